Source: an optimization exercise on an open RTL-to-GDS flow (aim: a short achievable clock period and few clock cycles per item). Production flows keep margins and buffers that such runs may drop.
RTL that was checked went through simulation tests only; none was proved equivalent to the original.
Order is by start time. A run may have started before the one above it ended, and the first run may already hold edits.
Not every run is shown, and edits may drop behaviour that the tests do not exercise.
Function not checked in run 2: the RTL went through the layout flow alone.
The clock port is modelled as an ideal driver; clocking choices that lean on that would not hold on a real chip.
Power figures rest on the tool's default switching activity, not on a simulated workload.

$ cat flow/run.sh
#!/bin/bash
# synth_recipe.tcl (not shown) runs the flow's synth.tcl, then flattens the netlist and writes it again
# the make line also repeats each setting of config.mk as NAME=value (left out here)
make -C /OpenROAD-flow-scripts/flow DESIGN_CONFIG=/design/flow/config.mk WORK_HOME=/design/flow/orfs CLKGATE_MAP_FILE= SYNTH_SCRIPT=/design/flow/synth_recipe.tcl finish
$ cat flow/config.mk
export PLATFORM = sky130hd
export DESIGN_NAME = rmw_counter_pipe
export DESIGN_NICKNAME = rmw_counter_pipe
export VERILOG_FILES = /design/flow/design.v
export SDC_FILE = /design/flow/constraint.sdc
export NUM_CORES = 4
export LEC_CHECK = 0
export CAP_MARGIN = 20
export CORE_MARGIN = 2
export CORE_UTILIZATION = 35
export SLEW_MARGIN = 20
export SYNTH_MEMORY_MAX_BITS = 8192
$ cat flow/constraint.sdc
create_clock -name core_clock -period 4.4 [get_ports {clk}]
set_input_delay 0.8800 -clock core_clock [delete_from_list [all_inputs] [get_ports {clk}]]
set_output_delay 0.8800 -clock core_clock [all_outputs]
set_load 0.01 [all_outputs]
$ cat flow/design.v
module rmw_counter_pipe #(
    parameter int unsigned AW = 8,
    parameter int unsigned DW = 16,
    parameter int unsigned IW = 8
) (
    input  logic          clk,
    input  logic          rst_n,
    input  logic          cmd_valid,
    output logic          cmd_ready,
    input  logic [1:0]    cmd_op,
    input  logic [AW-1:0] cmd_addr,
    input  logic [IW-1:0] cmd_inc,
    output logic          rsp_valid,
    output logic [1:0]    rsp_op,
    output logic [AW-1:0] rsp_addr,
    output logic [DW-1:0] rsp_data,
    output logic          rsp_sat
);
    localparam int unsigned Depth = 1 << AW;
    localparam logic [1:0] OpInc   = 2'b00;
    localparam logic [1:0] OpClear = 2'b10;
    typedef enum logic [0:0] {StInit, StRun} state_e;
    state_e        state_q, state_d;
    logic [AW-1:0] ic_q, ic_d;
    logic          s1_valid_q, s1_valid_d;
    logic [1:0]    s1_op_q, s1_op_d;
    logic [AW-1:0] s1_addr_q, s1_addr_d;
    logic [IW-1:0] s1_inc_q, s1_inc_d;
    logic          s2_valid_q, s2_valid_d;
    logic [1:0]    s2_op_q, s2_op_d;
    logic [AW-1:0] s2_addr_q, s2_addr_d;
    logic [DW-1:0] s2_data_q, s2_data_d;
    logic          s2_sat_q, s2_sat_d;
    logic          wb_valid_q, wb_valid_d;
    logic [AW-1:0] wb_addr_q, wb_addr_d;
    logic [DW-1:0] wb_data_q, wb_data_d;
    logic [DW-1:0] mem_q [Depth];
    logic [DW-1:0] mem_rdata_q;
    logic          mem_we;
    logic [AW-1:0] mem_waddr;
    logic [DW-1:0] mem_wdata;
    logic          s2_is_write;
    logic [DW-1:0] operand;
    logic [DW-1:0] inc_result;
    logic          inc_sat;
    assign cmd_ready   = (state_q == StRun);
    assign s2_is_write = (s2_op_q == OpInc) || (s2_op_q == OpClear);
    always_comb begin
        state_d = state_q;
        ic_d    = ic_q;
        if (state_q == StInit) begin
            ic_d = ic_q + 1'b1;
            if (ic_q == {AW{1'b1}}) begin
                state_d = StRun;
            end
        end
    end
    always_comb begin
        mem_we    = 1'b0;
        mem_waddr = s2_addr_q;
        mem_wdata = s2_data_q;
        if (state_q == StInit) begin
            mem_we    = 1'b1;
            mem_waddr = ic_q;
            mem_wdata = '0;
        end else if (s2_valid_q && s2_is_write) begin
            mem_we = 1'b1;
        end
    end
    always_ff @(posedge clk) begin
        if (mem_we) begin
            mem_q[mem_waddr] <= mem_wdata;
        end
        mem_rdata_q <= mem_q[cmd_addr];
    end
    always_comb begin
        s1_valid_d = cmd_valid && cmd_ready;
        s1_op_d    = s1_op_q;
        s1_addr_d  = s1_addr_q;
        s1_inc_d   = s1_inc_q;
        if (s1_valid_d) begin
            s1_op_d   = cmd_op;
            s1_addr_d = cmd_addr;
            s1_inc_d  = cmd_inc;
        end
    end
    always_comb begin
        operand = mem_rdata_q;
        if (s2_valid_q && s2_is_write && (s2_addr_q == s1_addr_q)) begin
            operand = s2_data_q;
        end else if (wb_valid_q && (wb_addr_q == s1_addr_q)) begin
            operand = wb_data_q;
        end
    end
    logic [DW:0] inc_sum;
    assign inc_sum    = {1'b0, operand} + (DW+1)'(s1_inc_q);
    assign inc_sat    = inc_sum[DW];
    assign inc_result = inc_sum[DW] ? {DW{1'b1}} : inc_sum[DW-1:0];
    always_comb begin
        s2_valid_d = s1_valid_q;
        s2_op_d    = s2_op_q;
        s2_addr_d  = s2_addr_q;
        s2_data_d  = s2_data_q;
        s2_sat_d   = s2_sat_q;
        if (s1_valid_q) begin
            s2_op_d   = s1_op_q;
            s2_addr_d = s1_addr_q;
            s2_sat_d  = 1'b0;
            case (s1_op_q)
                OpInc: begin
                    s2_data_d = inc_result;
                    s2_sat_d  = inc_sat;
                end
                OpClear: s2_data_d = '0;
                default: s2_data_d = operand;
            endcase
        end
    end
    always_comb begin
        wb_valid_d = s2_valid_q && s2_is_write;
        wb_addr_d  = wb_addr_q;
        wb_data_d  = wb_data_q;
        if (wb_valid_d) begin
            wb_addr_d = s2_addr_q;
            wb_data_d = s2_data_q;
        end
    end
    always_ff @(posedge clk or negedge rst_n) begin
        if (!rst_n) begin
            state_q    <= StInit;
            ic_q       <= '0;
            s1_valid_q <= 1'b0;
            s1_op_q    <= '0;
            s1_addr_q  <= '0;
            s1_inc_q   <= '0;
            s2_valid_q <= 1'b0;
            s2_op_q    <= '0;
            s2_addr_q  <= '0;
            s2_data_q  <= '0;
            s2_sat_q   <= 1'b0;
            wb_valid_q <= 1'b0;
            wb_addr_q  <= '0;
            wb_data_q  <= '0;
        end else begin
            state_q    <= state_d;
            ic_q       <= ic_d;
            s1_valid_q <= s1_valid_d;
            s1_op_q    <= s1_op_d;
            s1_addr_q  <= s1_addr_d;
            s1_inc_q   <= s1_inc_d;
            s2_valid_q <= s2_valid_d;
            s2_op_q    <= s2_op_d;
            s2_addr_q  <= s2_addr_d;
            s2_data_q  <= s2_data_d;
            s2_sat_q   <= s2_sat_d;
            wb_valid_q <= wb_valid_d;
            wb_addr_q  <= wb_addr_d;
            wb_data_q  <= wb_data_d;
        end
    end
    assign rsp_valid = s2_valid_q;
    assign rsp_op    = s2_op_q;
    assign rsp_addr  = s2_addr_q;
    assign rsp_data  = s2_data_q;
    assign rsp_sat   = s2_sat_q;
endmodule
==> impl_results.md, run 1 <==
- Multi-input logic area: approximately 34000 um^2
- # port buffers: 49
- CP peak stage delay: about 0.44 ns
- Pwr/cell area: roughly 430 nW/um^2
- Synth-to-Final Area Change: 15.9%
- DR vias: 74500
- CTS root buf: clkbuf_16
- Die Ht: between 600 and 700 um
- Die area: 465000 um^2
- Cell area after synthesis: 161000 um^2
- Met2 usage: 0.279
- Cell mode on critical path: o21ai_0
- Global-route wire length before repair: roughly 570 mm
- Share of post-route cells with drive strength above 1: 0.332
- Run status: finished clean
- Residual DRC count: 0
- Min Tclk post-route: around 4.2 ns
- Top cell type's share of synthesized area: 0.764
- Post-synth top area cell: edfxtp_1
- Worst r2r src: s1_addr_q[1]
- Busiest grt layer: met2
- Post-synthesis mux area share: 0.191
- Setup TNS: 0 ns
- Final hold vios: 0
- Placed inst area: 173000 um^2
- Fin crit share: 0.955
- Synth unique cells: about 60
- Post-synthesis compound-gate area fraction: 0.00583
- H-tree depth: 5
- Final HPWL DP: about 250 mm
- Largest family of logic cells by synthesized area: multiplexers
- GPL Wtd Cong: about 0.85
- Ys Warns: 1
- Main synth FF type: edfxtp_1
- Filler cells: slightly below 40000
- Met3 Usage GRT: 0.0250
- Clock transition at path regs: 0.06 ns
- Worst r2r dst: s2_data_q[4]
- Number of global-route vias before repair: 75000
- Post-synth EDFFs: ~4100
- CTS Buf Count: approximately 420
- Core area: about 460000 um^2
- Slew HR: 0.270
- Leakage: 46.9 nW
- Critical path arrival: a little over 5 ns
- Syn nets: between 6000 and 7000
- Clock Tree Buf Depth: 4
- Max-Cap Viols: 0
- Xor and xnor area share after synthesis: 0.00158
- Seq cells post-synth: between 4000 and 5000
- Met1 global-route usage: 0.241
- Crit Path Class: flop to flop
- Async SR Flop Fraction: 0.0193
- Sequential group share of total power: 0.543
- Mean post-synth cell area: between 20 and 25 um^2
- Flop-to-flop setup slack: roughly 0.2 ns
- Adder-Cell Fraction of Synth Area: 0.000824
- Internal Power: roughly 64 mW
- Endpoints failing setup: 0
- Cell breakdown of the critical path: xor2_1 -> or3_4 -> nor3_4 -> buf_12 -> mux2i_1 -> a21oi_1 -> ha_1 -> inv_1 -> fa_1 -> nor2b_1 -> o21ai_0 -> a21oi_2 -> o21ai_0 -> nor2_1 -> and3_1 -> buf_4 -> a21oi_1 -> o21ai_0
- Most common cell in the netlist: edfxtp_1
- Sequential fraction of the synthesis area: 0.779
- Hold path endpoint: wb_data_q[5]
- # clock sinks: 4193
- Data required, critical path: 5.27 ns
- DRT iter0 DRCs: about 9600
- Fin util: 0.406
- Worst Setup SP: s1_addr_q[1]
- Largest cells by area after synthesis: edfxtp_1 76%, mux4_2 19%, dfrtp_1 1.3%, nor2_1 0.65%, clkbuf_1 0.52%
- Row Count: between 200 and 250
- R2R depth: 18
- GRT Total Usage: 0.171
- Initial Util: 0.351
- Hold path depth: 2
- Min-delay src: wb_data_q[5]
- Post-detailed-routing wire length: ~400 mm
- Simple logic cell fraction of the synthesized area: 0.0128
- CP endpoint kind: flop
- CTS tree: built
- First drt pass iteration count: 6
- Grt ovf: 0
- Max VDD drop: ~0.00034 V
- CP Launch Type: flop
- Worst Hold Class: flop to flop
- Initial antenna violation count: 23
- Worst-Skew Late Latency: 1.00 ns
- Clk network pwr share: 0.436
- Slowest CP cell: or3_4
- Slew @ Worst Pin: between 1 and 1.5 ns
- Critical Path Fanout Max: 13
- Vias per Instance: 5.40
- Sw power: 16.0 mW
- Synth Instances: roughly 6600
- Comb power frac: 0.021
- Register area: ~130000 um^2
- DR WL/cell: about 29 um
- Largest net degree at the start of global routing: around 170
- Number of max-slew violations in the final report: 0
- RSZ-0062 raised after global routing: false
- Post-DRT Antenna Nets: 0
- Die width: about 680 um
- # nets final: around 7300
- Finished Cell Area: between 150000 and 200000 um^2
- Top cells by count, synth: 4096 x edfxtp_1, 1344 x mux4_2, 278 x nor2_1, 224 x clkbuf_1, 133 x nand2_1
- Net Sw Frac: 0.201
- Fmax: ~240 MHz
- Clock Skews: between 0.07 and 0.08 ns
- I/O pin count: 50
## logic make-up after synthesis
family / after synthesis
buffers and inverters: 383
muxes: 1383
adders and majority gates: 10
and+or+nand+nor: 494
xor gates and xnor gates: 29
DFF: 4193
AOI/OAI and AO/OA: 140
## area by class of cell
| cell class | instances | area share |
|---|---|---|
| Timing Repair Buffer | 614 | 0.0321 |
| Sequential cell | 4193 | 0.672 |
| Antenna cell | 4 | 0.0000537 |
| Clock buffer | 521 | 0.0594 |
| Tap cell | 6149 | 0.0412 |
| Clock inverter | 255 | 0.0116 |
| Multi-Input combinational cell | 2056 | 0.183 |
| Inverter | 18 | 0.000362 |
## critical path, delay by kind of cell, from the launching register on
family | cells | cell delay, ns
AO/OA/AOI/OAI | 6 | 1.05
flip-flops | 1 | 0.42
buffers and inverters | 3 | 0.46
adder cells (fa/ha/maj) | 2 | 0.66
AND/OR/NAND/NOR | 5 | 1.18
multiplexers | 1 | 0.10
XOR/XNOR | 1 | 0.20
## placed cells by master (no fill, tap or decap), types with 76 or more instances in the layout
cell / n
buf_12: 96
clkbuf_1: 92
mux4_2: 1344
nor2_1: 274
clkbuf_16: 429
nand2_1: 133
edfxtp_1: 4096
dfrtp_1: 81
buf_4: 468
clkinv_1: 109
clkinv_2: 76
## sequential cells by signal (all words and copies together) (netlist names), 16 cells and up
register and flops:
mem_q 4096, mem_rdata_q 16, s2_data_q 16, wb_data_q 16
## how the worst max path moves through the flow
stage	endpoint	slack [ns]	cells after the start
2_1_floorplan	mem_q[0][8]	-0.89	3
3_3_place_gp	s2_data_q[13]	-0.007	17
3_5_place_dp	mem_rdata_q[4]	0.10	8
4_1_cts	s2_data_q[4]	0.13	18
5_1_grt	s2_data_q[4]	0.006	18
6_report	s2_data_q[4]	0.20	18
## power groups by stage
| stage | Combinational, mW | Clock [mW] | Sequential (mW) |
|---|---|---|---|
| 3_3_place_gp | 1.69 | 0 | 44.0 |
| 2_1_floorplan | 1.10 | 0 | 44.0 |
| 6_report | 1.67 | 34.6 | 43.2 |
| 4_1_cts | 1.71 | 35.3 | 43.2 |
| 3_5_place_dp | 1.70 | 0 | 44.0 |
| 5_1_grt | 1.77 | 36.8 | 43.1 |
## routing by layer
| metal | vias to the layer above | wire length [um] |
|---|---|---|
| met1 | 40900 | 165000 |
| met4 | 0 | 11800 |
| met3 | 524 | 29200 |
| li1 | 30000 | - |
| met5 | - | 0 |
| met2 | 3093 | 196000 |
## through the flow
step / power, mW / hold WS [ns] / std cells / worst slack [ns]
after floorplan: 45.1 / 0.379 / 6632 / -0.893
after global placement: 45.7 / 0.460 / 13000 / -0.00732
after detailed placement: 45.7 / 0.467 / 13000 / 0.102
after CTS: 80.2 / 0.471 / 13800 / 0.128
after global routing: 81.7 / 0.500 / 13800 / 0.00554
final: 79.5 / 0.480 / 13800 / 0.200
## what timing repair did
action	CTS	global route
hold buffers	1	0
setup buffers	0	3
setup endpoints to repair	0	13
hold endpoints to repair	44	0
gates resized for setup	0	5
Testbench counts, summed over its fixed seeds: cycles 24,008, items 24,000.
==> run 2, diff against run 1 <==
==> flow/design.v (replaced) <==
module rmw_counter_pipe #(
    parameter int unsigned AW = 8,
    parameter int unsigned DW = 16,
    parameter int unsigned IW = 8
) (
    input  logic          clk,
    input  logic          rst_n,
    input  logic          cmd_valid,
    output logic          cmd_ready,
    input  logic [1:0]    cmd_op,
    input  logic [AW-1:0] cmd_addr,
    input  logic [IW-1:0] cmd_inc,
    output logic          rsp_valid,
    output logic [1:0]    rsp_op,
    output logic [AW-1:0] rsp_addr,
    output logic [DW-1:0] rsp_data,
    output logic          rsp_sat
);
    localparam logic [1:0] OpInc   = 2'b00;
    localparam logic [1:0] OpClear = 2'b10;
    function automatic logic [8:0] add8(input logic [7:0] x, input logic [7:0] a);
        logic [7:0] g, p, gk, pk, gn, pn;
        g  = x & a;
        p  = x ^ a;
        gk = g;
        pk = p;
        for (int d = 1; d < 8; d = d * 2) begin
            gn = gk;
            pn = pk;
            for (int i = d; i < 8; i++) begin
                gn[i] = gk[i] | (pk[i] & gk[i-d]);
                pn[i] = pk[i] & pk[i-d];
            end
            gk = gn;
            pk = pn;
        end
        add8 = {gk[7], p ^ {gk[6:0], 1'b0}};
    endfunction
    function automatic logic [8:0] inc8(input logic [7:0] x, input logic c);
        logic [8:0] t, tk, tn;
        tk = {x, c};
        for (int d = 1; d < 9; d = d * 2) begin
            tn = tk;
            for (int i = d; i < 9; i++) tn[i] = tk[i] & tk[i-d];
            tk = tn;
        end
        inc8 = {tk[8], x ^ tk[7:0]};
    endfunction
    logic       run_q, ready_q;
    logic [7:0] ic_q;
    assign cmd_ready = ready_q;
    always_ff @(posedge clk or negedge rst_n) begin
        if (!rst_n) begin
            run_q <= 1'b0;
            ic_q  <= '0;
        end else if (!run_q) begin
            ic_q <= ic_q + 1'b1;
            if (ic_q == 8'hFF) run_q <= 1'b1;
        end
    end
    always_ff @(posedge clk or negedge rst_n) begin
        if (!rst_n) ready_q <= 1'b0;
        else        ready_q <= ready_q | (ic_q == 8'hFF);
    end
    logic v0_q, v1_q, v2_q, v3_q, v4_q, v5_q;
    always_ff @(posedge clk or negedge rst_n) begin
        if (!rst_n) begin
            v0_q <= 1'b0;
            v1_q <= 1'b0;
            v2_q <= 1'b0;
            v3_q <= 1'b0;
            v4_q <= 1'b0;
            v5_q <= 1'b0;
        end else begin
            v0_q <= cmd_valid && run_q;
            v1_q <= v0_q;
            v2_q <= v1_q;
            v3_q <= v2_q;
            v4_q <= v3_q;
            v5_q <= v4_q;
        end
    end
    logic [1:0]   op0_q;
    logic [7:0]   a0_q;
    logic [7:0]   inc0_q;
    logic [255:0] rsel_q;         
    always_ff @(posedge clk) begin
        op0_q  <= cmd_op;
        a0_q   <= cmd_addr;
        inc0_q <= cmd_inc;
        for (int i = 0; i < 256; i++) rsel_q[i] <= (cmd_addr == 8'(i));
    end
    logic [15:0] mem_q [256];
    logic [15:0] wb_gen_q, wb_ren_q;
    logic [7:0]  wb_a_q;
    logic [15:0] wb_d_q;
    for (genvar i = 0; i < 256; i++) begin : g_mem
        always_ff @(posedge clk) begin
            if (wb_gen_q[i/16] && wb_ren_q[i%16]) mem_q[i] <= wb_d_q;
        end
    end
    logic [1:0]  op1_q, op2_q, op3_q, op4_q;
    logic [7:0]  a1_q, a2_q, a3_q, a4_q;
    logic [7:0]  addend1_q, addend2_q;
    logic        clr1_q, clr2_q, clr3_q;
    logic        anz1_q, anz2_q, anz3_q;
    logic        h1_1_q, h1_2_q, h1_3_q;
    logic        h2_1_q, h2_2_q, h2_3_q;
    logic        sel_2_q, sel_3_q, sel_4_q, sel_5_q;
    logic [15:0] sel_g_q;
    logic [15:0] grp_d [16];
    logic [15:0] grp_q [16];
    logic        h2, h3, h4, h5;
    assign h2 = v2_q && (a2_q == a0_q);
    assign h3 = v3_q && (a3_q == a0_q);
    assign h4 = v4_q && (a4_q == a0_q);
    assign h5 = v5_q && (wb_a_q == a0_q);
    always_ff @(posedge clk) begin
        op1_q     <= op0_q;
        a1_q      <= a0_q;
        addend1_q <= (op0_q == OpInc) ? inc0_q : 8'd0;
        anz1_q    <= (op0_q == OpInc) && (inc0_q != 8'd0);
        clr1_q    <= (op0_q == OpClear);
        h1_1_q    <= v1_q && (a1_q == a0_q);
        h2_1_q    <= h2;
        sel_2_q   <= h2;
        sel_3_q   <= !h2 && h3;
        sel_4_q   <= !h2 && !h3 && h4;
        sel_5_q   <= !h2 && !h3 && !h4 && h5;
        for (int g = 0; g < 16; g++) begin
            sel_g_q[g] <= !(h2 || h3 || h4 || h5) && (a0_q[7:4] == 4'(g));
        end
    end
    for (genvar g = 0; g < 16; g++) begin : g_grp
        always_comb begin
            grp_d[g] = '0;
            for (int r = 0; r < 16; r++) grp_d[g] = grp_d[g] | ({16{rsel_q[g*16+r]}} & mem_q[g*16+r]);
        end
    end
    always_ff @(posedge clk) begin
        for (int g = 0; g < 16; g++) grp_q[g] <= grp_d[g];
    end
    logic [15:0] pre_d, pre_q;
    logic [7:0]  lo_q;            
    logic [15:0] data_q;          
    logic [15:0] wb_d2_q;         
    always_comb begin
        pre_d = ({16{sel_2_q}} & {8'd0, lo_q}) | ({16{sel_3_q}} & data_q)
              | ({16{sel_4_q}} & wb_d_q) | ({16{sel_5_q}} & wb_d2_q);
        for (int g = 0; g < 16; g++) pre_d = pre_d | ({16{sel_g_q[g]}} & grp_q[g]);
    end
    always_ff @(posedge clk) begin
        op2_q     <= op1_q;
        a2_q      <= a1_q;
        addend2_q <= addend1_q;
        anz2_q    <= anz1_q;
        clr2_q    <= clr1_q;
        h1_2_q    <= h1_1_q;
        h2_2_q    <= h2_1_q;
        pre_q     <= pre_d;
    end
    logic [8:0] lo_sum;
    logic       c8_q;
    logic [7:0] prehi_q;
    assign lo_sum = add8(h1_2_q ? lo_q : pre_q[7:0], addend2_q);
    always_ff @(posedge clk) begin
        op3_q   <= op2_q;
        a3_q    <= a2_q;
        anz3_q  <= anz2_q;
        clr3_q  <= clr2_q;
        h1_3_q  <= h1_2_q;
        h2_3_q  <= h2_2_q;
        prehi_q <= pre_q[15:8];
        lo_q    <= clr2_q ? 8'd0 : lo_sum[7:0];
        c8_q    <= !clr2_q && lo_sum[8];
    end
    logic [7:0] hi_q, hi2_q;
    logic       sat_q, sat2_q, rsat_q;
    logic [7:0] hi_b;
    logic       sat_b;
    logic [8:0] hi_sum;
    logic       sat_n;
    logic [7:0] hi_n;
    always_comb begin
        if (h1_3_q) begin
            hi_b  = hi_q;
            sat_b = sat_q;
        end else if (h2_3_q) begin
            hi_b  = hi2_q;
            sat_b = sat2_q;
        end else begin
            hi_b  = prehi_q;
            sat_b = 1'b0;
        end
        hi_sum = inc8(hi_b, c8_q);
        hi_n   = clr3_q ? 8'd0 : hi_sum[7:0];
        sat_n  = !clr3_q && (sat_b || hi_sum[8]);
    end
    always_ff @(posedge clk) begin
        op4_q  <= op3_q;
        a4_q   <= a3_q;
        hi_q   <= hi_n;
        sat_q  <= sat_n;
        hi2_q  <= hi_q;
        sat2_q <= sat_q;
        data_q <= sat_n ? 16'hFFFF : {hi_n, lo_q};
        rsat_q <= sat_b ? anz3_q : hi_sum[8];
    end
    logic       wb_we;
    logic [7:0] wb_a;
    assign wb_we = !run_q || (v4_q && (op4_q == OpInc || op4_q == OpClear));
    assign wb_a  = run_q ? a4_q : ic_q;
    always_ff @(posedge clk or negedge rst_n) begin
        if (!rst_n) wb_gen_q <= '0;
        else for (int g = 0; g < 16; g++) wb_gen_q[g] <= wb_we && (wb_a[7:4] == 4'(g));
    end
    always_ff @(posedge clk) begin
        for (int r = 0; r < 16; r++) wb_ren_q[r] <= (wb_a[3:0] == 4'(r));
        wb_a_q  <= wb_a;
        wb_d_q  <= run_q ? data_q : 16'd0;
        wb_d2_q <= wb_d_q;
    end
    assign rsp_valid = v4_q;
    assign rsp_op    = op4_q;
    assign rsp_addr  = a4_q;
    assign rsp_data  = data_q;
    assign rsp_sat   = rsat_q;
endmodule
==> flow/flow/run.sh (new file) <==
#!/bin/bash
# Standard ORFS layout with one change to clock tree synthesis (flow/pre_cts.tcl): right after
# the tree is built, its root buffer is removed so the clock port drives the four first-level
# buffers directly; timing repair then runs on that tree as usual.
set -euo pipefail
W=$(cd "$(dirname "$0")/.." && pwd)
cd "$W"
export PRE_CTS_TCL="$W/flow/pre_cts.tcl"
bash standard.sh finish > "$W/standard.log" 2>&1
==> flow/flow/pre_cts.tcl (new file) <==
# Run after ORFS's own clock_tree_synthesis call: remove the tree's root buffer before the
# timing repair that follows it in cts.tcl.
source [file join [file dirname [info script]] root_fix.tcl]
rename clock_tree_synthesis my_orig_clock_tree_synthesis
proc clock_tree_synthesis { args } {
  uplevel 1 [list my_orig_clock_tree_synthesis {*}$args]
  my_remove_clock_root clk
  estimate_parasitics -placement
  report_clock_latency
}
==> flow/flow/root_fix.tcl (new file) <==
proc my_remove_clock_root { port } {
  set block [ord::get_db_block]
  set clk_net [[$block findBTerm $port] getNet]
  set root_iterms [$clk_net getITerms]
  if { [llength $root_iterms] != 1 } { return }
  set root [[lindex $root_iterms 0] getInst]
  set out_net ""
  foreach it [$root getITerms] {
    if { [$it isOutputSignal] } { set out_net [$it getNet] }
  }
  set loads {}
  foreach it [$out_net getITerms] {
    if { [$it getInst] != $root } { lappend loads $it }
  }
  puts "root buffer [$root getName] drives [llength $loads] pins"
  if { [llength $loads] > 4 } { return }
  set clk_name [$clk_net getName]
  set out_name [$out_net getName]
  foreach it $loads {
    set pin "[[$it getInst] getName]/[[$it getMTerm] getName]"
    disconnect_pin $out_name $pin
    connect_pin $clk_name $pin
  }
  delete_instance [$root getName]
  delete_net $out_name
  puts "removed root clock buffer; clock port now drives [llength $loads] buffers"
}
==> flow/standard.sh (new file) <==
#!/bin/bash
# synth_recipe.tcl (not shown) runs the flow's synth.tcl, then flattens the netlist and writes it again
# the make line also repeats each setting of config.mk as NAME=value (left out here)
make -C /OpenROAD-flow-scripts/flow DESIGN_CONFIG=/design/flow/config.mk WORK_HOME=/design/flow/orfs CLKGATE_MAP_FILE= SYNTH_SCRIPT=/design/flow/synth_recipe.tcl "${@:-finish}"
--- a/flow/config.mk
+++ b/flow/config.mk
@@ -5,8 +5,12 @@
 export SDC_FILE = /design/flow/constraint.sdc
 export NUM_CORES = 4
 export LEC_CHECK = 0
+export ABC_CLOCK_PERIOD_IN_PS = 1500
 export CAP_MARGIN = 20
 export CORE_MARGIN = 2
-export CORE_UTILIZATION = 35
+export CORE_UTILIZATION = 45
+export CTS_CLUSTER_DIAMETER = 150
+export CTS_CLUSTER_SIZE = 30
+export SETUP_SLACK_MARGIN = 2.5
 export SLEW_MARGIN = 20
 export SYNTH_MEMORY_MAX_BITS = 8192
removed: flow/run.sh
==> impl_results.md, run 2 <==
- Cell area after synthesis: 167000 um^2 (+4.0%)
- DR vias: 93500 (+25%)
- Fin crit share: 0.508 (-0.447)
- Vias per Instance: 6.63 (+23%)
- Syn nets: 8968 (+35%)
- Seq cells post-synth: 4869 (+16%)
- DR WL/cell: 39.1 um (+34%)
- Most frequent cells in the layout: 4096 x edfxtp_1, 1066 x a22o_1, 1014 x a221oi_1, 617 x dfxtp_1, 354 x buf_4
- Fmax: 448 MHz (+88%)
- # nets final: 9004 (+23%)
- Filler cells: 29900 (-24%)
- Residual DRC count: 0 (unchanged)
- CP endpoint kind: flop
- Worst Hold Class: input port to asynchronous set/reset pin
- Ys Warns: 4 (+3)
- Clock transition at path regs: 0.12 ns (+0.06 ns)
- Most flop-heavy register: mem_q
- Run status: finished clean
- Worst r2r dst: lo_q[7]
- Largest net degree at the start of global routing: 178 (+5.3%)
- GPL Wtd Cong: 0.964 (+14%)
- Clock Skews: 0.0896 ns (+0.0166 ns)
- Top flop regs: mem_q x4096, grp_q x256, rsel_q x256
- Die width: 614 um (-10%)
- RSZ-0062 raised after global routing: true
- Data required, critical path: 5.00 ns (-0.27 ns)
- Initial antenna violation count: 68 (+200%)
- CTS tree: built
- Max-Cap Viols: 0 (unchanged)
- Endpoints failing setup: 0 (unchanged)
- Setup TNS: 0 ns (unchanged)
- I/O pin count: 50 (unchanged)
- Initial Util: 0.453 (+0.102)
- Die Ht: 614 um (-10%)
- # port buffers: 49 (unchanged)
- R2R depth: 9 (-9)
- Top cells by count, synth: 4096 x edfxtp_1, 1067 x a221oi_1, 1066 x a22o_1, 741 x dfxtp_1, 609 x clkbuf_1
- Post-synth top area cell: edfxtp_1
- DRT iter0 DRCs: 15900 (+65%)
- Most common cell after layout, fill and taps aside: edfxtp_1
- Mean post-synth cell area: 18.7 um^2 (-23%)
- Final hold vios: 0 (unchanged)
- Global-route wire length before repair: 739 mm (+29%)
- Most common cell in the netlist: edfxtp_1
- Number of max-slew violations in the final report: 0 (unchanged)
- Post-synth EDFFs: 4096 (unchanged)
- Post-detailed-routing wire length: 551 mm (+37%)
- CTS Buf Count: 184 (-56%)
- CP peak stage delay: 0.43 ns (about the same)
- Row Count: 223 (-10%)
- Synth-to-Final Area Change: 9.23%
- Critical Path Fanout Max: 4 (-9)
- Final HPWL DP: 331 mm (+32%)
- Post-DRT Antenna Nets: 0 (unchanged)
- Critical path arrival: 2.84 ns (-2.23 ns)
- Min Tclk post-route: 2.23 ns (-1.97 ns)
- Largest cells by area after synthesis: edfxtp_1 73%, dfxtp_1 8.9%, a221oi_1 5.6%, a22o_1 5.6%, clkbuf_1 1.4%
- First drt pass iteration count: 9 (+3)
- Main synth FF type: edfxtp_1
- Worst r2r src: h1_2_q
- Max FFs per register: 4096 (unchanged)
- Sequential fraction of the synthesis area: 0.828 (+0.0497)
- Share of post-route cells with drive strength above 1: 0.133 (-0.199)
- Cell breakdown of the critical path: buf_12 -> mux2i_4 -> inv_2 -> ha_4 -> a21oi_4 -> o211ai_1 -> nand2_1 -> a21oi_2 -> mux2_2
- # clock sinks: 4869 (+16%)
- Crit Path Class: flop to flop
- Slowest CP cell: dfxtp_4
- Synth Instances: 8936 (+35%)
- Number of global-route vias before repair: 87300 (+16%)
- # hold bufs at CTS: 0 (-1)
- GRT Total Usage: 0.284 (+0.114)
- Top cell type's share of synthesized area: 0.735 (-0.0292)
- CP Launch Type: flop
- Core area: 370000 um^2 (-19%)
- Worst-Skew Late Latency: 0.72 ns (-0.28 ns)
- Synth unique cells: 54 (-8.5%)
- Async SR Flop Fraction: 0.00657 (-0.0127)
- Slew @ Worst Pin: 1.25 ns (+0.157 ns)
- Grt ovf: 0 (unchanged)
- Flop-to-flop setup slack: 2.17 ns (+1.97 ns)
- Die area: 377000 um^2 (-19%)
- Slew HR: 0.164 (-0.106)
-- run 2: cell count changes in the layout (fill, tap and decap cells not counted), sizes merged, moves of 193 or more --
| cell | change |
|---|---|
| clkinv | -197 |
| clkbuf | -193 |
| dfxtp | +725 |
| a22o | +1066 |
| mux4 | -1344 |
| nand4 | +273 |
| a221oi | +1067 |
| and2 | +266 |
-- run 2: area by class of cell --
class	count	area [um^2]	share of cell area
Timing Repair Buffer	486	4630	0.0253
Clock buffer	323	5130	0.0280
Multi-Input combinational cell	3413	27600	0.151
Sequential cell	4869	139000	0.760
Inverter	19	71.3	0.000390
Antenna cell	26	65.1	0.000356
Tap cell	4950	6190	0.0339
Clock inverter	10	171	0.000938
-- run 2: cells by family after synthesis --
family | synth area share
muxes | 0.00208
DFF | 0.828
xor gates and xnor gates | 0.00283
adders and majority gates | 0.000867
AOI/OAI and AO/OA | 0.116
buffers and inverters | 0.0152
and+or+nand+nor | 0.0344
-- run 2: worst max-delay path by stage --
stage / startpoint / endpoint
floorplan: h1_2_q / lo_q[6]
global placement: cmd_addr[1] / rsel_q[110]
detailed placement: cmd_addr[1] / rsel_q[222]
CTS: v4_q / rsp_valid
global route: h1_2_q / lo_q[7]
finish: h1_2_q / lo_q[7]
-- run 2: stage by stage --
step | hold slack (ns) | setup slack [ns] | util | instance area, um^2 | std cells
detailed placement | 0.312 | 1.42 | 0.472 | 174000 | 13600
global placement | 0.311 | 1.49 | 0.472 | 174000 | 13600
floorplan | 0.310 | 2.31 | - | 167000 | 8936
finish | 0.172 | 2.17 | 0.495 | 183000 | 14100
global route | 0.175 | 2.09 | 0.494 | 183000 | 14100
CTS | 0.168 | 2.17 | 0.492 | 182000 | 14000
-- run 2: metal layers --
metal,up-vias,track usage,part of all wire
met1,49300,0.396,0.38
met3,953,0.0702,0.12
met2,6242,0.426,0.44
li1,36900,-,-
met4,38,0.124,0.054
met5,-,0,0.00049
-- run 2: timing repair --
| item | CTS | global route |
|---|---|---|
| setup buffers | 62 | 42 |
| pin swaps | 23 | 30 |
| resized for setup | 647 | 159 |
| endpoints found under the setup margin | 5412 | 1175 |
| gates cloned | 1 | 3 |
| endpoints found under the hold margin | 0 | 0 |
-- run 2: worst max-delay path: cells and delay by family, from the launching register on --
family	cells	cell delay, ns
muxes	2	0.61
AOI/OAI and AO/OA	3	0.50
DFF	1	0.43
adders and majority gates	1	0.28
buffers and inverters	2	0.19
and+or+nand+nor	1	0.13
Power of run 2 is not shown: the default activity estimate is doubtful for this run.
==> run 3, diff against run 2 <==
--- a/flow/design.v
+++ b/flow/design.v
@@ -106,6 +106,7 @@
     logic        anz1_q, anz2_q, anz3_q;
     logic        h1_1_q, h1_2_q, h1_3_q;
     logic        h2_1_q, h2_2_q, h2_3_q;
+    logic        sl2_q, sp2_q;        
     logic        sel_2_q, sel_3_q, sel_4_q, sel_5_q;
     logic [15:0] sel_g_q;
     logic [15:0] grp_d [16];
@@ -157,12 +158,16 @@
         clr2_q    <= clr1_q;
         h1_2_q    <= h1_1_q;
         h2_2_q    <= h2_1_q;
+        sl2_q     <= h1_1_q && !clr1_q;
+        sp2_q     <= !h1_1_q && !clr1_q;
         pre_q     <= pre_d;
     end
-    logic [8:0] lo_sum;
+    logic [8:0] sum_l, sum_p;
     logic       c8_q;
     logic [7:0] prehi_q;
-    assign lo_sum = add8(h1_2_q ? lo_q : pre_q[7:0], addend2_q);
+    logic [7:0] lo_d1_q;          
+    assign sum_l = add8(lo_q, addend2_q);
+    assign sum_p = add8(pre_q[7:0], addend2_q);
     always_ff @(posedge clk) begin
         op3_q   <= op2_q;
         a3_q    <= a2_q;
@@ -171,8 +176,8 @@
         h1_3_q  <= h1_2_q;
         h2_3_q  <= h2_2_q;
         prehi_q <= pre_q[15:8];
-        lo_q    <= clr2_q ? 8'd0 : lo_sum[7:0];
-        c8_q    <= !clr2_q && lo_sum[8];
+        lo_q    <= ({8{sl2_q}} & sum_l[7:0]) | ({8{sp2_q}} & sum_p[7:0]);
+        c8_q    <= (sl2_q & sum_l[8]) | (sp2_q & sum_p[8]);
     end
     logic [7:0] hi_q, hi2_q;
     logic       sat_q, sat2_q, rsat_q;
@@ -203,6 +208,7 @@
         sat_q  <= sat_n;
         hi2_q  <= hi_q;
         sat2_q <= sat_q;
+        lo_d1_q <= lo_q;
         data_q <= sat_n ? 16'hFFFF : {hi_n, lo_q};
         rsat_q <= sat_b ? anz3_q : hi_sum[8];
     end
@@ -217,7 +223,7 @@
     always_ff @(posedge clk) begin
         for (int r = 0; r < 16; r++) wb_ren_q[r] <= (wb_a[3:0] == 4'(r));
         wb_a_q  <= wb_a;
-        wb_d_q  <= run_q ? data_q : 16'd0;
+        wb_d_q  <= !run_q ? 16'd0 : (sat_q ? 16'hFFFF : {hi_q, lo_d1_q});
         wb_d2_q <= wb_d_q;
     end
     assign rsp_valid = v4_q;
==> impl_results.md, run 3 <==
- # hold bufs at CTS: 0 (unchanged)
- R2R depth: 8 (-1)
- Number of global-route vias before repair: 88400 (+1.2%)
- Row Count: 224 (+0.45%)
- Die width: 614 um (about the same)
- Max-Cap Viols: 0 (unchanged)
- Post-synth top area cell: edfxtp_1
- First drt pass iteration count: 6 (-3)
- Final hold vios: 0 (unchanged)
- Data required, critical path: 3.52 ns (-1.48 ns)
- Top cells by count, synth: 4096 x edfxtp_1, 1075 x a22o_1, 1068 x a221oi_1, 751 x dfxtp_1, 607 x clkbuf_1
- CP delay by family, top: flip-flops
- Top flop regs: mem_q x4096, grp_q x256, rsel_q x256
- DRT iter0 DRCs: 15200 (-3.9%)
- DR WL/cell: 38.2 um (-2.1%)
- Largest net degree at the start of global routing: 177 (-0.56%)
- Clock transition at path regs: 0.11 ns (about the same)
- Slew @ Worst Pin: 1.21 ns (-0.0450 ns)
- I/O pin count: 50 (unchanged)
- Synth unique cells: 58 (+7.4%)
- Number of max-slew violations in the final report: 0 (unchanged)
- CP peak stage delay: 0.51 ns (+0.08 ns)
- Worst hold slack: 0.157 ns (-0.0151 ns)
- Worst-Skew Late Latency: 0.70 ns (-0.02 ns)
- Synth Instances: 8939 (+0.034%)
- Vias per Instance: 6.60 (-0.44%)
- Post-detailed-routing wire length: 539 mm (-2.2%)
- Max FFs per register: 4096 (unchanged)
- Syn nets: 8980 (+0.13%)
- Grt ovf: 0 (unchanged)
- Slew HR: 0.194 (+0.0301)
- Residual DRC count: 0 (unchanged)
- CP endpoint kind: output pin
- Cell breakdown of the critical path: buf_6
- Post-synth EDFFs: 4096 (unchanged)
- # nets final: 8968 (-0.40%)
- DR vias: 93000 (-0.50%)
- Crit Path Class: flop to output pin
- Min Tclk post-route: 2.24 ns (+0.00725 ns)
- # port buffers: 49 (unchanged)
- Most common cell after layout, fill and taps aside: edfxtp_1
- Initial antenna violation count: 53 (-22%)
- Fin crit share: 0.509 (+0.00165)
- Buf/Inv on CP: 1 (-1)
- # clock sinks: 4879 (+0.21%)
- Largest cells by area after synthesis: edfxtp_1 73%, dfxtp_1 9.0%, a22o_1 5.6%, a221oi_1 5.6%, clkbuf_1 1.4%
- Clock Skews: 0.0442 ns (-0.0455 ns)
- Endpoints failing setup: 0 (unchanged)
- Stages on the worst setup path: 1 (-8)
- GRT Total Usage: 0.276 (-0.00882)
- Sequential fraction of the synthesis area: 0.828 (about the same)
- GPL Wtd Cong: 0.937 (-2.8%)
- Initial Util: 0.451 (-0.00171)
- Run status: finished clean
- Die area: 377000 um^2 (+0.14%)
- Most flop-heavy register: mem_q
- Critical Path Fanout Max: 2 (-2)
- CTS tree: built
- Critical path arrival: 1.36 ns (-1.48 ns)
- Async SR Flop Fraction: 0.00656 (-0.0000135)
- Most common cell in the netlist: edfxtp_1
- Slowest CP cell: dfrtp_2
- Global-route wire length before repair: 730 mm (-1.2%)
- Core area: 372000 um^2 (+0.52%)
- Synth-to-Final Area Change: 8.98%
- RSZ-0062 raised after global routing: true
- Main synth FF type: edfxtp_1
- Setup TNS: 0 ns (unchanged)
- Worst Hold Class: input port to asynchronous set/reset pin
- Die Ht: 614 um (about the same)
- Seq cells post-synth: 4879 (+0.21%)
- Top cell type's share of synthesized area: 0.734 (-0.00106)
- Ys Warns: 4 (unchanged)
- Post-DRT Antenna Nets: 0 (unchanged)
- Mean post-synth cell area: 18.8 um^2 (+0.11%)
- Cell area after synthesis: 168000 um^2 (+0.15%)
- Most frequent cells in the layout: 4096 x edfxtp_1, 1074 x a22o_1, 1010 x a221oi_1, 620 x dfxtp_1, 339 x nor2_1
- CP Launch Type: flop
- Final HPWL DP: 326 mm (-1.4%)
- Fmax: 446 MHz (-0.32%)
- Share of post-route cells with drive strength above 1: 0.128 (-0.00500)
- CTS Buf Count: 186 (+1.1%)
- Fin util: 0.492 (-0.00297)
## run 3: cell count changes in the layout (fill, tap and decap cells not counted), moves of 10 or more
cell,change
dfxtp_2,+17
and2_4,-16
and2_2,+26
nor3_2,-10
nand2b_1,-11
nor2_1,+22
o21a_1,+15
ha_1,+10
a22oi_2,-10
buf_4,-45
dfxtp_4,-10
and2_1,-25
diode_2,+12
## run 3: metrics by stage
step | setup slack, ns | cells | instance area, um^2
6_report | 2.16 | 14100 | 183000
5_1_grt | 2.15 | 14100 | 183000
4_1_cts | 2.16 | 14000 | 182000
3_5_place_dp | 1.26 | 13600 | 175000
3_3_place_gp | 1.37 | 13600 | 175000
2_1_floorplan | 2.51 | 8939 | 168000
## run 3: kinds of logic after synthesis
family / synth area share
multiplexers: 0.00169
AO/OA/AOI/OAI: 0.117
XOR/XNOR: 0.00340
AND/OR/NAND/NOR: 0.0327
flip-flops: 0.828
adder cells (fa/ha/maj): 0.00158
buffers and inverters: 0.0149
## run 3: repair_timing
action | 4_1_cts | 5_1_grt
pin swaps | 37 | 29
gates cloned | 0 | 0
resized for setup | 638 | 129
setup buffers | 51 | 22
endpoints found under the hold margin | 0 | 0
endpoints found under the setup margin | 5382 | 912
## run 3: worst paths after layout
path | end | slack [ns] | from
max | rsp_valid | 2.16 | v4_q
min in group core_clock | h2_3_q | 0.34 | h2_2_q
max reg2reg | data_q[0] | 2.34 | h2_3_q
min reg2reg | h2_3_q | 0.34 | h2_2_q
max in group asynchronous | wb_gen_q[6] | 3.77 | rst_n
min | ready_q | 0.16 | rst_n
## run 3: cell type report
type / instances / area [um^2]
antenna: 38 / 95.1
multi-input combinational: 3409 / 27600
fill: 30200 / 189000
sequential: 4879 / 139000
timing repair buffer: 436 / 4170
clock buffer: 327 / 5230
clock inverter: 11 / 161
tap: 4972 / 6220
inverter: 16 / 60.1
## run 3: per-layer routing
metal,vias up,routed length [um],track usage
li1,36900,-,-
met1,48900,206000,0.386
met2,6214,239000,0.412
met3,1018,64500,0.0595
met4,14,29800,0.129
met5,-,90,0
Testbench counts for the RTL of run 3, summed over its fixed seeds: cycles 24,032, items 24,000.
Power of run 3 is not shown: the default activity estimate is doubtful for this run.
==> run 4, diff against run 3 <==
--- a/flow/design.v
+++ b/flow/design.v
@@ -62,7 +62,9 @@
         if (!rst_n) ready_q <= 1'b0;
         else        ready_q <= ready_q | (ic_q == 8'hFF);
     end
-    logic v0_q, v1_q, v2_q, v3_q, v4_q, v5_q;
+    logic v0_q, v1_q, v2_q, v3_q, v4_q;
+    logic w4_q, w5_q;             
+    logic w3;
     always_ff @(posedge clk or negedge rst_n) begin
         if (!rst_n) begin
             v0_q <= 1'b0;
@@ -70,21 +72,27 @@
             v2_q <= 1'b0;
             v3_q <= 1'b0;
             v4_q <= 1'b0;
-            v5_q <= 1'b0;
+            w4_q <= 1'b0;
+            w5_q <= 1'b0;
         end else begin
             v0_q <= cmd_valid && run_q;
             v1_q <= v0_q;
             v2_q <= v1_q;
             v3_q <= v2_q;
             v4_q <= v3_q;
-            v5_q <= v4_q;
+            w4_q <= w3;
+            w5_q <= w4_q;
         end
     end
     logic [1:0]   op0_q;
     logic [7:0]   a0_q;
     logic [7:0]   inc0_q;
     logic [255:0] rsel_q;         
-    always_ff @(posedge clk) begin
+    logic         h4_0_q, h5_0_q;   
+    logic [7:0]   wa4_q;          
+    always_ff @(posedge clk) begin
+        h4_0_q <= w3 && (cmd_addr == a3_q);
+        h5_0_q <= w4_q && (cmd_addr == wa4_q);
         op0_q  <= cmd_op;
         a0_q   <= cmd_addr;
         inc0_q <= cmd_inc;
@@ -92,15 +100,14 @@
     end
     logic [15:0] mem_q [256];
     logic [15:0] wb_gen_q, wb_ren_q;
-    logic [7:0]  wb_a_q;
     logic [15:0] wb_d_q;
     for (genvar i = 0; i < 256; i++) begin : g_mem
         always_ff @(posedge clk) begin
             if (wb_gen_q[i/16] && wb_ren_q[i%16]) mem_q[i] <= wb_d_q;
         end
     end
-    logic [1:0]  op1_q, op2_q, op3_q, op4_q;
-    logic [7:0]  a1_q, a2_q, a3_q, a4_q;
+    logic [1:0]  op1_q, op2_q, op3_q;
+    logic [7:0]  a1_q, a2_q, a3_q;
     logic [7:0]  addend1_q, addend2_q;
     logic        clr1_q, clr2_q, clr3_q;
     logic        anz1_q, anz2_q, anz3_q;
@@ -114,8 +121,8 @@
     logic        h2, h3, h4, h5;
     assign h2 = v2_q && (a2_q == a0_q);
     assign h3 = v3_q && (a3_q == a0_q);
-    assign h4 = v4_q && (a4_q == a0_q);
-    assign h5 = v5_q && (wb_a_q == a0_q);
+    assign h4 = h4_0_q;
+    assign h5 = h5_0_q;
     always_ff @(posedge clk) begin
         op1_q     <= op0_q;
         a1_q      <= a0_q;
@@ -144,9 +151,13 @@
     logic [15:0] pre_d, pre_q;
     logic [7:0]  lo_q;            
     logic [15:0] data_q;          
+    logic [7:0]  hi_q;            
+    logic        sat_q;           
+    logic [7:0]  lo_d1_q;         
     logic [15:0] wb_d2_q;         
     always_comb begin
-        pre_d = ({16{sel_2_q}} & {8'd0, lo_q}) | ({16{sel_3_q}} & data_q)
+        pre_d = ({16{sel_2_q}} & {8'd0, lo_q}) | ({16{sel_3_q && sat_q}})
+              | ({16{sel_3_q}} & {hi_q, lo_d1_q})
               | ({16{sel_4_q}} & wb_d_q) | ({16{sel_5_q}} & wb_d2_q);
         for (int g = 0; g < 16; g++) pre_d = pre_d | ({16{sel_g_q[g]}} & grp_q[g]);
     end
@@ -164,8 +175,9 @@
     end
     logic [8:0] sum_l, sum_p;
     logic       c8_q;
-    logic [7:0] prehi_q;
-    logic [7:0] lo_d1_q;          
+    logic [7:0] hb_q;
+    logic       sb_q;
+    assign w3    = v3_q && (op3_q == OpInc || op3_q == OpClear);
     assign sum_l = add8(lo_q, addend2_q);
     assign sum_p = add8(pre_q[7:0], addend2_q);
     always_ff @(posedge clk) begin
@@ -175,54 +187,52 @@
         clr3_q  <= clr2_q;
         h1_3_q  <= h1_2_q;
         h2_3_q  <= h2_2_q;
-        prehi_q <= pre_q[15:8];
+        hb_q    <= h2_2_q ? hi_q : pre_q[15:8];
+        sb_q    <= h2_2_q && sat_q;
         lo_q    <= ({8{sl2_q}} & sum_l[7:0]) | ({8{sp2_q}} & sum_p[7:0]);
         c8_q    <= (sl2_q & sum_l[8]) | (sp2_q & sum_p[8]);
     end
-    logic [7:0] hi_q, hi2_q;
-    logic       sat_q, sat2_q, rsat_q;
-    logic [7:0] hi_b;
-    logic       sat_b;
-    logic [8:0] hi_sum;
-    logic       sat_n;
+    logic [8:0] inc_l, inc_p;
     logic [7:0] hi_n;
+    logic       sat_b, ovf, sat_n;
+    logic [1:0] op4_q;
+    logic [7:0] a4_q;
+    logic       rsat_q;
+    assign inc_l = inc8(hi_q, 1'b1);
+    assign inc_p = inc8(hb_q, 1'b1);
     always_comb begin
         if (h1_3_q) begin
-            hi_b  = hi_q;
+            hi_n  = c8_q ? inc_l[7:0] : hi_q;
+            ovf   = c8_q && inc_l[8];
             sat_b = sat_q;
-        end else if (h2_3_q) begin
-            hi_b  = hi2_q;
-            sat_b = sat2_q;
         end else begin
-            hi_b  = prehi_q;
-            sat_b = 1'b0;
-        end
-        hi_sum = inc8(hi_b, c8_q);
-        hi_n   = clr3_q ? 8'd0 : hi_sum[7:0];
-        sat_n  = !clr3_q && (sat_b || hi_sum[8]);
-    end
-    always_ff @(posedge clk) begin
-        op4_q  <= op3_q;
-        a4_q   <= a3_q;
-        hi_q   <= hi_n;
-        sat_q  <= sat_n;
-        hi2_q  <= hi_q;
-        sat2_q <= sat_q;
+            hi_n  = c8_q ? inc_p[7:0] : hb_q;
+            ovf   = c8_q && inc_p[8];
+            sat_b = sb_q;
+        end
+        if (clr3_q) hi_n = 8'd0;
+        sat_n = !clr3_q && (sat_b || ovf);
+    end
+    always_ff @(posedge clk) begin
+        op4_q   <= op3_q;
+        a4_q    <= a3_q;
+        hi_q    <= hi_n;
+        sat_q   <= sat_n;
         lo_d1_q <= lo_q;
-        data_q <= sat_n ? 16'hFFFF : {hi_n, lo_q};
-        rsat_q <= sat_b ? anz3_q : hi_sum[8];
+        data_q  <= sat_n ? 16'hFFFF : {hi_n, lo_q};
+        rsat_q  <= sat_b ? anz3_q : ovf;
+        if (w3) wa4_q <= a3_q;
     end
     logic       wb_we;
     logic [7:0] wb_a;
-    assign wb_we = !run_q || (v4_q && (op4_q == OpInc || op4_q == OpClear));
-    assign wb_a  = run_q ? a4_q : ic_q;
+    assign wb_we = !run_q || w4_q;
+    assign wb_a  = run_q ? wa4_q : ic_q;
     always_ff @(posedge clk or negedge rst_n) begin
         if (!rst_n) wb_gen_q <= '0;
         else for (int g = 0; g < 16; g++) wb_gen_q[g] <= wb_we && (wb_a[7:4] == 4'(g));
     end
     always_ff @(posedge clk) begin
         for (int r = 0; r < 16; r++) wb_ren_q[r] <= (wb_a[3:0] == 4'(r));
-        wb_a_q  <= wb_a;
         wb_d_q  <= !run_q ? 16'd0 : (sat_q ? 16'hFFFF : {hi_q, lo_d1_q});
         wb_d2_q <= wb_d_q;
     end
==> impl_results.md, run 4 <==
- Synth Instances: 8987 (+0.54%)
- CTS Buf Count: 184 (-1.1%)
- Seq cells post-synth: 4872 (-0.14%)
- Core area: 372000 um^2 (unchanged)
- Slew @ Worst Pin: 1.22 ns (+0.0105 ns)
- Mean post-synth cell area: 18.7 um^2 (-0.42%)
- GPL Wtd Cong: 0.977 (+4.3%)
- Max FFs per register: 4096 (unchanged)
- Share of post-route cells with drive strength above 1: 0.125 (-0.00277)
- Synth-to-Final Area Change: 8.59%
- Slew HR: 0.189 (-0.00590)
- CTS tree: built
- Fmax: 432 MHz (-3.1%)
- Final HPWL DP: 329 mm (+0.94%)
- Setup TNS: 0 ns (unchanged)
- Final hold vios: 0 (unchanged)
- Cell area after synthesis: 168000 um^2 (+0.11%)
- Run status: finished clean
- Die width: 615 um (about the same)
- Non-filler instance count after layout: 14100 (-0.27%)
- Main synth FF type: edfxtp_1
- Top cells by count, synth: 4104 x edfxtp_1, 1054 x a22o_1, 1048 x a221oi_1, 736 x dfxtp_1, 611 x clkbuf_1
- Die Ht: 615 um (about the same)
- Global-route wire length before repair: 735 mm (+0.64%)
- Clock Skews: 0.0694 ns (+0.0252 ns)
- I/O pin count: 50 (unchanged)
- Most frequent cells in the layout: 4104 x edfxtp_1, 1054 x a22o_1, 954 x a221oi_1, 604 x dfxtp_1, 331 x nor2_1
- Grt ovf: 0 (unchanged)
- # nets final: 8935 (-0.37%)
- Worst Hold Class: input port to asynchronous set/reset pin
- Top cell type's share of synthesized area: 0.734 (about the same)
- # port buffers: 49 (unchanged)
- CP endpoint kind: output pin
- Cell breakdown of the critical path: buf_6
- Initial Util: 0.452 (+0.000495)
- Number of max-slew violations in the final report: 0 (unchanged)
- Max-Cap Viols: 0 (unchanged)
- First drt pass iteration count: 6 (unchanged)
- DRT iter0 DRCs: 15200 (-0.54%)
- Most common cell after layout, fill and taps aside: edfxtp_1
- Async SR Flop Fraction: 0.00657 (+0.00000942)
- Synth unique cells: 61 (+5.2%)
- Largest cells by area after synthesis: edfxtp_1 73%, dfxtp_1 8.8%, a22o_1 5.5%, a221oi_1 5.5%, clkbuf_1 1.4%
- Critical path arrival: 1.43 ns (+0.07 ns)
- CP Launch Type: flop
- # clock sinks: 4872 (-0.14%)
- DR WL/cell: 38.6 um (+0.85%)
- Row Count: 224 (unchanged)
- GRT Total Usage: 0.278 (+0.00230)
- Worst-Skew Late Latency: 0.78 ns (+0.08 ns)
- Clock transition at path regs: 0.12 ns (about the same)
- Largest net degree at the start of global routing: 162 (-8.5%)
- RSZ-0062 raised after global routing: true
- Syn nets: 9029 (+0.55%)
- Initial antenna violation count: 50 (-5.7%)
- Fin crit share: 0.525 (+0.0160)
- Residual DRC count: 0 (unchanged)
- Critical Path Fanout Max: 2 (unchanged)
- Post-detailed-routing wire length: 542 mm (+0.57%)
- # hold bufs at CTS: 0 (unchanged)
- Ys Warns: 4 (unchanged)
- Post-synth EDFFs: 4104 (+0.20%)
- Endpoints failing setup: 0 (unchanged)
- Sequential fraction of the synthesis area: 0.827 (-0.00127)
- CP peak stage delay: 0.50 ns (about the same)
- CP delay by family, top: flip-flops
- Crit Path Class: flop to output pin
- Min Tclk post-route: 2.31 ns (+0.0705 ns)
- Placed insts: 13600 (-0.029%)
- Top flop regs: mem_q x4096, grp_q x256, rsel_q x256
- Data required, critical path: 3.52 ns (about the same)
- Most flop-heavy register: mem_q
- Post-DRT Antenna Nets: 0 (unchanged)
- Buf/Inv on CP: 1 (unchanged)
- Most common cell in the netlist: edfxtp_1
- Die area: 378000 um^2 (+0.11%)
- Post-synth top area cell: edfxtp_1
- Number of global-route vias before repair: 87200 (-1.3%)
- DR vias: 92500 (-0.57%)
- Slowest CP cell: dfrtp_2
- Fin util: 0.490 (-0.00124)
- Vias per Instance: 6.58 (-0.30%)
## run 4: cell count changes after synthesis, moves of 11 or more
cell	change
nand4_1	+17
a31oi_1	+11
nand2_1	-13
xnor2_1	-15
a22oi_1	+32
dfxtp_1	-15
a22o_1	-21
a221oi_1	-20
o21ai_0	+20
xor2_1	+16
## run 4: layer usage
metal | track usage | vias to the layer above | share of wire
met5 | 0 | - | 0.00033
met4 | 0.127 | 22 | 0.054
met3 | 0.0654 | 964 | 0.12
met2 | 0.429 | 5991 | 0.45
met1 | 0.375 | 48600 | 0.38
li1 | - | 36900 | -
## run 4: cell families (layout without fill, tap and decap cells)
kind of cell    count (synthesis)  count (layout)  share of synthesized area
compound gates               2293            2293                      0.118
xor+xnor                       66              66                    0.00344
fa+ha+maj                      21              21                    0.00166
buf+inv                       663             721                     0.0152
flops                        4872            4872                      0.827
mux                            12              12                   0.000857
other cells                     0              31                          0
simple gates                 1060            1062                     0.0341
## run 4: worst register-to-register path, stage by stage, from the launching register on
cell	delay, ns
dfxtp_1	0.67
a221oi_1	0.55
nand4_1	0.49
## run 4: timing repair
item	CTS	global route
hold endpoints to repair	0	0
endpoints found under the setup margin	5729	837
resized for setup	692	118
gates cloned	0	3
pin swaps	36	29
setup buffers	32	11
## run 4: final timing paths
check	endpoint	cells past startpoint	slack [ns]	start
min in group core_clock	h1_3_q	0	0.33	h1_2_q
max reg2reg	grp_q[10][12]	2	2.37	rsel_q[164]
max	cmd_ready	1	2.09	ready_q
min reg2reg	h1_3_q	0	0.33	h1_2_q
max in group asynchronous	run_q	1	3.36	rst_n
min	wb_gen_q[7]	1	0.28	rst_n
## run 4: through the flow
stage	setup slack, ns	hold slack [ns]	instance area (um^2)
4_1_cts	2.14	0.329	182000
3_5_place_dp	1.26	0.312	175000
6_report	2.09	0.277	182000
2_1_floorplan	2.52	0.310	168000
5_1_grt	2.11	0.335	182000
3_3_place_gp	1.26	0.314	174000
## run 4: final cells by class
type | instances | area, um^2
antenna | 31 | 77.6
clock inverter | 10 | 136
tap | 4972 | 6220
fill | 30300 | 189000
multi-input combinational | 3454 | 27900
clock buffer | 329 | 5170
inverter | 15 | 56.3
sequential | 4872 | 139000
timing repair buffer | 367 | 3570
Testbench counts for the RTL of run 4, summed over its fixed seeds: cycles 24,032, items 24,000.
Power of run 4 is not shown: the default activity estimate is doubtful for this run.
==> run 5, diff against run 4 <==
==> flow/flow/run.sh (replaced) <==
#!/bin/bash
# Standard ORFS layout with two changes at clock tree synthesis (flow/pre_cts.tcl): before it,
# each output port's register is moved beside the port's buffer; right after the tree is built,
# its root buffer is removed so the clock port drives the four first-level buffers directly.
# Timing repair then runs on that tree as usual.
set -euo pipefail
W=$(cd "$(dirname "$0")/.." && pwd)
cd "$W"
export PRE_CTS_TCL="$W/flow/pre_cts.tcl"
bash standard.sh finish > "$W/standard.log" 2>&1
==> flow/flow/out_regs.tcl (new file) <==
# Place each output port's register right beside the port's buffer, so the register drives a
# short wire; detailed placement then makes the moves legal.
proc my_pull_output_regs { } {
  set block [ord::get_db_block]
  set moved 0
  foreach bterm [$block getBTerms] {
    if { [$bterm getIoType] != "OUTPUT" } { continue }
    set net [$bterm getNet]
    if { $net == "NULL" } { continue }
    set buf ""
    foreach it [$net getITerms] {
      if { [$it isOutputSignal] } { set buf [$it getInst] }
    }
    if { $buf == "" } { continue }
    set in_net ""
    foreach it [$buf getITerms] {
      if { [$it isInputSignal] } { set in_net [$it getNet] }
    }
    if { $in_net == "" || $in_net == "NULL" } { continue }
    set reg ""
    foreach it [$in_net getITerms] {
      if { [$it isOutputSignal] } { set reg [$it getInst] }
    }
    if { $reg == "" || ![[$reg getMaster] isSequential] } { continue }
    set loc [$buf getLocation]
    $reg setLocation [lindex $loc 0] [lindex $loc 1]
    $reg setPlacementStatus PLACED
    incr moved
    # a register that feeds back to itself through one gate takes that gate along
    foreach it [$reg getITerms] {
      if { ![$it isInputSignal] || [[$it getMTerm] getName] != "D" } { continue }
      set dnet [$it getNet]
      foreach dit [$dnet getITerms] {
        if { ![$dit isOutputSignal] } { continue }
        set gate [$dit getInst]
        set fb 0
        foreach git [$gate getITerms] {
          if { [$git isInputSignal] && [$git getNet] == $in_net } { set fb 1 }
        }
        if { $fb && [llength [$dnet getITerms]] == 2 } {
          $gate setLocation [lindex $loc 0] [lindex $loc 1]
          $gate setPlacementStatus PLACED
          incr moved
        }
      }
    }
  }
  puts "moved $moved output registers beside their port buffers"
}
==> flow/flow/pre_cts.tcl (replaced) <==
# Before clock tree synthesis: pull the output registers beside their port buffers. After
# ORFS's own clock_tree_synthesis call: remove the tree's root buffer before the timing repair
# that follows it in cts.tcl.
source [file join [file dirname [info script]] root_fix.tcl]
source [file join [file dirname [info script]] out_regs.tcl]
my_pull_output_regs
detailed_placement
check_placement -verbose
rename clock_tree_synthesis my_orig_clock_tree_synthesis
proc clock_tree_synthesis { args } {
  uplevel 1 [list my_orig_clock_tree_synthesis {*}$args]
  my_remove_clock_root clk
  estimate_parasitics -placement
  report_clock_latency
}
==> impl_results.md, run 5 <==
- Most common cell after layout, fill and taps aside: edfxtp_1
- Largest cells by area after synthesis: edfxtp_1 73%, dfxtp_1 8.8%, a22o_1 5.5%, a221oi_1 5.5%, clkbuf_1 1.4%
- Grt ovf: 0 (unchanged)
- Synth-to-Final Area Change: 8.80%
- Final hold vios: 0 (unchanged)
- Slew HR: 0.172 (-0.0164)
- Adder-Cell Fraction of Synth Area: 0.00166 (unchanged)
- Most frequent cells in the layout: 4104 x edfxtp_1, 1053 x a22o_1, 941 x a221oi_1, 589 x dfxtp_1, 329 x nor2_1
- Number of global-route vias before repair: 87700 (+0.53%)
- Most flop-heavy register: mem_q
- Share of post-route cells with drive strength above 1: 0.130 (+0.00452)
- CP peak stage delay: 0.39 ns (-0.11 ns)
- Post-synthesis compound-gate area fraction: 0.118 (unchanged)
- CTS Buf Count: 184 (unchanged)
- Critical Path Fanout Max: 1 (-1)
- Global-route wire length before repair: 737 mm (+0.32%)
- Xor and xnor area share after synthesis: 0.00344 (unchanged)
- Flop-to-flop setup slack: 2.38 ns (about the same)
- Endpoints failing setup: 0 (unchanged)
- Run status: finished clean
- Synth unique cells: 61 (unchanged)
- Final HPWL DP: 329 mm (unchanged)
- Finished Cell Area: 183000 um^2 (+0.19%)
- Cell area after synthesis: 168000 um^2 (unchanged)
- Most common cell in the netlist: edfxtp_1
- Top cells by count, synth: 4104 x edfxtp_1, 1054 x a22o_1, 1048 x a221oi_1, 736 x dfxtp_1, 611 x clkbuf_1
- Die Ht: 615 um (unchanged)
- Worst r2r src: sel_4_q
- First drt pass iteration count: 6 (unchanged)
- Seq cells post-synth: 4872 (unchanged)
- Top cell type's share of synthesized area: 0.734 (unchanged)
- Crit Path Class: flop to output pin
- Core area: 372000 um^2 (unchanged)
- Placed inst area: 175000 um^2 (unchanged)
- GRT Total Usage: 0.279 (+0.000965)
- Simple logic cell fraction of the synthesized area: 0.0341 (unchanged)
- Post-DRT Antenna Nets: 0 (unchanged)
- Cell breakdown of the critical path: buf_2
- Setup TNS: 0 ns (unchanged)
- Critical path arrival: 1.27 ns (-0.16 ns)
- Slew @ Worst Pin: 1.24 ns (+0.0228 ns)
- Syn nets: 9029 (unchanged)
- Die width: 615 um (unchanged)
- Initial antenna violation count: 56 (+12%)
- CP delay by family, top: flip-flops
- Largest family of logic cells by synthesized area: compound AO/OA/AOI/OAI gates
- Die area: 378000 um^2 (unchanged)
- Number of max-slew violations in the final report: 0 (unchanged)
- Largest net degree at the start of global routing: 162 (unchanged)
- Ys Warns: 4 (unchanged)
- RSZ-0062 raised after global routing: true
- Top flop regs: mem_q x4096, grp_q x256, rsel_q x256
- CTS tree: built
- Post-detailed-routing wire length: 544 mm (+0.38%)
- Initial Util: 0.452 (unchanged)
- Synth Instances: 8987 (unchanged)
- Vias per Instance: 6.60 (+0.16%)
- Slowest CP cell: dfrtp_1
- Clock transition at path regs: 0.11 ns (about the same)
- # clock sinks: 4872 (unchanged)
- Buf/Inv on CP: 1 (unchanged)
- Worst Hold Class: input port to asynchronous set/reset pin
- Main synth FF type: edfxtp_1
- Row Count: 224 (unchanged)
- Post-synth EDFFs: 4104 (unchanged)
- Worst r2r dst: pre_q[1]
- DRT iter0 DRCs: 14800 (-2.6%)
- DR WL/cell: 38.7 um (+0.27%)
- Fmax: 464 MHz (+7.3%)
- # port buffers: 49 (unchanged)
- Fin crit share: 0.490 (-0.0357)
- Post-synth top area cell: edfxtp_1
- Data required, critical path: 3.52 ns (about the same)
- Clock Skews: 0.0829 ns (+0.0135 ns)
- Sequential fraction of the synthesis area: 0.827 (unchanged)
- CP endpoint kind: output pin
- # nets final: 8936 (+0.011%)
- Worst-Skew Late Latency: 0.77 ns (about the same)
- GPL Wtd Cong: 0.977 (unchanged)
- Mean post-synth cell area: 18.7 um^2 (unchanged)
- Min Tclk post-route: 2.15 ns (-0.157 ns)
- Max-Cap Viols: 0 (unchanged)
- Max FFs per register: 4096 (unchanged)
- Async SR Flop Fraction: 0.00657 (unchanged)
- R2R depth: 5 (+3)
- Post-synthesis mux area share: 0.000857 (unchanged)
- I/O pin count: 50 (unchanged)
- Residual DRC count: 0 (unchanged)
- DR vias: 92800 (+0.27%)
- CP Launch Type: flop
-- run 5: logic make-up after synthesis --
kind of cell,after synthesis
DFF,4872
AOI/OAI and AO/OA,2293
and+or+nand+nor,1060
buffers and inverters,663
xor gates and xnor gates,66
adders and majority gates,21
muxes,12
-- run 5: timing repair --
action | 4_1_cts | 5_1_grt
gates cloned | 1 | 1
setup buffers | 35 | 10
pin swaps | 40 | 38
hold buffers | 0 | 0
endpoints found under the setup margin | 5570 | 954
resized for setup | 693 | 180
-- run 5: area by class of cell --
type / instances / area (um^2)
Tap cell: 4972 / 6220
Timing Repair Buffer: 368 / 3630
Inverter: 15 / 56.3
Antenna cell: 46 / 115
Sequential cell: 4872 / 139000
Multi-Input combinational cell: 3454 / 28100
Fill cell: 30300 / 189000
Clock buffer: 331 / 5220
Clock inverter: 8 / 106
-- run 5: routing by layer --
layer | up-vias | global-route usage | part of all wire
met4 | 28 | 0.132 | 0.054
met5 | - | 0 | 0.00035
met2 | 6000 | 0.430 | 0.45
met1 | 48800 | 0.374 | 0.38
li1 | 36900 | - | -
met3 | 990 | 0.0664 | 0.12
-- run 5: worst max-delay path by stage --
stage / from / end / slack [ns] / cells past startpoint
detailed placement: cmd_addr[4] / rsel_q[213] / 1.26 / 4
global placement: cmd_addr[4] / rsel_q[213] / 1.26 / 4
global route: ready_q / cmd_ready / 2.22 / 1
floorplan: cmd_addr[3] / rsel_q[123] / 2.52 / 5
finish: v4_q / rsp_valid / 2.25 / 1
CTS: v4_q / rsp_valid / 2.26 / 1
-- run 5: metrics by stage --
stage / util / hold slack, ns / setup slack, ns / instances
finish: 0.491 / 0.178 / 2.25 / 14100
global route: 0.491 / 0.207 / 2.22 / 14000
CTS: 0.489 / 0.324 / 2.26 / 14000
global placement: 0.469 / 0.314 / 1.26 / 13600
detailed placement: 0.470 / 0.312 / 1.26 / 13600
floorplan: - / 0.310 / 2.52 / 8987
-- run 5: worst register-to-register path, stage by stage (launching register included) --
cell and delay [ns]:
dfxtp_1 0.33, buf_6 0.17, a22oi_2 0.40, nand4_1 0.55, nor2_1 0.28, nand4_1 0.12
Power of run 5 is not shown: the default activity estimate is doubtful for this run.
==> run 6, diff against run 5 <==
==> flow/flow/run.sh (replaced) <==
#!/bin/bash
# Standard ORFS layout with two changes at clock tree synthesis (flow/pre_cts.tcl): before it,
# each output port's register is moved beside the port's buffer; right after the tree is built,
# its root buffer is removed so the clock port drives the four first-level buffers directly,
# and those buffers and the ones they drive become inverters (two inversions keep the polarity).
# Timing repair then runs on that tree as usual.
set -euo pipefail
W=$(cd "$(dirname "$0")/.." && pwd)
cd "$W"
export PRE_CTS_TCL="$W/flow/pre_cts.tcl"
bash standard.sh finish > "$W/standard.log" 2>&1
==> flow/flow/pre_cts.tcl (replaced) <==
# Before clock tree synthesis: pull the output registers beside their port buffers. After
# ORFS's own clock_tree_synthesis call: remove the tree's root buffer and make the two levels
# below the port inverters, before the timing repair that follows it in cts.tcl.
source [file join [file dirname [info script]] root_fix.tcl]
source [file join [file dirname [info script]] out_regs.tcl]
my_pull_output_regs
detailed_placement
check_placement -verbose
rename clock_tree_synthesis my_orig_clock_tree_synthesis
proc clock_tree_synthesis { args } {
  uplevel 1 [list my_orig_clock_tree_synthesis {*}$args]
  my_remove_clock_root clk
  my_invert_top_levels clk sky130_fd_sc_hd__clkinv_16
  detailed_placement
  estimate_parasitics -placement
  report_clock_latency
}
--- a/flow/flow/root_fix.tcl
+++ b/flow/flow/root_fix.tcl
@@ -25,3 +25,50 @@
   delete_net $out_name
   puts "removed root clock buffer; clock port now drives [llength $loads] buffers"
 }
+
+# Turn the two buffer levels below the clock port into inverters (the port-driven level and
+# the level it drives), which together keep the clock's polarity: an inverter is one stage
+# where a buffer is two. Done only when every load of the port-driven level is a buffer.
+proc my_invert_top_levels { port master } {
+  set block [ord::get_db_block]
+  set clk_net [[$block findBTerm $port] getNet]
+  set l1 {}
+  set l2 {}
+  foreach it [$clk_net getITerms] {
+    set inst [$it getInst]
+    if { ![string match "*clkbuf*" [[$inst getMaster] getName]] } { return }
+    lappend l1 $inst
+    set out [[$inst findITerm X] getNet]
+    if { $out == "NULL" } { return }
+    foreach lt [$out getITerms] {
+      set li [$lt getInst]
+      if { $li == $inst } { continue }
+      if { ![string match "*clkbuf*" [[$li getMaster] getName]] } { return }
+      if { [[$li findITerm X] getNet] == "NULL" } { return }
+      lappend l2 $li
+    }
+  }
+  set n 0
+  foreach inst [concat $l1 $l2] {
+    my_buf_to_inv [$inst getName] $master
+    incr n
+  }
+  puts "clock tree: $n buffers in the top two levels replaced by $master"
+}
+
+# Replace buffer name by an inverter of the given master, at the same place on the same nets.
+proc my_buf_to_inv { name master } {
+  set block [ord::get_db_block]
+  set inst [$block findInst $name]
+  set loc [$inst getLocation]
+  set in_name [[[$inst findITerm A] getNet] getName]
+  set out_name [[[$inst findITerm X] getNet] getName]
+  delete_instance $name
+  set new "${name}_inv"
+  make_instance $new $master
+  connect_pin $in_name $new/A
+  connect_pin $out_name $new/Y
+  set ni [$block findInst $new]
+  $ni setLocation [lindex $loc 0] [lindex $loc 1]
+  $ni setPlacementStatus PLACED
+}
==> impl_results.md, run 6 <==
- Residual DRC count: 0 (unchanged)
- Crit Path Class: flop to flop
- Seq cells post-synth: 4872 (unchanged)
- Share of post-route cells with drive strength above 1: 0.128 (-0.00130)
- Core area: 372000 um^2 (unchanged)
- Cell area after synthesis: 168000 um^2 (unchanged)
- Met1 global-route usage: 0.374 (about the same)
- Die width: 615 um (unchanged)
- # clock sinks: 4872 (unchanged)
- R2R depth: 4 (-1)
- DR WL/cell: 38.6 um (-0.26%)
- Die area: 378000 um^2 (unchanged)
- Run status: finished clean
- Critical Path Fanout Max: 19 (+18)
- Data required, critical path: 4.79 ns (+1.27 ns)
- Clock Skews: 0.0589 ns (-0.0240 ns)
- Cell breakdown of the critical path: a22oi_2 -> nand4_1 -> nor2_1 -> nand4_1
- Hold path depth: 0
- CP endpoint kind: flop
- # port buffers: 49 (unchanged)
- Worst Hold Class: flop to flop
- Fin util: 0.491 (about the same)
- Cell mode on critical path: nand4_1
- Final hold vios: 0 (unchanged)
- Final HPWL DP: 329 mm (unchanged)
- Worst Setup SP: wb_d_q[1]
- Clock transition at path regs: 0.12 ns (about the same)
- GPL Wtd Cong: 0.977 (unchanged)
- Max-Cap Viols: 0 (unchanged)
- Main synth FF type: edfxtp_1
- Vias per Instance: 6.59 (about the same)
- Fin crit share: 0.455 (-0.0343)
- Slew HR: 0.144 (-0.0286)
- # hold bufs at CTS: 0 (unchanged)
- CTS Buf Count: 184 (unchanged)
- Largest net degree at the start of global routing: 162 (unchanged)
- Grt ovf: 0 (unchanged)
- Hold path endpoint: addend2_q[0]
- Buf/Inv on CP: 0 (-1)
- Max FFs per register: 4096 (unchanged)
- Post-synth EDFFs: 4104 (unchanged)
- Endpoints failing setup: 0 (unchanged)
- Busiest grt layer: met2
- Met2 usage: 0.431 (about the same)
- # nets final: 8934 (-0.022%)
- Number of max-slew violations in the final report: 0 (unchanged)
- Synth unique cells: 61 (unchanged)
- Most flop-heavy register: mem_q
- CP Launch Type: flop
- Most frequent cells in the layout: 4104 x edfxtp_1, 1053 x a22o_1, 947 x a221oi_1, 593 x dfxtp_1, 329 x nor2_1
- First drt pass iteration count: 8 (+2)
- Ys Warns: 4 (unchanged)
- Initial antenna violation count: 51 (-8.9%)
- Worst r2r dst: pre_q[1]
- Largest cells by area after synthesis: edfxtp_1 73%, dfxtp_1 8.8%, a22o_1 5.5%, a221oi_1 5.5%, clkbuf_1 1.4%
- Worst-Skew Late Latency: 0.54 ns (-0.23 ns)
- Syn nets: 9029 (unchanged)
- Synth-to-Final Area Change: 8.78% (about the same)
- GRT Total Usage: 0.278 (-0.000433)
- Min-delay src: addend1_q[0]
- Most common cell after layout, fill and taps aside: edfxtp_1
- Top cells by count, synth: 4104 x edfxtp_1, 1054 x a22o_1, 1048 x a221oi_1, 736 x dfxtp_1, 611 x clkbuf_1
- DR vias: 92700 (-0.10%)
- Post-DRT Antenna Nets: 0 (unchanged)
- Setup WS pre-CTS: 1.26 ns (unchanged)
- Met3 Usage GRT: 0.0658 (-0.000556)
- Top cell type's share of synthesized area: 0.734 (unchanged)
- Fmax: 499 MHz (+7.5%)
- Top flop regs: mem_q x4096, grp_q x256, rsel_q x256
- Slew @ Worst Pin: 1.28 ns (+0.0429 ns)
- Min Tclk post-route: 2.00 ns (-0.151 ns)
- Setup WS post-layout: 2.40 ns (+0.151 ns)
- Number of global-route vias before repair: 87500 (-0.15%)
- I/O pin count: 50 (unchanged)
- Mean post-synth cell area: 18.7 um^2 (unchanged)
- CTS tree: built
- Sequential fraction of the synthesis area: 0.827 (unchanged)
- Post-synth top area cell: edfxtp_1
- Flop-to-flop setup slack: 2.40 ns (+0.02 ns)
- RSZ-0062 raised after global routing: true
- DRT iter0 DRCs: 14200 (-3.8%)
- Die Ht: 615 um (unchanged)
- Row Count: 224 (unchanged)
- Most common cell in the netlist: edfxtp_1
- Slowest CP cell: nand4_1
- Synth Instances: 8987 (unchanged)
- CP peak stage delay: 0.55 ns (+0.16 ns)
- Global-route wire length before repair: 736 mm (-0.16%)
- CP delay by family, top: simple AND/OR/NAND/NOR gates
- Initial Util: 0.452 (unchanged)
- Critical path arrival: 2.40 ns (+1.13 ns)
- Post-detailed-routing wire length: 542 mm (-0.29%)
- Worst r2r src: wb_d_q[1]
- Setup TNS: 0 ns (unchanged)
- Async SR Flop Fraction: 0.00657 (unchanged)
run 6: area by class of cell, clock buffers not listed:
type                       count  area [um^2]
tap                         4972         6220
antenna                       44          110
inverter                      35          657
multi-input combinational   3453        28100
clock inverter                 8          106
timing repair buffer         367         3560
sequential                  4872       139000
fill                       30300       189000
run 6: worst reg2reg max path, delay by kind of cell (launching register included):
family          cells  cell delay (ns)
compound gates      1             0.41
flops               1             0.52
simple gates        3             0.96
run 6: cell families after synthesis:
kind of cell               after synthesis  share of synthesized area
buffers and inverters                  663                     0.0152
xor gates and xnor gates                66                    0.00344
AOI/OAI and AO/OA                     2293                      0.118
and+or+nand+nor                       1060                     0.0341
adders and majority gates               21                    0.00166
muxes                                   12                   0.000857
DFF                                   4872                      0.827
run 6: repair_timing:
action	CTS	global route
gates cloned	0	1
setup buffers	31	12
resized for setup	682	164
endpoints found under the setup margin	5555	846
pin swaps	37	31
endpoints found under the hold margin	0	0
run 6: routing by layer:
layer  wire [um]  part of all wire
met1      205000              0.38
met2      247000              0.46
met3       61400              0.11
met4       28600             0.053
met5         153           0.00028
run 6: worst max path at each step:
stage | to | slack [ns] | depth (start not counted)
6_report | pre_q[1] | 2.40 | 4
5_1_grt | c8_q | 2.38 | 8
4_1_cts | mem_q[227][4] | 2.37 | 2
3_5_place_dp | rsel_q[213] | 1.26 | 4
3_3_place_gp | rsel_q[213] | 1.26 | 4
2_1_floorplan | rsel_q[123] | 2.52 | 5
run 6: metrics by stage:
step,instance area (um^2),hold WS (ns),cells
after floorplan,168000,0.310,8987
after global placement,174000,0.314,13600
after detailed placement,175000,0.312,13600
after CTS,182000,0.331,14000
after global routing,182000,0.326,14000
final,183000,0.328,14100
Power of run 6 is not shown: the default activity estimate is doubtful for this run.
==> run 7, diff against run 6 <==
--- a/flow/design.v
+++ b/flow/design.v
@@ -98,12 +98,12 @@
         inc0_q <= cmd_inc;
         for (int i = 0; i < 256; i++) rsel_q[i] <= (cmd_addr == 8'(i));
     end
-    logic [15:0] mem_q [256];
-    logic [15:0] wb_gen_q, wb_ren_q;
+    logic [15:0]  mem_q [256];
+    logic [255:0] wb_en_q;
     logic [15:0] wb_d_q;
     for (genvar i = 0; i < 256; i++) begin : g_mem
         always_ff @(posedge clk) begin
-            if (wb_gen_q[i/16] && wb_ren_q[i%16]) mem_q[i] <= wb_d_q;
+            if (wb_en_q[i]) mem_q[i] <= wb_d_q;
         end
     end
     logic [1:0]  op1_q, op2_q, op3_q;
@@ -154,11 +154,12 @@
     logic [7:0]  hi_q;            
     logic        sat_q;           
     logic [7:0]  lo_d1_q;         
+    logic [15:0] fw4_q;           
     logic [15:0] wb_d2_q;         
     always_comb begin
         pre_d = ({16{sel_2_q}} & {8'd0, lo_q}) | ({16{sel_3_q && sat_q}})
               | ({16{sel_3_q}} & {hi_q, lo_d1_q})
-              | ({16{sel_4_q}} & wb_d_q) | ({16{sel_5_q}} & wb_d2_q);
+              | ({16{sel_4_q}} & fw4_q) | ({16{sel_5_q}} & wb_d2_q);
         for (int g = 0; g < 16; g++) pre_d = pre_d | ({16{sel_g_q[g]}} & grp_q[g]);
     end
     always_ff @(posedge clk) begin
@@ -227,14 +228,11 @@
     logic [7:0] wb_a;
     assign wb_we = !run_q || w4_q;
     assign wb_a  = run_q ? wa4_q : ic_q;
-    always_ff @(posedge clk or negedge rst_n) begin
-        if (!rst_n) wb_gen_q <= '0;
-        else for (int g = 0; g < 16; g++) wb_gen_q[g] <= wb_we && (wb_a[7:4] == 4'(g));
-    end
-    always_ff @(posedge clk) begin
-        for (int r = 0; r < 16; r++) wb_ren_q[r] <= (wb_a[3:0] == 4'(r));
+    always_ff @(posedge clk) begin
+        for (int i = 0; i < 256; i++) wb_en_q[i] <= wb_we && (wb_a == 8'(i));
         wb_d_q  <= !run_q ? 16'd0 : (sat_q ? 16'hFFFF : {hi_q, lo_d1_q});
-        wb_d2_q <= wb_d_q;
+        fw4_q   <= sat_q ? 16'hFFFF : {hi_q, lo_d1_q};
+        wb_d2_q <= fw4_q;
     end
     assign rsp_valid = v4_q;
     assign rsp_op    = op4_q;
==> impl_results.md, run 7 <==
- Die width: 622 um (+1.2%)
- Internal Power: around 60 mW
- Pwr/cell area: between 400 and 500 nW/um^2
- Seq cells post-synth: 5112 (+4.9%)
- Most frequent cells in the layout: 4104 x edfxtp_1, 1034 x a22o_1, 998 x a221oi_1, 810 x dfxtp_1, 535 x nor2_1
- CP delay by family, top: simple AND/OR/NAND/NOR gates
- Final HPWL DP: 326 mm (-1.1%)
- Placed inst area: 180000 um^2 (+2.9%)
- Slew @ Worst Pin: 1.34 ns (+0.0581 ns)
- Max-Cap Viols: 0 (unchanged)
- Synth unique cells: 61 (unchanged)
- Grt ovf: 0 (unchanged)
- Clock Skews: 0.0938 ns (+0.0349 ns)
- Worst Setup SP: rsel_q[164]
- Share of post-route cells with drive strength above 1: 0.119 (-0.00972)
- Wire length on met2: 251 mm (+1.6%)
- Setup TNS: 0 ns (unchanged)
- DRT iter0 DRCs: 14900 (+5.0%)
- Top cells by count, synth: 4104 x edfxtp_1, 1034 x a22o_1, 1027 x a221oi_1, 992 x dfxtp_1, 585 x clkbuf_1
- Min Tclk post-route: 2.16 ns (+0.160 ns)
- Most common cell in the netlist: edfxtp_1
- Vias per Instance: 6.54 (-0.76%)
- Slew HR: 0.105 (-0.0388)
- Syn nets: 9287 (+2.9%)
- Comb power frac: 0.011
- DR WL/cell: 38.1 um (-1.2%)
- Filler cells: 30600 (+0.86%)
- Crit Path Class: flop to flop
- Worst-Skew Late Latency: 0.58 ns (+0.04 ns)
- Row Count: 227 (+1.3%)
- Max FFs per register: 4096 (unchanged)
- CP peak stage delay: 0.78 ns (+0.23 ns)
- Stages on the worst setup path: 4 (unchanged)
- Die area: 387000 um^2 (+2.5%)
- Post-synthesis compound-gate area fraction: 0.114 (-0.00342)
- Cell area after synthesis: 172000 um^2 (+2.5%)
- Global-route wire length before repair: 749 mm (+1.7%)
- Met3 wire len: 63.8 mm (+3.9%)
- Critical Path Fanout Max: 3 (-16)
- Critical path arrival: 2.27 ns (-0.13 ns)
- # nets final: 9365 (+4.8%)
- Max VDD drop: around 0.00036 V
- CTS Buf Count: 192 (+4.3%)
- Synth Instances: 9245 (+2.9%)
- DR vias: 95100 (+2.6%)
- Cell breakdown of the critical path: buf_12 -> a22o_1 -> a221oi_2 -> nand4_1
- Sequential group share of total power: 0.691
- Clk network pwr share: 0.299
- I/O pin count: 50 (unchanged)
- Buf/Inv on CP: 1 (+1)
- Fin crit share: 0.492 (+0.0363)
- Post-synthesis mux area share: 0.000844 (-0.0000135)
- Wl on met1: 207 mm (+0.89%)
- CTS tree: built
- Worst Hold Class: input port to asynchronous set/reset pin
- GRT Total Usage: 0.278 (-0.000676)
- Die Ht: 622 um (+1.2%)
- Endpoints failing setup: 0 (unchanged)
- Ys Warns: 4 (unchanged)
- # port buffers: 49 (unchanged)
- Finished Cell Area: 188000 um^2 (+3.1%)
- Slowest CP cell: nand4_1
- Residual DRC count: 0 (unchanged)
- Clock transition at path regs: 0.12 ns (about the same)
- Post-DRT Antenna Nets: 0 (unchanged)
- Synth-to-Final Area Change: 9.41%
- GPL Wtd Cong: 0.979 (+0.15%)
- Initial antenna violation count: 33 (-35%)
- Fmax: 462 MHz (-7.4%)
- Worst r2r dst: grp_q[10][6]
- Setup WS pre-CTS: 1.32 ns (+0.0618 ns)
- Final hold vios: 0 (unchanged)
- Setup WS post-layout: 2.24 ns (-0.160 ns)
- Fin util: 0.493 (+0.00211)
- # clock sinks: 5112 (+4.9%)
- Main synth FF type: edfxtp_1
- First drt pass iteration count: 9 (+1)
- Post-synth EDFFs: 4104 (unchanged)
- CP endpoint kind: flop
- Core area: 381000 um^2 (+2.6%)
- Mean post-synth cell area: 18.6 um^2 (-0.38%)
- CP Launch Type: flop
- Critical path capture point: grp_q[10][6]
- Async SR Flop Fraction: 0.00313 (-0.00344)
- Largest cells by area after synthesis: edfxtp_1 72%, dfxtp_1 12%, a22o_1 5.3%, a221oi_1 5.2%, clkbuf_1 1.3%
- Adder-Cell Fraction of Synth Area: 0.00162 (-0.0000401)
- Xor and xnor area share after synthesis: 0.00336 (-0.0000834)
- RSZ-0062 raised after global routing: true
- Most common cell after layout, fill and taps aside: edfxtp_1
- Simple logic cell fraction of the synthesized area: 0.0307 (-0.00344)
- R2R depth: 4 (unchanged)
- Number of global-route vias before repair: 89400 (+2.2%)
- Top sig layer: met5
- Top cell type's share of synthesized area: 0.717 (-0.0178)
- Sequential fraction of the synthesis area: 0.834 (+0.00746)
- Most flop-heavy register: mem_q
- Flop-to-flop setup slack: 2.24 ns (-0.16 ns)
- Post-synth top area cell: edfxtp_1
- Leakage: 50.9 nW
- Initial Util: 0.451 (-0.000698)
- Worst r2r src: rsel_q[164]
- Largest family of logic cells by synthesized area: compound AO/OA/AOI/OAI gates
- Number of max-slew violations in the final report: 0 (unchanged)
- Sw power: 15.4 mW
- Post-detailed-routing wire length: 554 mm (+2.1%)
- Net Sw Frac: 0.204
- Data required, critical path: 4.51 ns (-0.28 ns)
- Run status: finished clean
- Largest net degree at the start of global routing: 177 (+9.3%)
==> run 7: how the worst min path moves through the flow <==
stage,slack [ns],cells past startpoint,end,start
after floorplan,0.31,0,addend2_q[0],addend1_q[0]
after global placement,0.31,0,op2_q[1],op1_q[1]
after detailed placement,0.31,0,addend2_q[7],addend1_q[7]
after CTS,0.33,0,addend2_q[4],addend1_q[4]
after global routing,0.28,1,v4_q,rst_n
final,0.27,1,run_q,rst_n
==> run 7: what timing repair did <==
| action | CTS | global route |
|---|---|---|
| cloned | 4 | 2 |
| setup buffers | 72 | 18 |
| pin swaps | 37 | 63 |
| setup endpoints to repair | 1847 | 650 |
| hold buffers | 0 | 0 |
| gates resized for setup | 382 | 189 |
==> run 7: area by class of cell, clock buffers not listed <==
cell class                      instances  area, um^2  share of cell area
Clock inverter                          9         131            0.000698
Timing Repair Buffer                  522        5010              0.0266
Antenna cell                           18        45.0            0.000239
Tap cell                             5038        6300              0.0335
Multi-Input combinational cell       3485       27300               0.145
Sequential cell                      5112      144000               0.764
Inverter                               31         642             0.00341
==> run 7: power by group through the flow <==
stage / Combinational (mW) / Clock, mW / Sequential (mW)
after CTS: 0.770 / 22.6 / 52.0
after global placement: 0.740 / 0 / 53.1
after detailed placement: 0.747 / 0 / 53.1
after global routing: 0.836 / 24.2 / 52.0
final: 0.802 / 22.5 / 52.0
after floorplan: 0.424 / 0 / 52.8
==> run 7: kinds of logic after synthesis <==
family | count (synthesis)
xor+xnor | 66
fa+ha+maj | 21
simple gates | 1110
buf+inv | 654
mux | 12
flops | 5112
compound gates | 2270
==> run 7: stage by stage <==
stage | instances | total power, mW | hold slack (ns)
after floorplan | 9245 | 53.2 | 0.310
after global placement | 14100 | 53.9 | 0.311
after detailed placement | 14100 | 53.9 | 0.312
after CTS | 14500 | 75.4 | 0.332
after global routing | 14500 | 77.1 | 0.279
final | 14500 | 75.4 | 0.266
==> run 7: metal layers <==
layer | global-route usage | vias up
met4 | 0.128 | 18
met3 | 0.0668 | 1056
met5 | 0 | -
met1 | 0.372 | 50000
met2 | 0.431 | 6003
li1 | - | 38000
Testbench counts for the RTL of run 7, summed over its fixed seeds: cycles 24,032, items 24,000.
==> run 8, diff against run 7 <==
--- a/flow/design.v
+++ b/flow/design.v
@@ -18,10 +18,8 @@
 );
     localparam logic [1:0] OpInc   = 2'b00;
     localparam logic [1:0] OpClear = 2'b10;
-    function automatic logic [8:0] add8(input logic [7:0] x, input logic [7:0] a);
-        logic [7:0] g, p, gk, pk, gn, pn;
-        g  = x & a;
-        p  = x ^ a;
+    function automatic logic [8:0] add8_gp(input logic [7:0] g, input logic [7:0] p);
+        logic [7:0] gk, pk, gn, pn;
         gk = g;
         pk = p;
         for (int d = 1; d < 8; d = d * 2) begin
@@ -34,7 +32,7 @@
             gk = gn;
             pk = pn;
         end
-        add8 = {gk[7], p ^ {gk[6:0], 1'b0}};
+        add8_gp = {gk[7], p ^ {gk[6:0], 1'b0}};
     endfunction
     function automatic logic [8:0] inc8(input logic [7:0] x, input logic c);
         logic [8:0] t, tk, tn;
@@ -98,12 +96,12 @@
         inc0_q <= cmd_inc;
         for (int i = 0; i < 256; i++) rsel_q[i] <= (cmd_addr == 8'(i));
     end
-    logic [15:0]  mem_q [256];
-    logic [255:0] wb_en_q;
+    logic [15:0] mem_q [256];
+    logic [15:0] wb_gen_q, wb_ren_q;
     logic [15:0] wb_d_q;
     for (genvar i = 0; i < 256; i++) begin : g_mem
         always_ff @(posedge clk) begin
-            if (wb_en_q[i]) mem_q[i] <= wb_d_q;
+            if (wb_gen_q[i/16] && wb_ren_q[i%16]) mem_q[i] <= wb_d_q;
         end
     end
     logic [1:0]  op1_q, op2_q, op3_q;
@@ -156,6 +154,7 @@
     logic [7:0]  lo_d1_q;         
     logic [15:0] fw4_q;           
     logic [15:0] wb_d2_q;         
+    logic [7:0]  pg_q, pp_q;      
     always_comb begin
         pre_d = ({16{sel_2_q}} & {8'd0, lo_q}) | ({16{sel_3_q && sat_q}})
               | ({16{sel_3_q}} & {hi_q, lo_d1_q})
@@ -173,14 +172,18 @@
         sl2_q     <= h1_1_q && !clr1_q;
         sp2_q     <= !h1_1_q && !clr1_q;
         pre_q     <= pre_d;
+        pg_q      <= pre_d[7:0] & addend1_q;
+        pp_q      <= pre_d[7:0] ^ addend1_q;
     end
     logic [8:0] sum_l, sum_p;
+    logic [7:0] lo_n, lg_q, lp_q;
     logic       c8_q;
     logic [7:0] hb_q;
     logic       sb_q;
     assign w3    = v3_q && (op3_q == OpInc || op3_q == OpClear);
-    assign sum_l = add8(lo_q, addend2_q);
-    assign sum_p = add8(pre_q[7:0], addend2_q);
+    assign lo_n  = ({8{sl2_q}} & sum_l[7:0]) | ({8{sp2_q}} & sum_p[7:0]);
+    assign sum_l = add8_gp(lg_q, lp_q);
+    assign sum_p = add8_gp(pg_q, pp_q);
     always_ff @(posedge clk) begin
         op3_q   <= op2_q;
         a3_q    <= a2_q;
@@ -190,8 +193,10 @@
         h2_3_q  <= h2_2_q;
         hb_q    <= h2_2_q ? hi_q : pre_q[15:8];
         sb_q    <= h2_2_q && sat_q;
-        lo_q    <= ({8{sl2_q}} & sum_l[7:0]) | ({8{sp2_q}} & sum_p[7:0]);
+        lo_q    <= lo_n;
         c8_q    <= (sl2_q & sum_l[8]) | (sp2_q & sum_p[8]);
+        lg_q    <= lo_n & addend1_q;
+        lp_q    <= lo_n ^ addend1_q;
     end
     logic [8:0] inc_l, inc_p;
     logic [7:0] hi_n;
@@ -229,7 +234,8 @@
     assign wb_we = !run_q || w4_q;
     assign wb_a  = run_q ? wa4_q : ic_q;
     always_ff @(posedge clk) begin
-        for (int i = 0; i < 256; i++) wb_en_q[i] <= wb_we && (wb_a == 8'(i));
+        for (int g = 0; g < 16; g++) wb_gen_q[g] <= wb_we && (wb_a[7:4] == 4'(g));
+        for (int r = 0; r < 16; r++) wb_ren_q[r] <= (wb_a[3:0] == 4'(r));
         wb_d_q  <= !run_q ? 16'd0 : (sat_q ? 16'hFFFF : {hi_q, lo_d1_q});
         fw4_q   <= sat_q ? 16'hFFFF : {hi_q, lo_d1_q};
         wb_d2_q <= fw4_q;
==> impl_results.md, run 8 <==
- Run status: finished clean
- Fmax: 447 MHz (-3.2%)
- Sw power: 14.9 mW (-2.7%)
- CP endpoint kind: flop
- Comb power frac: 0.011 (about the same)
- Clock Skews: 0.0634 ns (-0.0304 ns)
- Sequential group share of total power: 0.689 (-0.002)
- # port buffers: 49 (unchanged)
- Internal Power: 57.8 mW (-3.6%)
- Syn nets: 9074 (-2.3%)
- Placed insts: 13700 (-2.8%)
- First drt pass iteration count: 8 (-1)
- Top flop regs: mem_q x4096, grp_q x256, rsel_q x256
- Largest family of logic cells by synthesized area: compound AO/OA/AOI/OAI gates
- CTS Buf Count: 185 (-3.6%)
- Final HPWL DP: 334 mm (+2.6%)
- Post-synth EDFFs: 4104 (unchanged)
- Number of global-route vias before repair: 86200 (-3.6%)
- Max-Cap Viols: 0 (unchanged)
- Critical Path Fanout Max: 3 (unchanged)
- Grt ovf: 0 (unchanged)
- Most frequent cells in the layout: 4104 x edfxtp_1, 1031 x a22o_1, 950 x a221oi_1, 643 x dfxtp_1, 333 x nor2_1
- Xor and xnor area share after synthesis: 0.00364 (+0.000281)
- Main synth FF type: edfxtp_1
- Net Sw Frac: 0.205 (+0.00154)
- Setup WS post-layout: 2.17 ns (-0.0708 ns)
- Share of post-route cells with drive strength above 1: 0.134 (+0.0156)
- Async SR Flop Fraction: 0.00326 (+0.000133)
- Finished Cell Area: 184000 um^2 (-2.3%)
- DR vias: 92500 (-2.7%)
- Row Count: 224 (-1.3%)
- Synth unique cells: 55 (-9.8%)
- Ys Warns: 4 (unchanged)
- Min Tclk post-route: 2.23 ns (+0.0708 ns)
- Fin util: 0.494 (+0.000661)
- Synth-to-Final Area Change: 9.22%
- GRT Total Usage: 0.276 (-0.00145)
- Filler cells: 30200 (-1.3%)
- Register area: 140000 um^2 (-2.9%)
- CP Launch Type: flop
- Largest cells by area after synthesis: edfxtp_1 73%, dfxtp_1 9.3%, a22o_1 5.4%, a221oi_1 5.3%, clkbuf_1 1.4%
- Clk network pwr share: 0.299 (about the same)
- GPL Wtd Cong: 0.957 (-2.2%)
- Number of max-slew violations in the final report: 0 (unchanged)
- Endpoints failing setup: 0 (unchanged)
- Max FFs per register: 4096 (unchanged)
- Seq cells post-synth: 4904 (-4.1%)
- Most common cell after layout, fill and taps aside: edfxtp_1
- Fin crit share: 0.508 (+0.0161)
- Post-DRT Antenna Nets: 0 (unchanged)
- Data required, critical path: 4.90 ns (+0.39 ns)
- Most common cell in the netlist: edfxtp_1
- Die area: 379000 um^2 (-2.1%)
- Worst-Skew Late Latency: 0.55 ns (-0.03 ns)
- Residual DRC count: 0 (unchanged)
- Max VDD drop: 0.000300 V (-17%)
- Vias per Instance: 6.53 (about the same)
- Post-synth top area cell: edfxtp_1
- Setup TNS: 0 ns (unchanged)
- Worst Setup SP: sel_g_q[9]
- Sequential fraction of the synthesis area: 0.828 (-0.00666)
- Worst hold slack: 0.299 ns (+0.0337 ns)
- Overall Power: 72.8 mW (-3.5%)
- Top cell type's share of synthesized area: 0.732 (+0.0155)
- Setup WS pre-CTS: 1.37 ns (+0.0489 ns)
- Pwr/cell area: 396 nW/um^2 (-1.2%)
- Initial Util: 0.452 (+0.00140)
- Die Ht: 616 um (-1.1%)
- Die width: 616 um (-1.1%)
- Leakage: 49.3 nW (-3.1%)
- Synth Instances: 9032 (-2.3%)
- Adder-Cell Fraction of Synth Area: 0.00156 (-0.0000542)
- Non-filler instance count after layout: 14200 (-2.6%)
- Worst Hold Class: input port to asynchronous set/reset pin
- Cell area after synthesis: 168000 um^2 (-2.1%)
- Post-synthesis mux area share: 0.00103 (+0.000189)
- Placed inst area: 175000 um^2 (-2.5%)
- Multi-input logic area: 27900 um^2 (+2.1%)
- I/O pin count: 50 (unchanged)
- Worst r2r src: sel_g_q[9]
- Post-detailed-routing wire length: 539 mm (-2.7%)
- Global-route wire length before repair: 730 mm (-2.5%)
- CTS tree: built
- DR WL/cell: 38.0 um (-0.17%)
- Initial antenna violation count: 66 (+100%)
- Slew HR: 0.202 (+0.0968)
- Most flop-heavy register: mem_q
- Top cells by count, synth: 4104 x edfxtp_1, 1031 x a22o_1, 1024 x a221oi_1, 784 x dfxtp_1, 626 x clkbuf_1
- DRT iter0 DRCs: 14600 (-2.3%)
- # nets final: 9056 (-3.3%)
- Final hold vios: 0 (unchanged)
- Crit Path Class: flop to flop
- Largest net degree at the start of global routing: 145 (-18%)
- Core area: 372000 um^2 (-2.4%)
- Slew @ Worst Pin: 1.20 ns (-0.145 ns)
- Post-synthesis compound-gate area fraction: 0.116 (+0.00170)
- # clock sinks: 4904 (-4.1%)
- Critical path arrival: 2.73 ns (+0.46 ns)
- Mean post-synth cell area: 18.6 um^2 (+0.19%)
- Clock transition at path regs: 0.12 ns (about the same)
- Simple logic cell fraction of the synthesized area: 0.0349 (+0.00417)
- RSZ-0062 raised after global routing: true
run 8: kinds of logic (layout without fill, tap and decap cells):
| kind of cell | Yosys count | in the layout |
|---|---|---|
| mux | 15 | 15 |
| flops | 4904 | 4904 |
| compound gates | 2260 | 2260 |
| simple gates | 1103 | 1103 |
| xor+xnor | 70 | 70 |
| buf+inv | 659 | 792 |
| other cells | 0 | 27 |
| fa+ha+maj | 21 | 21 |
run 8: layer usage:
metal  GRT usage  vias to the layer above  part of all wire
met5           0                        -           0.00025
met4       0.103                       20             0.045
met3      0.0489                      788              0.11
met2       0.429                     5696              0.46
met1       0.392                    48900              0.39
li1            -                    37200                 -
run 8: repair_timing:
item,CTS,global route
cloned,1,1
pin swaps,54,57
setup buffers,78,44
endpoints found under the setup margin,4922,866
hold buffers,0,0
resized for setup,649,165
run 8: final timing paths:
path | end | slack, ns | depth (start not counted)
min | ready_q | 0.30 | 1
max in group asynchronous | run_q | 3.65 | 1
min in group core_clock | op2_q[1] | 0.34 | 0
max reg2reg | pp_q[3] | 2.17 | 5
max | pp_q[3] | 2.17 | 5
min reg2reg | op2_q[1] | 0.34 | 0
run 8: worst max-delay path, stage by stage (launching register included):
cell and delay [ns]:
dfxtp_4 0.39, a222oi_1 0.84, nand3_1 0.31, nor2_1 0.18
nand4_1 0.13, ha_2 0.34
run 8: layout make-up, clock buffers not listed:
class	count	area share
sequential	4904	0.760
tap	4972	0.0338
multi-input combinational	3469	0.152
antenna	27	0.000368
inverter	33	0.00353
clock inverter	10	0.000817
timing repair buffer	442	0.0248
run 8: power by group through the flow:
stage | Combinational [mW] | Sequential [mW] | Clock (mW)
floorplan | 0.412 | 50.9 | 0
global placement | 0.726 | 51.2 | 0
detailed placement | 0.731 | 51.2 | 0
CTS | 0.799 | 50.1 | 21.9
global route | 0.862 | 50.1 | 23.4
finish | 0.834 | 50.2 | 21.8
Testbench counts for the RTL of run 8, summed over its fixed seeds: cycles 24,032, items 24,000.
==> run 9, diff against run 8 <==
--- a/flow/flow/pre_cts.tcl
+++ b/flow/flow/pre_cts.tcl
@@ -10,7 +10,7 @@
 proc clock_tree_synthesis { args } {
   uplevel 1 [list my_orig_clock_tree_synthesis {*}$args]
   my_remove_clock_root clk
-  my_invert_top_levels clk sky130_fd_sc_hd__clkinv_16
+  my_invert_top_levels clk sky130_fd_sc_hd__inv_16
   detailed_placement
   estimate_parasitics -placement
   report_clock_latency
==> impl_results.md, run 9 <==
- Most frequent cells in the layout: 4104 x edfxtp_1, 1029 x a22o_1, 944 x a221oi_1, 645 x dfxtp_1, 334 x nor2_1
- Post-detailed-routing wire length: 539 mm (about the same)
- DRT iter0 DRCs: 14500 (-0.74%)
- Synth-to-Final Area Change: 9.26% (about the same)
- Slew HR: 0.244 (+0.0421)
- Non-filler instance count after layout: 14200 (+0.11%)
- Max VDD drop: 0.000311 V (+3.7%)
- Top cells by count, synth: 4104 x edfxtp_1, 1031 x a22o_1, 1024 x a221oi_1, 784 x dfxtp_1, 626 x clkbuf_1
- Sequential fraction of the synthesis area: 0.828 (unchanged)
- Residual DRC count: 0 (unchanged)
- Top flop regs: mem_q x4096, grp_q x256, rsel_q x256
- Vias per Instance: 6.52 (-0.15%)
- # nets final: 9072 (+0.18%)
- R2R depth: 5 (unchanged)
- CTS tree: built
- Critical path arrival: 2.71 ns (-0.02 ns)
- CTS Buf Count: 185 (unchanged)
- Cell breakdown of the critical path: a222oi_1 -> nand3_1 -> nor2_1 -> nand4_1 -> ha_2
- Fin crit share: 0.513 (+0.00493)
- Die area: 379000 um^2 (unchanged)
- Final hold vios: 0 (unchanged)
- Initial antenna violation count: 61 (-7.6%)
- Main synth FF type: edfxtp_1
- # clock sinks: 4904 (unchanged)
- Synth Instances: 9032 (unchanged)
- Most flop-heavy register: mem_q
- Worst-Skew Late Latency: 0.52 ns (-0.03 ns)
- DR WL/cell: 38.0 um (about the same)
- Pwr/cell area: 395 nW/um^2 (-0.20%)
- Largest cells by area after synthesis: edfxtp_1 73%, dfxtp_1 9.3%, a22o_1 5.4%, a221oi_1 5.3%, clkbuf_1 1.4%
- Die width: 616 um (unchanged)
- Final HPWL DP: 334 mm (unchanged)
- Flop-to-flop setup slack: 2.14 ns (-0.02 ns)
- Fin util: 0.494 (about the same)
- Min Tclk post-route: 2.26 ns (+0.0217 ns)
- Critical Path Fanout Max: 3 (unchanged)
- Ys Warns: 4 (unchanged)
- Data required, critical path: 4.86 ns (-0.04 ns)
- Core area: 372000 um^2 (unchanged)
- Global-route wire length before repair: 730 mm (about the same)
- I/O pin count: 50 (unchanged)
- Syn nets: 9074 (unchanged)
- Setup WS pre-CTS: 1.37 ns (unchanged)
- Placed insts: 13700 (unchanged)
- DR vias: 92500 (-0.046%)
- Grt ovf: 0 (unchanged)
- Clock Skews: 0.0837 ns (+0.0203 ns)
- Endpoints failing setup: 0 (unchanged)
- GPL Wtd Cong: 0.957 (unchanged)
- Post-DRT Antenna Nets: 0 (unchanged)
- Worst Hold Class: input port to asynchronous set/reset pin
- # hold bufs at CTS: 0 (unchanged)
- Cell area after synthesis: 168000 um^2 (unchanged)
- Most common cell after layout, fill and taps aside: edfxtp_1
- Clock transition at path regs: 0.12 ns (about the same)
- First drt pass iteration count: 6 (-2)
- Top cell type's share of synthesized area: 0.732 (unchanged)
- Slew @ Worst Pin: 1.13 ns (-0.0630 ns)
- Overall Power: 72.6 mW (-0.16%)
- Leakage: 49.4 nW (+0.20%)
- GRT Total Usage: 0.276 (about the same)
- Worst Setup SP: sel_g_q[9]
- Crit Path Class: flop to flop
- Run status: finished clean
- # port buffers: 49 (unchanged)
- Worst r2r dst: pp_q[3]
- CP endpoint kind: flop
- Slowest CP cell: a222oi_1
- Setup TNS: 0 ns (unchanged)
- Die Ht: 616 um (unchanged)
- CP peak stage delay: 0.84 ns (about the same)
- Post-synth EDFFs: 4104 (unchanged)
- Filler cells: 30200 (+0.056%)
- Mean post-synth cell area: 18.6 um^2 (unchanged)
- RSZ-0062 raised after global routing: true
- Max FFs per register: 4096 (unchanged)
- Max-Cap Viols: 0 (unchanged)
- Setup WS post-layout: 2.14 ns (-0.0217 ns)
- Worst r2r src: sel_g_q[9]
- Number of max-slew violations in the final report: 0 (unchanged)
- Fmax: 443 MHz (-0.96%)
- Synth unique cells: 55 (unchanged)
- Initial Util: 0.452 (unchanged)
- Share of post-route cells with drive strength above 1: 0.137 (+0.00249)
- Seq cells post-synth: 4904 (unchanged)
- Post-synth top area cell: edfxtp_1
- CP Launch Type: flop
- Async SR Flop Fraction: 0.00326 (unchanged)
- Most common cell in the netlist: edfxtp_1
- Largest net degree at the start of global routing: 145 (unchanged)
- Row Count: 224 (unchanged)
- Number of global-route vias before repair: 86300 (+0.14%)
## run 9: cell types whose count changed in the layout (fill, tap and decap cells not counted), moves of 5 or more
cell       change
and2_2         -7
dfxtp_2        -5
buf_6          -7
a221oi_2       +5
inv_16        +20
and2_4         +6
clkinv_16     -20
buf_2          +9
a221oi_1       -6
buf_12         +5
buf_4          +5
## run 9: repair_timing
item / 4_1_cts / 5_1_grt
setup endpoints to repair: 4941 / 674
pin swaps: 54 / 58
setup buffers: 91 / 46
resized for setup: 659 / 176
cloned: 1 / 2
## run 9: report_power, final
part           switching (mW)  internal, mW
sequential              0.410          49.7
clock                    13.9          7.72
combinational           0.525         0.308
total                    14.9          57.8
## run 9: how the worst max path moves through the flow
stage / endpoint / cells after the start / slack [ns]
5_1_grt: pp_q[3] / 5 / 2.16
4_1_cts: pp_q[7] / 6 / 2.20
2_1_floorplan: rsel_q[123] / 5 / 2.52
3_5_place_dp: rsel_q[51] / 4 / 1.37
3_3_place_gp: rsel_q[185] / 4 / 1.44
6_report: pp_q[3] / 5 / 2.14
## run 9: critical path, delay by kind of cell, from the launching register on
family | cells | cell delay [ns]
simple gates | 3 | 0.62
compound gates | 1 | 0.84
flops | 1 | 0.39
fa+ha+maj | 1 | 0.34
## run 9: metal layers
metal | global-route usage | vias to the layer above | share of wire | wire [um]
li1 | - | 37200 | - | -
met1 | 0.390 | 48800 | 0.39 | 210000
met2 | 0.426 | 5758 | 0.45 | 245000
met3 | 0.0525 | 794 | 0.11 | 59700
met4 | 0.106 | 18 | 0.046 | 24800
met5 | 0 | - | 0.00023 | 126
## run 9: area by class of cell, clock buffers not listed
type | instances | area (um^2) | area share
inverter | 33 | 449 | 0.00244
tap | 4972 | 6220 | 0.0338
multi-input combinational | 3469 | 27900 | 0.152
sequential | 4904 | 140000 | 0.759
clock inverter | 10 | 150 | 0.000816
timing repair buffer | 458 | 4740 | 0.0258
antenna | 26 | 65.1 | 0.000354
## run 9: cell families (layout without fill, tap and decap cells)
kind of cell	Yosys count	count (layout)	share of synthesized area
AOI/OAI and AO/OA	2260	2260	0.116
xor gates and xnor gates	70	70	0.00364
adders and majority gates	21	21	0.00156
buffers and inverters	659	808	0.0151
DFF	4904	4904	0.828
muxes	15	15	0.00103
other	0	26	0
and+or+nand+nor	1103	1103	0.0349
## run 9: stage by stage
| stage | hold WS, ns | instance area, um^2 |
|---|---|---|
| after detailed placement | 0.317 | 175000 |
| after floorplan | 0.310 | 168000 |
| after global placement | 0.310 | 175000 |
| after CTS | 0.341 | 183000 |
| final | 0.319 | 184000 |
| after global routing | 0.322 | 184000 |

static timing again, ports no longer ideal:
Ports are ideal in the flow. The routed layouts listed here were re-timed in OpenROAD. Step 1, drivers: a clkbuf_16 drives clk and a buf_2 each remaining input, both assumed. Step 2 times the ports against the registers' clock, not the clock port: input delays grow and output delays shrink by t, the midpoint of the rising clock arrivals with the driver on. Slacks: ideal ports / drivers / drivers and shift; pairs: ideal ports / drivers.
| run | t, ns | setup slack, ns | hold WS [ns] | worst setup path at the end | worst register clock-pin slew, ns |
|---|---|---|---|---|---|
| run 1 | 1.072 | 0.200 / 0.200 / -0.072 | 0.480 / 0.459 / 0.480 | input to register | 0.07 / 0.07 |
| run 2 | 0.897 | 2.166 / 1.958 / 1.563 | 0.172 / -0.022 / 0.333 | input to register | 0.12 / 0.12 |
| run 3 | 0.905 | 2.158 / 1.931 / 1.667 | 0.157 / -0.050 / 0.336 | input to register | 0.12 / 0.12 |
| run 4 | 0.925 | 2.088 / 1.905 / 1.715 | 0.277 / 0.278 / 0.328 | input to register | 0.12 / 0.12 |
| run 5 | 0.906 | 2.245 / 2.064 / 1.718 | 0.178 / 0.192 / 0.324 | input to register | 0.12 / 0.12 |
| run 6 | 0.871 | 2.396 / 2.106 / 1.878 | 0.328 / 0.219 / 0.328 | input to register | 0.12 / 0.12 |
| run 7 | 0.884 | 2.236 / 2.058 / 1.954 | 0.266 / -0.060 / 0.327 | input to register | 0.12 / 0.12 |
| run 8 | 0.870 | 2.165 / 2.081 / 1.908 | 0.299 / -0.030 / 0.338 | input to register | 0.12 / 0.12 |
| run 9 | 0.791 | 2.143 / 2.143 / 1.879 | 0.319 / 0.028 / 0.338 | input to register | 0.12 / 0.12 |
With both steps, setup timing fails in run 1, where it was met with ideal ports. For run 2, which loses most, drivers alone change the setup slack by -0.208 ns; drivers and shift together by -0.603 ns.
